From an optimization exercise on the open Yosys and OpenROAD flow, aimed at small area; shortcuts taken in it are not production practice. In this exercise RTL edits were held to simulation tests only and were not proved equivalent to the original. The runs stand in the order in which they began. Some may have run side by side, so a run need not build on the results above it, and the first need not be the original design. The series may have gaps, and a smaller design here may also do less where the tests do not look. Power is estimated from default activity; no workload was simulated.

<file path="flow/design.v">
package alu_pkg;
  localparam int DATA_W   = 32;
  localparam int REG_AW   = 5;
  localparam int NUM_REGS = 1 << REG_AW;
  typedef enum logic [2:0] {
    ALU_ADD = 3'd0,
    ALU_SUB = 3'd1,
    ALU_AND = 3'd2,
    ALU_OR  = 3'd3,
    ALU_SLT = 3'd4
  } alu_sel_e;
  typedef enum logic {
    ST_EMPTY = 1'b0,
    ST_FULL  = 1'b1
  } issue_state_e;
  function automatic logic [NUM_REGS-1:0] addr_mask(input logic [REG_AW-1:0] a);
    addr_mask    = '0;
    addr_mask[a] = 1'b1;
  endfunction
endpackage
module alu_hold
(
  input  logic w,
  input  logic nw,
  input  logic d,
  input  logic q,
  output logic y
);
  assign y = (w & d) | (nw & q);
endmodule
module alu_rd3
(
  input  logic [2:0] s,
  input  logic [2:0] d,
  output logic       y
);
  assign y = ~((s[0] & d[0]) | (s[1] & d[1]) | (s[2] & d[2]));
endmodule
module alu_rd1
(
  input  logic s,
  input  logic d,
  output logic y
);
  assign y = ~(s & d);
endmodule
module alu_rdor
(
  input  logic [10:0] yn,
  output logic        y
);
  assign y = ~&yn;
endmodule
import alu_pkg::*;
module alu_operand_stage
(
  input  logic              clk,
  input  logic              rst,
  input  logic              in_valid,
  output logic              in_ready,
  input  logic [2:0]        in_sel,
  input  logic [REG_AW-1:0] in_rs,
  input  logic [REG_AW-1:0] in_rt,
  input  logic [REG_AW-1:0] in_rd,
  output logic              out_valid,
  input  logic              out_ready,
  output logic [DATA_W-1:0] out_a,
  output logic [DATA_W-1:0] out_b,
  output logic [2:0]        out_sel,
  output logic [REG_AW-1:0] out_rd,
  input  logic              wb_en,
  input  logic [REG_AW-1:0] wb_addr,
  input  logic [DATA_W-1:0] wb_data,
  output logic [15:0]       stall_cnt
);
  localparam int OUT_W = 2 * DATA_W + 3 + REG_AW;
  logic [NUM_REGS-1:1][DATA_W-1:0] mem, mem_d;
  logic [NUM_REGS-1:1] valid, pending;
  logic [NUM_REGS-1:1] wsel, nwsel, sel_a, sel_b, dec_rs, dec_rt, dec_rd, dec_wb;
  logic [DATA_W-1:0]   rd_a, rd_b;
  logic [OUT_W-1:0]    out_q, out_d, out_n;
  logic                hazard, slot_free, accept, nacc;
  always_comb begin
    for (int i = 1; i < NUM_REGS; i++) begin
      dec_rs[i] = (in_rs   == REG_AW'(i));
      dec_rt[i] = (in_rt   == REG_AW'(i));
      dec_rd[i] = (in_rd   == REG_AW'(i));
      dec_wb[i] = (wb_addr == REG_AW'(i));
    end
  end
  assign wsel  = dec_wb & {(NUM_REGS-1){wb_en}};
  assign nwsel = ~wsel;
  for (genvar i = 1; i < NUM_REGS; i++) begin : g_reg
    for (genvar j = 0; j < DATA_W; j++) begin : g_bit
      alu_hold u_hold (.w(wsel[i]), .nw(nwsel[i]), .d(wb_data[j]), .q(mem[i][j]),
                       .y(mem_d[i][j]));
    end
  end
  always_ff @(posedge clk) mem <= mem_d;
  always_ff @(posedge clk) begin
    if (rst) valid <= '0;
    else     valid <= valid | wsel;
  end
  assign sel_a = dec_rs & valid;
  assign sel_b = dec_rt & valid;
  for (genvar j = 0; j < DATA_W; j++) begin : g_rd
    logic [10:0] pa, pb;
    for (genvar k = 0; k < 10; k++) begin : g_grp
      alu_rd3 u_a (.s(sel_a[3*k+3:3*k+1]),
                   .d({mem[3*k+3][j], mem[3*k+2][j], mem[3*k+1][j]}), .y(pa[k]));
      alu_rd3 u_b (.s(sel_b[3*k+3:3*k+1]),
                   .d({mem[3*k+3][j], mem[3*k+2][j], mem[3*k+1][j]}), .y(pb[k]));
    end
    alu_rd1  u_a31 (.s(sel_a[31]), .d(mem[31][j]), .y(pa[10]));
    alu_rd1  u_b31 (.s(sel_b[31]), .d(mem[31][j]), .y(pb[10]));
    alu_rdor u_ora (.yn(pa), .y(rd_a[j]));
    alu_rdor u_orb (.yn(pb), .y(rd_b[j]));
  end
  assign hazard    = |(dec_rs & pending) | |(dec_rt & pending) |
                     (|(dec_rd & pending) & ~(wb_en && wb_addr == in_rd));
  assign slot_free = ~out_valid | out_ready;
  assign in_ready  = slot_free & ~hazard & ~rst;
  assign accept    = in_valid & in_ready;
  assign nacc      = ~accept;
  always_ff @(posedge clk) begin
    if (rst) begin
      out_valid <= 1'b0;
      pending   <= '0;
      stall_cnt <= '0;
    end else begin
      out_valid <= accept | (out_valid & ~out_ready);
      pending <= (pending & ~wsel) | (dec_rd & {(NUM_REGS-1){accept}});
      if (in_valid && slot_free && hazard && stall_cnt != 16'hFFFF)
        stall_cnt <= stall_cnt + 16'd1;
    end
  end
  assign out_n = {rd_a, rd_b, in_sel, in_rd};
  for (genvar j = 0; j < OUT_W; j++) begin : g_out
    alu_hold u_hold (.w(accept), .nw(nacc), .d(out_n[j]), .q(out_q[j]), .y(out_d[j]));
  end
  always_ff @(posedge clk) out_q <= out_d;
  assign {out_a, out_b, out_sel, out_rd} = out_q;
endmodule
</file>
<file path="flow/run.sh">
#!/bin/bash
# synth_recipe.tcl (not shown) runs the flow's synth.tcl, then flattens the netlist and writes it again
# the make line also repeats each setting of config.mk as NAME=value (left out here)
make -C /OpenROAD-flow-scripts/flow DESIGN_CONFIG=/design/flow/config.mk WORK_HOME=/design/flow/orfs CLKGATE_MAP_FILE= SYNTH_SCRIPT=/design/flow/synth_recipe.tcl finish
</file>
<file path="flow/config.mk">
export PLATFORM = sky130hd
export DESIGN_NAME = alu_operand_stage
export DESIGN_NICKNAME = alu_operand_stage
export VERILOG_FILES = /design/flow/design.v
export SDC_FILE = /design/flow/constraint.sdc
export NUM_CORES = 4
export LEC_CHECK = 0
export CAP_MARGIN = 20
export CORE_MARGIN = 2
export CORE_UTILIZATION = 40
export SLEW_MARGIN = 20
export SYNTH_HIERARCHICAL = 1
export SYNTH_MINIMUM_KEEP_SIZE = 0
</file>
<file path="flow/constraint.sdc">
create_clock -name core_clock -period 5.5 [get_ports {clk}]
set_input_delay 1.1000 -clock core_clock [delete_from_list [all_inputs] [get_ports {clk}]]
set_output_delay 1.1000 -clock core_clock [all_outputs]
set_load 0.01 [all_outputs]
</file>
==> run_results.csv, run 1 <==
group,metric,value,unit
setup_path,endpoint_kind,"output pin",
power_and_ir_drop,p_leak,21.1,nW
timing,hold_ws,0.464,ns
setup_path,crit_path_cell_trace,"clkdlybuf4s50_1 > and2_1 > a22o_1 > a32oi_1 > nand4_1 > or4b_1 > a211oi_2 > and3b_1 > clkdlybuf4s50_1",
timing,rsz0062_at_grt,"no",
routing,dr.pass1.iters,13,
setup_path,max_stage_delay,0.56,ns
yosys,synth-main-ff-cell,"dfxtp_1",
timing,fmax,0.188,GHz
die,dieWidth,335,um
global_route,grt_max_degree,97,
timing,skew,0.0475,ns
routing,drt_iter0_markers,9667,
routing,routedWlPerCell,37.8,um
yosys,synth_top_area_frac,0.521,
routing,viasPerCell,7.76,
yosys,syn_inst,3782,
yosys,async_reset_ff_frac,0,
min_path,hold_path_class,"reg2reg",
timing,tns,0,ns
placed_design,dpl.cell_count,5453,
setup_path,slowest_stage,"clkdlybuf4s50_1",
die,boundaryPins,150,
routing,wirelength,214000,um
setup_path,crit_top_cell,"clkdlybuf4s50_1",
timing,slew_violations,0,
setup_path,start_kind,"input port",
setup_path,path_max_fanout,11,
routing,ant_nets,0,
timing,layout_setup_ws,0.186,ns
clock_network,cts_tree,"built",
die,rows,121,
yosys,avgSynthCellArea,11.6,um2
yosys,yosys-top-cells-area,"dfxtp_1 52%, a22o_1 21%, a222oi_1 15%, nand4_1 2.0%, nand2_1 1.0%",
timing,hold_violations,0,
yosys,ys_ff_latch,1143,
timing,min_period,5.31,ns
placed_design,port_buffers,149,
global_route,antenna_found_initial,9,
die,fp.dieH,335,um
cells_and_area,fin_nets,4220,
clock_network,cts_sinks,1143,
cells_and_area,fin_util,0.483,
global_route,grt_pass1_wl,301000,um
timing,fin_crit_sh,0.966,
clock_network,clock-root-buffer,"clkbuf_16",
timing,setup_viol,0,
yosys,syn_area,0.0439,mm2
clock_network,cts_buffers,117,
cells_and_area,final_layout_size_suffix_gt1_frac,0.111,
yosys,seq_area_frac_synth,0.521,
global_route,grt_overflow_total,0,
setup_path,crit_type,"in2out",
yosys,synth_edf_count,0,
global_route,grt_pass1_vias,41700,
routing,route.detailed.drc,0,
cells_and_area,final_common_cell,"dfxtp_1",
yosys,ys.warnings.count,7,
power_and_ir_drop,ir_worst_vdd,0.273,mV
die,initial_utilization,0.404,
setup_path,cp.arrival,4.21,ns
clock_network,clk_latency,0.75,ns
global_route,grt_usage,0.363,
cells_and_area,area_growth,19.6,%
setup_path,crit_family,"simple AND/OR/NAND/NOR gates",
clock_network,cts_max_level,3,
setup_path,worstPathRequired,4.40,ns
clock_network,clk_path_buf_depth,3,
timing,tightest_slew,1.37,ns
cells_and_area,layout_common_cells,"1143 x dfxtp_1, 1067 x a22o_1, 640 x a222oi_1",
setup_path,crit_buf_inv,2,
power_and_ir_drop,cellPowerDensity,402,mW/mm2
clock_network,clkTransAtPathRegs,0.06,ns
placed_design,dp_hpwl,118000,um
run_status,status,"timing/DRC/antenna clean",
cells_and_area,layout.cells.non_filler,5675,
timing,slew_headroom,0.0875,
placed_design,gp_congestion,0.971,
yosys,synth_area_leader_cell,"dfxtp_1",
routing,num_vias,44000,
die,die-area,0.112,mm2
clock_network,hold_buffers,0,
yosys,syn_nets,3843,
yosys,synth_cell_types,67,
placed_design,place_ws,0.144,ns
job,cap_viol_max_count,0,
die,core-area,0.109,mm2
[where the power goes]
group	leakage (nW)	total [mW]	internal, mW	switching, mW
Combinational	9.60	1.75	1.07	0.688
Clock	1.99	8.48	4.92	3.56
Sequential	9.48	10.9	9.75	1.15
[flip-flops by register name (all words and copies together), names as in the netlist]
| register | count |
|---|---|
| out_q | 72 |
| out_valid | 1 |
| pending | 31 |
| mem | 992 |
| stall_cnt | 16 |
| valid | 31 |
[metal layers]
layer	up-vias	GRT usage	part of all wire	wire, um
met4	8	0.243	0.079	17000
met3	980	0.118	0.15	32000
met5	-	0.000868	0.00024	51
li1	17700	-	-	-
met2	3972	0.513	0.40	85800
met1	21300	0.470	0.37	79500
[worst register-to-register path, cell delays in order, from the launching register on]
cell       delay [ns]
dfxtp_1          0.43
mux4_2           0.50
and3_1           0.18
a2111oi_0        0.34
nand4_1          0.22
a211oi_2         0.34
buf_4            0.32
nand3b_1         0.57
o41ai_1          0.48
[area by class of cell]
class	instances	area [um2]
sequential	1143	22900
tap	1414	1770
inverter	41	155
antenna	4	10.0
multi-input combinational	2549	20900
fill	9753	56300
clock inverter	57	752
timing repair buffer	307	2830
clock buffer	160	3310
[cells by family (layout without fill, tap and decap cells)]
family	Yosys count	in the layout	synth area share
flip-flops	1143	1143	0.521
multiplexers	24	24	0.00621
buffers and inverters	90	565	0.00854
adder cells (fa/ha/maj)	1	1	0.000285
AND/OR/NAND/NOR	724	724	0.0906
other	0	4	0
XOR/XNOR	5	5	0.000997
AO/OA/AOI/OAI	1795	1795	0.373
[synth_stat cells (3+ instances only)]
| library cell | instances |
|---|---|
| nand2_1 | 120 |
| dfxtp_1 | 1143 |
| a31oi_1 | 5 |
| or3_1 | 67 |
| and4b_1 | 3 |
| clkbuf_1 | 31 |
| nor3b_1 | 3 |
| nand3_1 | 84 |
| buf_4 | 4 |
| inv_1 | 41 |
| nor2_1 | 98 |
| a32oi_1 | 3 |
| a32o_1 | 4 |
| xor2_1 | 4 |
| nand2b_1 | 15 |
| nor4bb_1 | 3 |
| nand3b_1 | 42 |
| o21ai_0 | 23 |
| nand4_1 | 142 |
| buf_2 | 12 |
| a222oi_1 | 640 |
| nor4_1 | 7 |
| a22o_1 | 1067 |
| o21ai_1 | 5 |
| and2_1 | 6 |
| o31ai_1 | 8 |
| o32ai_1 | 5 |
| mux2i_1 | 7 |
| and3_1 | 70 |
| o41ai_1 | 5 |
| a21oi_1 | 10 |
| nor3_1 | 17 |
| and3b_1 | 4 |
| or4_1 | 4 |
| mux2_2 | 16 |
| nor2b_1 | 26 |
[through the flow]
stage	total power, mW	cell area, um2
after floorplan	12.0	43900
after global routing	21.8	52600
after detailed placement	12.7	48500
after CTS	21.1	52500
after global placement	12.6	48400
final	21.1	52600
[Yosys stat by module (local to each module, per instance)]
module / cells inside / times used
alu_rdor: 4 / 64
alu_rd3: 1 / 640
alu_hold: 1 / 1064
alu_operand_stage: 1758 / 1
alu_rd1: 1 / 64
[repair_timing]
| action | in CTS | in global routing |
|---|---|---|
| resized for setup | 0 | 1 |
| setup buffers | 0 | 0 |
| endpoints found under the setup margin | 0 | 1 |
[path summary, 6_finish.rpt]
| kind | from | to | slack (ns) | cells after the start |
|---|---|---|---|---|
| hold / removal | out_q[7]$_DFF_P_ | out_q[7]$_DFF_P_ | 0.46 | 1 |
| hold reg to reg | out_q[7]$_DFF_P_ | out_q[7]$_DFF_P_ | 0.46 | 1 |
| setup reg to reg | pending[24]$_SDFF_PP0_ | pending[12]$_SDFF_PP0_ | 2.00 | 8 |
| setup / recovery | in_rs[3] | in_ready | 0.19 | 9 |
==> run 2: changes to the inputs <==
==> flow/flow/run.sh (new file) <==
#!/bin/bash
set -e
cp standard.sh standard_sh.txt
export CTS_ARGS="-sink_clustering_enable -repair_clock_nets -dont_use_dummy_load -buf_list {sky130_fd_sc_hd__clkbuf_4 sky130_fd_sc_hd__clkbuf_8}"
bash standard.sh > standard.log 2>&1
==> flow/standard.sh (new file) <==
#!/bin/bash
# synth_recipe.tcl (not shown) runs the flow's synth.tcl, then flattens the netlist and writes it again
# the make line also repeats each setting of config.mk as NAME=value (left out here)
make -C /OpenROAD-flow-scripts/flow DESIGN_CONFIG=/design/flow/config.mk WORK_HOME=/design/flow/orfs CLKGATE_MAP_FILE= SYNTH_SCRIPT=/design/flow/synth_recipe.tcl "${@:-finish}"
removed: flow/run.sh
==> run 2 against run 1 <==
Cell count decreased by 0.53%. Worst setup slack improved by 0.028 ns. Sequential power about the same. Combinational power barely moved.
==> run_results.csv, run 2 <==
group,metric,value,unit
run_status,status,"timing/DRC/antenna clean",
routing,dr.pass1.iters,12,
yosys,async_reset_ff_frac,0,
power_and_ir_drop,cellPowerDensity,368,mW/mm2
clock_network,cts_buffers,187,
yosys,synth_commonest_cells,"1143 x dfxtp_1, 1067 x a22o_1, 640 x a222oi_1",
timing,slew_headroom,0.0748,
yosys,yosys-top-cells-area,"dfxtp_1 52%, a22o_1 21%, a222oi_1 15%, nand4_1 2.0%, nand2_1 1.0%",
setup_path,worstPathRequired,4.40,ns
cells_and_area,largest_reg_flops,992,
global_route,grt_pass1_vias,41900,
cells_and_area,fin_nets,4290,
yosys,ys_ff_latch,1143,
timing,tightest_slew,1.39,ns
die,dieWidth,335,um
min_path,min_from,"out_q[7]$_DFF_P_",
cells_and_area,final_layout_size_suffix_gt1_frac,0.110,
yosys,synth_cell_types,67,
cells_and_area,top_regs,"mem x992, out_q x72",
setup_path,cp.arrival,4.19,ns
cells_and_area,regMostFlops,"mem",
yosys,synth_edf_count,0,
global_route,grt_usage,0.364,
clock_network,cts_sinks,1143,
placed_design,dp_hpwl,118000,um
clock_network,clk_path_buf_depth,3,
timing,hold_ws,0.464,ns
timing,rsz0062_at_grt,"no",
min_path,hold_path_class,"reg2reg",
cells_and_area,fillers,9945,
die,fp.dieH,335,um
routing,wirelength,214000,um
routing,routedWlPerCell,38.0,um
yosys,synth_top_area_frac,0.521,
die,core-area,0.109,mm2
timing,setup_viol,0,
timing,tns,0,ns
clock_network,clk_latency,0.91,ns
clock_network,clkTransAtPathRegs,0.06,ns
timing,skew,0.126,ns
timing,fin_crit_sh,0.961,
clock_network,cts_tree,"built",
power_and_ir_drop,p_leak,20.4,nW
timing,slew_violations,0,
global_route,grt_max_degree,97,
yosys,synth_area_leader_cell,"dfxtp_1",
routing,viasPerCell,7.80,
cells_and_area,layout_common_cells,"1143 x dfxtp_1, 1067 x a22o_1, 640 x a222oi_1",
setup_path,start_kind,"input port",
yosys,synth-main-ff-cell,"dfxtp_1",
job,cap_viol_max_count,0,
clock_network,cts_setup_buffers,0,
yosys,syn_inst,3782,
yosys,syn_area,0.0439,mm2
global_route,grt_overflow_total,0,
die,initial_utilization,0.404,
placed_design,gp_congestion,0.971,
setup_path,path_max_fanout,11,
placed_design,place_ws,0.144,ns
timing,layout_setup_ws,0.213,ns
timing,hold_violations,0,
yosys,avgSynthCellArea,11.6,um2
cells_and_area,final_common_cell,"dfxtp_1",
routing,route.detailed.drc,0,
routing,num_vias,44000,
global_route,antenna_found_initial,10,
die,boundaryPins,150,
die,die-area,0.112,mm2
setup_path,startpoint,"in_rt[3]",
global_route,grt_pass1_wl,301000,um
die,rows,121,
power_and_ir_drop,ir_worst_vdd,0.171,mV
routing,ant_nets,0,
setup_path,crit_type,"in2out",
placed_design,port_buffers,149,
cells_and_area,area_growth,16.3,%
routing,drt_iter0_markers,9482,
yosys,ys.warnings.count,7,
setup_path,endpoint_kind,"output pin",
yosys,yosysMostFrequentCell,"dfxtp_1",
timing,min_period,5.29,ns
timing,fmax,0.189,GHz
clock_network,cts_max_level,4,
yosys,syn_nets,3843,
power_and_ir_drop,power,18.8,mW
yosys,seq_area_frac_synth,0.521,
clock_network,clock-root-buffer,"clkbuf_8",
setup_path,reg2reg_from,"pending[24]$_SDFF_PP0_",
run 2: cell types whose count changed in the layout (fill, tap and decap cells not counted), moves of 2 or more:
| cell | previous run | this run |
|---|---|---|
| clkinv_2 | 28 | 1 |
| clkinvlp_4 | 7 | 0 |
| clkinv_4 | 2 | 0 |
| clkbuf_1 | 22 | 0 |
| bufinv_16 | 15 | 0 |
| clkinv_8 | 3 | 0 |
| clkbuf_8 | 20 | 187 |
| inv_6 | 2 | 0 |
| clkbuf_16 | 118 | 0 |
run 2: per-stage QoR:
step / cells / instance area, um2 / util
3_3_place_gp: 5452 / 48400 / 0.445
2_1_floorplan: 3782 / 43900 / -
5_1_grt: 5643 / 51100 / 0.469
4_1_cts: 5640 / 51000 / 0.469
6_report: 5645 / 51100 / 0.469
3_5_place_dp: 5453 / 48500 / 0.445
run 2: where the power goes:
part / internal [mW] / switching (mW)
logic: 1.07 / 0.687
registers: 9.76 / 1.15
clock network: 2.98 / 3.17
total: 13.8 / 5.00
run 2: area by class of cell:
class                           count  area (um2)  share of cell area
Antenna cell                        4        10.0            0.000196
Inverter                           41         155             0.00304
Clock buffer                      187        2570              0.0504
Tap cell                         1414        1770              0.0346
Timing Repair Buffer              307        2830              0.0554
Sequential cell                  1143       22900               0.448
Multi-Input combinational cell   2549       20900               0.408
run 2: worst paths after layout:
path,end,slack (ns),depth (start not counted)
worst min-delay path,out_q[7]$_DFF_P_,0.46,1
worst max register to register,pending[12]$_SDFF_PP0_,1.93,8
worst min register to register,out_q[7]$_DFF_P_,0.46,1
worst max-delay path,in_ready,0.21,10
run 2: metal layers:
| layer | vias up | global-route usage | share of wire |
|---|---|---|---|
| li1 | 17800 | - | - |
| met1 | 21300 | 0.466 | 0.37 |
| met2 | 4075 | 0.511 | 0.40 |
| met3 | 915 | 0.126 | 0.15 |
| met4 | 14 | 0.249 | 0.077 |
| met5 | - | 0.00347 | 0.00052 |
run 2: timing repair:
item | CTS | global route
hold buffers | 0 | 0
gates resized for setup | 0 | 1
setup endpoints to repair | 0 | 1
run 2: critical path: stages:
cell and delay [ns]:
clkdlybuf4s50_1 0.62, buf_4 0.29, and3b_1 0.18, a32o_1 0.21, a311oi_1 0.24, nand3_1 0.11, a2111o_1 0.42, a211oi_2 0.27
and3b_1 0.21, clkdlybuf4s50_1 0.53
run 2: logic make-up after synthesis:
logic type | Yosys count | share of synthesized area
AOI/OAI and AO/OA | 1795 | 0.373
DFF | 1143 | 0.521
and+or+nand+nor | 724 | 0.0906
buffers and inverters | 90 | 0.00854
muxes | 24 | 0.00621
xor gates and xnor gates | 5 | 0.000997
adders and majority gates | 1 | 0.000285
run 2: per-module statistics from Yosys, one instance, submodules excluded:
module | cells | cell area [um2]
alu_operand_stage | 1758 | 26400
alu_rdor | 4 | 23.8
alu_rd3 | 1 | 10.0
alu_hold | 1 | 8.76
alu_rd1 | 1 | 3.75
==> run 3: changes to the inputs <==
--- a/flow/design.v
+++ b/flow/design.v
@@ -47,9 +47,11 @@
 module alu_rdor
 (
   input  logic [10:0] yn,
+  input  logic        hold,
+  input  logic        q,
   output logic        y
 );
-  assign y = ~&yn;
+  assign y = ~&yn | (hold & q);
 endmodule
 import alu_pkg::*;
 module alu_operand_stage
@@ -73,11 +75,11 @@
   input  logic [DATA_W-1:0] wb_data,
   output logic [15:0]       stall_cnt
 );
-  localparam int OUT_W = 2 * DATA_W + 3 + REG_AW;
+  localparam int OUT_W = 3 + REG_AW;
   logic [NUM_REGS-1:1][DATA_W-1:0] mem, mem_d;
   logic [NUM_REGS-1:1] valid, pending;
   logic [NUM_REGS-1:1] wsel, nwsel, sel_a, sel_b, dec_rs, dec_rt, dec_rd, dec_wb;
-  logic [DATA_W-1:0]   rd_a, rd_b;
+  logic [DATA_W-1:0]   a_d, b_d;
   logic [OUT_W-1:0]    out_q, out_d, out_n;
   logic                hazard, slot_free, accept, nacc;
   always_comb begin
@@ -101,8 +103,8 @@
     if (rst) valid <= '0;
     else     valid <= valid | wsel;
   end
-  assign sel_a = dec_rs & valid;
-  assign sel_b = dec_rt & valid;
+  assign sel_a = dec_rs & valid & {(NUM_REGS-1){accept}};
+  assign sel_b = dec_rt & valid & {(NUM_REGS-1){accept}};
   for (genvar j = 0; j < DATA_W; j++) begin : g_rd
     logic [10:0] pa, pb;
     for (genvar k = 0; k < 10; k++) begin : g_grp
@@ -113,8 +115,8 @@
     end
     alu_rd1  u_a31 (.s(sel_a[31]), .d(mem[31][j]), .y(pa[10]));
     alu_rd1  u_b31 (.s(sel_b[31]), .d(mem[31][j]), .y(pb[10]));
-    alu_rdor u_ora (.yn(pa), .y(rd_a[j]));
-    alu_rdor u_orb (.yn(pb), .y(rd_b[j]));
+    alu_rdor u_ora (.yn(pa), .hold(nacc), .q(out_a[j]), .y(a_d[j]));
+    alu_rdor u_orb (.yn(pb), .hold(nacc), .q(out_b[j]), .y(b_d[j]));
   end
   assign hazard    = |(dec_rs & pending) | |(dec_rt & pending) |
                      (|(dec_rd & pending) & ~(wb_en && wb_addr == in_rd));
@@ -134,10 +136,14 @@
         stall_cnt <= stall_cnt + 16'd1;
     end
   end
-  assign out_n = {rd_a, rd_b, in_sel, in_rd};
+  always_ff @(posedge clk) begin
+    out_a <= a_d;
+    out_b <= b_d;
+  end
+  assign out_n = {in_sel, in_rd};
   for (genvar j = 0; j < OUT_W; j++) begin : g_out
     alu_hold u_hold (.w(accept), .nw(nacc), .d(out_n[j]), .q(out_q[j]), .y(out_d[j]));
   end
   always_ff @(posedge clk) out_q <= out_d;
-  assign {out_a, out_b, out_sel, out_rd} = out_q;
+  assign {out_sel, out_rd} = out_q;
 endmodule
==> flow/flow/run.sh (replaced) <==
#!/bin/bash
set -e
export CTS_ARGS="-sink_clustering_enable -repair_clock_nets -dont_use_dummy_load -buf_list {sky130_fd_sc_hd__clkbuf_8}"
export BUFFER_PORTS_ARGS="-inputs -outputs -buffer_cell sky130_fd_sc_hd__buf_2"
bash standard.sh > standard.log 2>&1
==> run 3 against run 2 <==
Highest routed layer unchanged. Area after synthesis shrank 0.39%. Clock power shrank 0.8%. Die area shrank 0.38%. Clock skew shrank 0.046 ns. Synthesized cell count shrank 1.5%. Via count grew 0.82%. Largest power group unchanged. Fmax grew 6.1%. Register-to-register slack lost 1.3 ns. Total power shrank 0.32%. Core utilization grew 0.32 points.
==> run_results.csv, run 3 <==
group,metric,value,unit
cells_and_area,layout_common_cells,"1143 x dfxtp_1, 1001 x a22o_1, 640 x a222oi_1",
timing,fin_crit_sh,0.906,
setup_path,slowest_stage,"and3_2",
setup_path,endpoint_kind,"register",
yosys,yosysMostFrequentCell,"dfxtp_1",
placed_design,port_buffers,149,
yosys,async_reset_ff_frac,0,
min_path,min_from,"out_q[0]$_DFF_P_",
run_status,status,"timing/DRC/antenna clean",
setup_path,crit_top_cell,"nand4_1",
power_and_ir_drop,cellPowerDensity,365,mW/mm2
yosys,synth_cell_types,68,
cells_and_area,area_growth,17.4,%
cells_and_area,final_layout_size_suffix_gt1_frac,0.174,
setup_path,cp.arrival,5.77,ns
yosys,synth_commonest_cells,"1143 x dfxtp_1, 1001 x a22o_1, 640 x a222oi_1",
timing,slew_headroom,0.187,
routing,wirelength,214000,um
global_route,grt_usage,0.364,
timing,slew_violations,0,
cells_and_area,fillers,10000,
clock_network,cts_buffers,184,
timing,skew,0.0796,ns
routing,num_vias,44400,
yosys,synth_area_leader_cell,"dfxtp_1",
yosys,avgSynthCellArea,11.7,um2
setup_path,path_max_fanout,26,
setup_path,worstPathRequired,6.29,ns
setup_path,crit_buf_inv,3,
die,dieWidth,335,um
die,initial_utilization,0.403,
setup_path,crit_path_cell_trace,"buf_2 > mux2i_1 > a21oi_1 > a311o_1 > or4_1 > nor4_4 > nand4_1 > buf_12 > nor3_1 > and3_2 > buf_4 > a222oi_1 > nand4_1 > a2111o_1",
setup_path,regToRegSetupSlack,0.66,ns
clock_network,cts_sinks,1143,
routing,route.detailed.drc,0,
power_and_ir_drop,ir_worst_vdd,0.215,mV
cells_and_area,layout.cells.non_filler,5688,
global_route,grt_overflow_total,0,
clock_network,clk_path_buf_depth,3,
cells_and_area,fin_nets,4335,
min_path,hold_path_class,"reg2reg",
timing,tightest_slew,1.22,ns
yosys,synth_edf_count,0,
clock_network,cts_max_level,4,
clock_network,clk_latency,0.89,ns
cells_and_area,top_regs,"mem x992, out_a x32, out_b x32",
yosys,seq_area_frac_synth,0.523,
setup_path,crit_family,"simple AND/OR/NAND/NOR gates",
yosys,ys.warnings.count,7,
clock_network,clock-root-buffer,"clkbuf_8",
setup_path,max_stage_delay,0.96,ns
cells_and_area,regArea,0.0229,mm2
routing,ant_nets,0,
clock_network,cts_tree,"built",
timing,fmax,0.201,GHz
routing,drt_iter0_markers,9702,
global_route,antenna_found_initial,12,
cells_and_area,largest_reg_flops,992,
timing,rsz0062_at_grt,"no",
die,boundaryPins,150,
setup_path,crit_type,"in2reg",
clock_network,clkTransAtPathRegs,0.06,ns
yosys,synth_top_area_frac,0.523,
global_route,grt_pass1_vias,41500,
setup_path,reg2reg_depth,13,
min_path,min_to,"out_q[0]$_DFF_P_",
die,fp.dieH,335,um
setup_path,reg2reg_to,"out_a[20]$_DFF_P_",
setup_path,critical_path_cell_count,14,
yosys,ys_ff_latch,1143,
timing,hold_violations,0,
power_and_ir_drop,p_leak,21.4,nW
routing,routedWlPerCell,37.5,um
routing,viasPerCell,7.80,
timing,setup_viol,0,
min_path,min_path_cells,1,
yosys,synth-main-ff-cell,"dfxtp_1",
job,cap_viol_max_count,0,
yosys,syn_nets,3787,
cells_and_area,regMostFlops,"mem",
yosys,yosys-top-cells-area,"dfxtp_1 52%, a22o_1 20%, a222oi_1 15%, nand4_1 2.1%, a2111o_1 1.7%",
die,die-area,0.112,mm2
setup_path,reg2reg_from,"pending[24]$_SDFF_PP0_",
clock_network,cts_resized,0,
cells_and_area,final_common_cell,"dfxtp_1",
clock_network,hold_buffers,0,
timing,tns,0,ns
die,core-area,0.109,mm2
timing,min_period,4.98,ns
global_route,grt_max_degree,63,
routing,dr.pass1.iters,14,
die,rows,121,
global_route,grt_pass1_wl,300000,um
clock_network,cts_setup_buffers,0,
setup_path,start_kind,"input port",
cells_and_area,multi_input_area,0.0207,mm2
setup_path,startpoint,"in_rs[4]",
placed_design,dpl.cell_count,5502,
yosys,syn_inst,3726,
placed_design,dp_hpwl,129000,um
placed_design,gp_congestion,0.951,
yosys,syn_area,0.0438,mm2
## run 3: Yosys stat by module, one instance, submodules excluded
| module | flip-flops and latches | area (um2) | cells | times used |
|---|---|---|---|---|
| alu_operand_stage | 1143 | 26500 | 1766 | 1 |
| alu_rdor | 0 | 28.8 | 4 | 64 |
| alu_rd3 | 0 | 10.0 | 1 | 640 |
| alu_rd1 | 0 | 3.75 | 1 | 64 |
| alu_hold | 0 | 8.76 | 1 | 1000 |
## run 3: report_power, final
group	internal, mW	switching [mW]	total [mW]
registers	9.75	1.20	11.0
logic	1.00	0.690	1.69
clock network	2.93	3.17	6.10
total	13.7	5.06	18.7
## run 3: final cells by class
type,count,share of cell area
multi-input cells,2494,0.404
diodes,2,0.0000975
inverters,46,0.00336
flip-flops and latches,1143,0.446
clock buffers,184,0.0493
well taps,1414,0.0345
repair buffers,405,0.0636
## run 3: worst max-delay path by stage
stage / end / slack [ns]
floorplan: out_b[0]$_DFF_P_ / 0.45
global placement: out_a[28]$_DFF_P_ / 0.12
detailed placement: out_a[20]$_DFF_P_ / 0.009
CTS: out_a[20]$_DFF_P_ / 0.90
global route: out_a[20]$_DFF_P_ / 0.54
finish: out_a[20]$_DFF_P_ / 0.52
## run 3: kinds of logic after synthesis
group,after synthesis,share of synthesized area
buffers and inverters,89,0.00809
flip-flops,1143,0.523
AO/OA/AOI/OAI,1786,0.378
AND/OR/NAND/NOR,668,0.0813
adder cells (fa/ha/maj),1,0.000286
XOR/XNOR,6,0.00120
multiplexers,33,0.00843
## run 3: through the flow
stage                     total power [mW]   util  instance area [um2]  setup WS [ns]  hold WS [ns]
after floorplan                       11.9      -                43800          0.453         0.446
after global placement                12.6  0.449                48800          0.119         0.448
after detailed placement              12.7  0.449                48800        0.00858         0.448
after CTS                             18.6  0.472                51300          0.898         0.410
after global routing                  19.4  0.472                51400          0.541         0.454
final                                 18.7  0.472                51400          0.517         0.463
## run 3: routing by layer
metal | vias to the layer above | global-route usage | wire length, um
met5 | - | 0 | 157
met4 | 19 | 0.184 | 12200
met3 | 863 | 0.153 | 35200
met2 | 4012 | 0.514 | 86400
met1 | 21700 | 0.471 | 79500
li1 | 17800 | - | -
==> run 4: changes to the inputs <==
--- a/flow/design.v
+++ b/flow/design.v
@@ -47,11 +47,9 @@
 module alu_rdor
 (
   input  logic [10:0] yn,
-  input  logic        hold,
-  input  logic        q,
   output logic        y
 );
-  assign y = ~&yn | (hold & q);
+  assign y = ~&yn;
 endmodule
 import alu_pkg::*;
 module alu_operand_stage
@@ -75,11 +73,11 @@
   input  logic [DATA_W-1:0] wb_data,
   output logic [15:0]       stall_cnt
 );
-  localparam int OUT_W = 3 + REG_AW;
+  localparam int OUT_W = 2 * DATA_W + 3 + REG_AW;
   logic [NUM_REGS-1:1][DATA_W-1:0] mem, mem_d;
   logic [NUM_REGS-1:1] valid, pending;
   logic [NUM_REGS-1:1] wsel, nwsel, sel_a, sel_b, dec_rs, dec_rt, dec_rd, dec_wb;
-  logic [DATA_W-1:0]   a_d, b_d;
+  logic [DATA_W-1:0]   rd_a, rd_b;
   logic [OUT_W-1:0]    out_q, out_d, out_n;
   logic                hazard, slot_free, accept, nacc;
   always_comb begin
@@ -103,8 +101,8 @@
     if (rst) valid <= '0;
     else     valid <= valid | wsel;
   end
-  assign sel_a = dec_rs & valid & {(NUM_REGS-1){accept}};
-  assign sel_b = dec_rt & valid & {(NUM_REGS-1){accept}};
+  assign sel_a = dec_rs & valid;
+  assign sel_b = dec_rt & valid;
   for (genvar j = 0; j < DATA_W; j++) begin : g_rd
     logic [10:0] pa, pb;
     for (genvar k = 0; k < 10; k++) begin : g_grp
@@ -115,8 +113,8 @@
     end
     alu_rd1  u_a31 (.s(sel_a[31]), .d(mem[31][j]), .y(pa[10]));
     alu_rd1  u_b31 (.s(sel_b[31]), .d(mem[31][j]), .y(pb[10]));
-    alu_rdor u_ora (.yn(pa), .hold(nacc), .q(out_a[j]), .y(a_d[j]));
-    alu_rdor u_orb (.yn(pb), .hold(nacc), .q(out_b[j]), .y(b_d[j]));
+    alu_rdor u_ora (.yn(pa), .y(rd_a[j]));
+    alu_rdor u_orb (.yn(pb), .y(rd_b[j]));
   end
   assign hazard    = |(dec_rs & pending) | |(dec_rt & pending) |
                      (|(dec_rd & pending) & ~(wb_en && wb_addr == in_rd));
@@ -136,14 +134,10 @@
         stall_cnt <= stall_cnt + 16'd1;
     end
   end
-  always_ff @(posedge clk) begin
-    out_a <= a_d;
-    out_b <= b_d;
-  end
-  assign out_n = {in_sel, in_rd};
+  assign out_n = {rd_a, rd_b, in_sel, in_rd};
   for (genvar j = 0; j < OUT_W; j++) begin : g_out
     alu_hold u_hold (.w(accept), .nw(nacc), .d(out_n[j]), .q(out_q[j]), .y(out_d[j]));
   end
   always_ff @(posedge clk) out_q <= out_d;
-  assign {out_sel, out_rd} = out_q;
+  assign {out_a, out_b, out_sel, out_rd} = out_q;
 endmodule
==> flow/flow/run.sh (replaced) <==
#!/bin/bash
set -e
export CTS_ARGS="-sink_clustering_enable -repair_clock_nets -dont_use_dummy_load -sink_clustering_size 20 -sink_clustering_max_diameter 120 -buf_list {sky130_fd_sc_hd__clkbuf_16}"
export BUFFER_PORTS_ARGS="-inputs -outputs -buffer_cell sky130_fd_sc_hd__buf_2"
bash standard.sh > standard.log 2>&1
==> run 4 against run 3 <==
Core utilization decreased by 2.1 points. Still clean. Sequential power about the same. Via count decreased by 2.2%. First-iteration DRC count increased by 3.3%. Worst setup slack improved by 0.37 ns. Hold slack improved by 0.0031 ns.
==> run_results.csv, run 4 <==
group,metric,value,unit
yosys,avgSynthCellArea,11.6,um2
min_path,hold_path_class,"reg2reg",
timing,tns,0,ns
timing,rsz0062_at_grt,"no",
clock_network,cts_sinks,1143,
die,initial_utilization,0.404,
timing,slew_violations,0,
timing,skew,0.0458,ns
global_route,grt_overflow_total,0,
setup_path,crit_top_cell,"buf_2",
global_route,grt_pass1_wl,294000,um
clock_network,cts_setup_buffers,0,
routing,route.detailed.drc,0,
cells_and_area,finalInstanceArea,0.0491,mm2
routing,routedWlPerCell,38.4,um
cells_and_area,fin_nets,4142,
clock_network,hold_buffers,0,
job,cap_viol_max_count,0,
placed_design,placedInstanceArea,0.0474,mm2
cells_and_area,fillers,10000,
timing,min_period,4.61,ns
clock_network,clk_latency,0.68,ns
yosys,synth_commonest_cells,"1143 x dfxtp_1, 1067 x a22o_1, 640 x a222oi_1",
yosys,async_reset_ff_frac,0,
die,die-area,0.112,mm2
setup_path,cp.arrival,3.51,ns
clock_network,cts_buffers,67,
cells_and_area,regMostFlops,"mem",
yosys,synth-main-ff-cell,"dfxtp_1",
timing,setup_viol,0,
timing,tightest_slew,1.31,ns
setup_path,crit_type,"in2out",
routing,dr.pass1.iters,13,
setup_path,crit_family,"compound AO/OA/AOI/OAI gates",
cells_and_area,regArea,0.0229,mm2
cells_and_area,area_growth,11.8,%
yosys,syn_inst,3782,
clock_network,cts_resized,0,
clock_network,cts_max_level,3,
yosys,yosys-top-cells-area,"dfxtp_1 52%, a22o_1 21%, a222oi_1 15%, nand4_1 2.0%, nand2_1 1.0%",
run_status,status,"timing/DRC/antenna clean",
placed_design,gp_congestion,0.940,
placed_design,dp_hpwl,119000,um
setup_path,slowest_stage,"a2111o_1",
routing,drt_iter0_markers,10000,
die,fp.dieH,335,um
placed_design,port_buffers,149,
yosys,synth_edf_count,0,
cells_and_area,final_common_cell,"dfxtp_1",
power_and_ir_drop,p_leak,20.0,nW
timing,hold_violations,0,
power_and_ir_drop,cellPowerDensity,358,mW/mm2
cells_and_area,layout_common_cells,"1143 x dfxtp_1, 1067 x a22o_1, 640 x a222oi_1",
die,core-area,0.109,mm2
setup_path,worstPathRequired,4.40,ns
yosys,synth_top_area_frac,0.521,
cells_and_area,final_layout_size_suffix_gt1_frac,0.115,
yosys,synth_area_leader_cell,"dfxtp_1",
setup_path,crit_path_cell_trace,"buf_2 > mux2_2 > a32o_1 > a311oi_1 > nand3_1 > a2111o_1 > a211oi_2 > and3b_1 > buf_2",
die,rows,121,
yosys,ys.warnings.count,7,
clock_network,clk_path_buf_depth,3,
global_route,grt_usage,0.356,
power_and_ir_drop,ir_worst_vdd,0.214,mV
cells_and_area,multi_input_area,0.0209,mm2
routing,ant_nets,0,
setup_path,endpoint_kind,"output pin",
die,boundaryPins,150,
yosys,seq_area_frac_synth,0.521,
clock_network,clkTransAtPathRegs,0.08,ns
clock_network,clock-root-buffer,"clkbuf_16",
cells_and_area,fin_util,0.451,
yosys,yosysMostFrequentCell,"dfxtp_1",
setup_path,crit_buf_inv,2,
routing,num_vias,43400,
setup_path,start_kind,"input port",
yosys,syn_nets,3843,
setup_path,path_max_fanout,24,
global_route,antenna_found_initial,4,
yosys,ys_ff_latch,1143,
yosys,syn_area,0.0439,mm2
routing,wirelength,211000,um
timing,slew_headroom,0.127,
cells_and_area,top_regs,"mem x992, out_q x72",
yosys,synth_cell_types,67,
cells_and_area,largest_reg_flops,992,
timing,fin_crit_sh,0.839,
die,dieWidth,335,um
global_route,grt_pass1_vias,39900,
global_route,grt_max_degree,93,
setup_path,max_stage_delay,0.44,ns
routing,viasPerCell,7.90,
clock_network,cts_tree,"built",
timing,fmax,0.217,GHz
## run 4: metal layers
layer	GRT usage	up-vias	wire length (um)
li1	-	17500	-
met1	0.476	21100	79000
met2	0.489	4045	83200
met3	0.118	825	33400
met4	0.222	4	15500
met5	0.0117	-	149
## run 4: stage by stage
stage	worst slack [ns]	hold slack (ns)	cells	power, mW
finish	0.885	0.466	5499	17.6
global placement	0.879	0.449	5426	12.5
floorplan	0.396	0.446	3782	12.0
detailed placement	0.869	0.452	5426	12.6
global route	0.795	0.483	5493	18.1
CTS	0.924	0.471	5493	17.5
## run 4: per-module statistics from Yosys, one instance, submodules excluded
module / copies in the design / flip-flops and latches / cell area (um2) / cells
alu_hold: 1064 / 0 / 8.76 / 1
alu_rd3: 640 / 0 / 10.0 / 1
alu_rdor: 64 / 0 / 23.8 / 4
alu_rd1: 64 / 0 / 3.75 / 1
alu_operand_stage: 1 / 1143 / 26400 / 1758
## run 4: kinds of logic after synthesis
| family | share of synthesized area |
|---|---|
| compound gates | 0.373 |
| fa+ha+maj | 0.000285 |
| xor+xnor | 0.000997 |
| flops | 0.521 |
| simple gates | 0.0906 |
| buf+inv | 0.00854 |
| mux | 0.00621 |
## run 4: power breakdown
group	switching [mW]	internal, mW
combinational	0.673	0.999
clock	2.84	2.18
sequential	1.14	9.73
total	4.66	12.9
## run 4: final cells by class
class                   instances  share of cell area
inverters                      41             0.00316
repair buffers                279              0.0361
well taps                    1414              0.0360
flip-flops and latches       1143               0.466
clock buffers                  67              0.0341
multi-input cells            2549               0.424
diodes                          6            0.000306
## run 4: path summary, 6_finish.rpt
check / start / slack, ns / cells after the start / endpoint
worst max-delay path: in_rs[4] / 0.89 / 9 / in_ready
worst min-delay path: out_q[44]$_DFF_P_ / 0.47 / 1 / out_q[44]$_DFF_P_
worst max register to register: pending[21]$_SDFF_PP0_ / 1.97 / 11 / out_q[43]$_DFF_P_
worst min register to register: out_q[44]$_DFF_P_ / 0.47 / 1 / out_q[44]$_DFF_P_
==> run 5: changes to the inputs <==
==> flow/flow/run.sh (replaced) <==
#!/bin/bash
set -e
export CTS_ARGS="-sink_clustering_enable -repair_clock_nets -dont_use_dummy_load -sink_clustering_size 12 -sink_clustering_max_diameter 120 -buf_list {sky130_fd_sc_hd__clkbuf_8}"
export BUFFER_PORTS_ARGS="-inputs -outputs -buffer_cell sky130_fd_sc_hd__buf_2"
bash standard.sh > standard.log 2>&1
--- a/flow/config.mk
+++ b/flow/config.mk
@@ -7,7 +7,8 @@
 export LEC_CHECK = 0
 export CAP_MARGIN = 20
 export CORE_MARGIN = 2
-export CORE_UTILIZATION = 40
+export CORE_UTILIZATION = 55
+export PLACE_DENSITY = 0.7
 export SLEW_MARGIN = 20
 export SYNTH_HIERARCHICAL = 1
 export SYNTH_MINIMUM_KEEP_SIZE = 0
==> run 5 against run 4 <==
Sequential power barely moved. Sequential cell count is the same. Critical path depth stayed put. Total power decreased by 3.0%. Largest cell class unchanged. Count of clock-buffer cells in the layout up 38. Global-route usage rose by 11 points. Synthesized cell count stayed put.
==> run_results.csv, run 5 <==
group,metric,value,unit
run_status,status,"timing/DRC/antenna clean",
yosys,yosysMostFrequentCell,"dfxtp_1",
power_and_ir_drop,ir_worst_vdd,0.195,mV
timing,slew_violations,0,
yosys,yosys-top-cells-area,"dfxtp_1 52%, a22o_1 21%, a222oi_1 15%, nand4_1 2.0%, nand2_1 1.0%",
timing,hold_violations,0,
timing,min_period,4.50,ns
routing,dr_wl_met3,33900,um
timing,layout_setup_ws,1.00,ns
setup_path,slowest_stage,"a2111o_1",
clock_network,clkTransAtPathRegs,0.08,ns
cells_and_area,final_common_cell,"dfxtp_1",
clock_network,cts_sinks,1143,
placed_design,place_ws,0.708,ns
yosys,syn_inst,3782,
global_route,antenna_found_initial,11,
power_and_ir_drop,p_leak,19.7,nW
clock_network,cts_setup_buffers,0,
clock_network,cts_max_level,3,
yosys,async_reset_ff_frac,0,
global_route,grt_pass1_vias,40600,
cells_and_area,regMostFlops,"mem",
cells_and_area,top_regs,"mem x992, out_q x72",
yosys,syn_nets,3843,
clock_network,clk_latency,0.80,ns
yosys,synth_xor_area_frac,0.000997,
setup_path,crit_buf_inv,2,
cells_and_area,final_layout_size_suffix_gt1_frac,0.114,
global_route,grt_pass1_wl,284000,um
global_route,grt_usage,0.468,
clock_network,clk_path_buf_depth,3,
routing,ant_nets,0,
placed_design,port_buffers,149,
timing,tightest_slew,1.41,ns
min_path,hold_path_class,"reg2reg",
yosys,synth_comb_area_leader,"compound AO/OA/AOI/OAI gates",
clock_network,cts_resized,0,
die,die-area,0.0821,mm2
yosys,synth_compound_area_frac,0.373,
yosys,avgSynthCellArea,11.6,um2
placed_design,dp_hpwl,111000,um
setup_path,start_kind,"input port",
placed_design,gp_congestion,0.990,
yosys,synth_commonest_cells,"1143 x dfxtp_1, 1067 x a22o_1, 640 x a222oi_1",
yosys,ys.warnings.count,7,
routing,route.detailed.drc,0,
setup_path,endpoint_kind,"output pin",
cells_and_area,layout_common_cells,"1143 x dfxtp_1, 1067 x a22o_1, 640 x a222oi_1",
yosys,synth_cell_types,67,
routing,met2_length,79500,um
routing,top_layer_used,"met5",
job,cap_viol_max_count,0,
setup_path,max_stage_delay,0.41,ns
cells_and_area,area_growth,9.63,%
setup_path,worstPathRequired,4.40,ns
clock_network,cts_buffers,105,
timing,fin_crit_sh,0.818,
timing,fmax,0.222,GHz
global_route,grt_max_degree,53,
setup_path,reg2reg_depth,10,
routing,drt_iter0_markers,10800,
yosys,synth_edf_count,0,
routing,dr.pass1.iters,22,
clock_network,clock-root-buffer,"clkbuf_8",
setup_path,critical_path_cell_count,9,
clock_network,hold_buffers,0,
routing,routedWlPerCell,39.1,um
routing,num_vias,43600,
timing,tns,0,ns
routing,drt-met1-wl,70200,um
setup_path,crit_type,"in2out",
die,initial_utilization,0.556,
routing,wirelength,201000,um
clock_network,cts_tree,"built",
die,fp.dieH,287,um
die,rows,103,
die,core-area,0.0790,mm2
setup_path,cp.arrival,3.40,ns
yosys,synth-simple-area-share,0.0906,
yosys,synth_fa_ha_area_frac,0.000285,
yosys,synth_top_area_frac,0.521,
setup_path,crit_path_cell_trace,"buf_2 > mux2_2 > a32o_1 > a311oi_1 > nand3_1 > a2111o_1 > a211oi_2 > and3b_1 > buf_2",
yosys,synth_area_leader_cell,"dfxtp_1",
die,boundaryPins,150,
cells_and_area,largest_reg_flops,992,
setup_path,path_max_fanout,24,
cells_and_area,fin_nets,4142,
yosys,muxShareOfSynthArea,0.00621,
setup_path,crit_top_cell,"buf_2",
timing,slew_headroom,0.0625,
timing,rsz0062_at_grt,"no",
routing,viasPerCell,8.48,
setup_path,crit_family,"compound AO/OA/AOI/OAI gates",
timing,skew,0.0791,ns
yosys,synth-main-ff-cell,"dfxtp_1",
power_and_ir_drop,cellPowerDensity,354,mW/mm2
min_path,min_path_cells,1,
global_route,grt_overflow_total,0,
yosys,seq_area_frac_synth,0.521,
yosys,ys_ff_latch,1143,
yosys,syn_area,0.0439,mm2
timing,setup_viol,0,
die,dieWidth,287,um
## run 5: cell counts after synthesis
Identical to the previous run, type by type.
## run 5: power breakdown
part	switching (mW)	leakage (nW)	internal [mW]
clock network	2.80	0.755	1.69
registers	1.14	9.48	9.73
logic	0.673	9.47	0.999
## run 5: area by class of cell
class | count | area (um2)
Sequential cell | 1143 | 22900
Fill cell | 6576 | 30800
Multi-Input combinational cell | 2549 | 20900
Timing Repair Buffer | 241 | 1470
Antenna cell | 9 | 22.5
Tap cell | 1050 | 1310
Inverter | 41 | 154
Clock buffer | 105 | 1450
## run 5: worst paths after layout
| kind | start | endpoint | slack, ns |
|---|---|---|---|
| setup reg to reg | pending[24]$_SDFF_PP0_ | out_q[41]$_DFF_P_ | 1.75 |
| hold reg to reg | out_q[6]$_DFF_P_ | out_q[6]$_DFF_P_ | 0.47 |
| hold / removal | out_q[6]$_DFF_P_ | out_q[6]$_DFF_P_ | 0.47 |
| setup / recovery | in_rs[4] | in_ready | 1.00 |
## run 5: modules after synthesis, one instance, submodules excluded
module             cells  copies in the design  area, um2  flip-flops and latches
alu_rdor               4                    64       23.8                       0
alu_hold               1                  1064       8.76                       0
alu_rd3                1                   640       10.0                       0
alu_operand_stage   1758                     1      26400                    1143
alu_rd1                1                    64       3.75                       0
## run 5: logic make-up after synthesis
logic type               Yosys count
AO/OA/AOI/OAI                   1795
flip-flops                      1143
AND/OR/NAND/NOR                  724
buffers and inverters             90
multiplexers                      24
XOR/XNOR                           5
adder cells (fa/ha/maj)            1
## run 5: worst reg2reg max path: cells and delay by family, from the launching register on
| kind | cells | cell delay, ns |
|---|---|---|
| AOI/OAI and AO/OA | 3 | 1.01 |
| DFF | 1 | 0.40 |
| muxes | 1 | 0.48 |
| buffers and inverters | 3 | 1.05 |
| and+or+nand+nor | 3 | 0.75 |
## run 5: per-stage QoR
stage / hold slack [ns] / cell area, um2 / util / power (mW) / cells
6_report: 0.468 / 48200 / 0.610 / 17.0 / 5138
5_1_grt: 0.486 / 48100 / 0.609 / 17.6 / 5130
4_1_cts: 0.473 / 48100 / 0.608 / 16.9 / 5127
3_5_place_dp: 0.447 / 46600 / 0.590 / 12.6 / 5022
3_3_place_gp: 0.447 / 46600 / 0.590 / 12.5 / 5021
2_1_floorplan: 0.446 / 43900 / - / 12.0 / 3782
## run 5: metal layers
layer | up-vias | GRT usage
met5 | - | 0.00465
met4 | 6 | 0.338
met3 | 1030 | 0.182
met2 | 4274 | 0.642
met1 | 20800 | 0.596
li1 | 17500 | -
==> run 6: changes to the inputs <==
--- a/flow/design.v
+++ b/flow/design.v
@@ -116,8 +116,10 @@
     alu_rdor u_ora (.yn(pa), .y(rd_a[j]));
     alu_rdor u_orb (.yn(pb), .y(rd_b[j]));
   end
-  assign hazard    = |(dec_rs & pending) | |(dec_rt & pending) |
-                     (|(dec_rd & pending) & ~(wb_en && wb_addr == in_rd));
+  logic [NUM_REGS-1:0] pend_all;
+  assign pend_all  = {pending, 1'b0};
+  assign hazard    = pend_all[in_rs] | pend_all[in_rt] |
+                     (pend_all[in_rd] & ~(wb_en && wb_addr == in_rd));
   assign slot_free = ~out_valid | out_ready;
   assign in_ready  = slot_free & ~hazard & ~rst;
   assign accept    = in_valid & in_ready;
==> run 6 against run 5 <==
Area after synthesis fell by 0.85%. Non-clock buffer count fell by 7. Critical path depth did not move. Register-to-register slack improved by 0.42 ns. Count of clock-buffer cells in the layout did not move. Largest power group unchanged. Highest routed layer unchanged.
==> run_results.csv, run 6 <==
group,metric,value,unit
clock_network,cts_sinks,1143,
yosys,synth_top_area_frac,0.525,
yosys,synth_area_leader_cell,"dfxtp_1",
cells_and_area,layout.cells.non_filler,5028,
setup_path,max_stage_delay,0.37,ns
clock_network,cts_resized,0,
global_route,grt_pass1_vias,40200,
routing,ant_nets,0,
cells_and_area,largest_reg_flops,992,
cells_and_area,final_layout_size_suffix_gt1_frac,0.114,
global_route,grt_usage,0.452,
routing,dr.pass1.iters,14,
clock_network,cts_buffers,105,
yosys,synth_edf_count,0,
yosys,synth-main-ff-cell,"dfxtp_1",
timing,min_period,4.38,ns
power_and_ir_drop,ir_worst_vdd,0.218,mV
power_and_ir_drop,p_leak,19.6,nW
clock_network,clock-root-buffer,"clkbuf_8",
placed_design,gp_congestion,0.976,
die,boundaryPins,150,
setup_path,crit_top_cell,"buf_2",
yosys,seq_area_frac_synth,0.525,
global_route,grt_pass1_wl,275000,um
power_and_ir_drop,cellPowerDensity,357,mW/mm2
clock_network,hold_buffers,0,
routing,viasPerCell,8.46,
routing,route.detailed.drc,0,
routing,num_vias,42500,
timing,hold_violations,0,
cells_and_area,regMostFlops,"mem",
routing,wirelength,193000,um
yosys,synth_cell_types,51,
timing,fin_crit_sh,0.796,
run_status,status,"timing/DRC/antenna clean",
min_path,hold_path_class,"reg2reg",
routing,routedWlPerCell,38.3,um
power_and_ir_drop,power,17.0,mW
timing,fmax,0.228,GHz
yosys,avgSynthCellArea,11.8,um2
placed_design,dpl.cell_count,4916,
timing,tns,0,ns
setup_path,slowest_stage,"mux2_1",
yosys,async_reset_ff_frac,0,
setup_path,cp.arrival,3.28,ns
setup_path,crit_type,"in2out",
timing,rsz0062_at_grt,"no",
cells_and_area,layout_common_cells,"1143 x dfxtp_1, 1065 x a22o_1, 640 x a222oi_1",
setup_path,endpoint_kind,"output pin",
timing,skew,0.0432,ns
yosys,syn_inst,3677,
cells_and_area,finalInstanceArea,0.0477,mm2
routing,drt_iter0_markers,10100,
yosys,yosysMostFrequentCell,"dfxtp_1",
clock_network,clk_path_buf_depth,3,
die,initial_utilization,0.553,
setup_path,path_max_fanout,18,
timing,hold_ws,0.468,ns
global_route,grt_overflow_total,0,
setup_path,regToRegSetupSlack,2.17,ns
placed_design,placedInstanceArea,0.0462,mm2
setup_path,crit_path_cell_trace,"buf_2 > mux2_1 > a221o_1 > a311o_1 > a32oi_1 > o31a_2 > nand2_1 > nor2_1 > buf_2",
clock_network,cts_tree,"built",
die,dieWidth,285,um
cells_and_area,fin_nets,4036,
placed_design,port_buffers,149,
yosys,synth_commonest_cells,"1143 x dfxtp_1, 1065 x a22o_1, 640 x a222oi_1",
clock_network,cts_setup_buffers,0,
cells_and_area,area_growth,9.61,%
yosys,ys.warnings.count,7,
clock_network,clk_latency,0.79,ns
setup_path,worstPathRequired,4.40,ns
die,rows,103,
clock_network,cts_max_level,3,
clock_network,clkTransAtPathRegs,0.07,ns
global_route,grt_max_degree,63,
timing,tightest_slew,1.34,ns
yosys,yosys-top-cells-area,"dfxtp_1 53%, a22o_1 21%, a222oi_1 15%, nand4_1 1.9%, nand2_1 1.0%",
yosys,ys_ff_latch,1143,
job,cap_viol_max_count,0,
timing,slew_headroom,0.109,
die,core-area,0.0787,mm2
timing,setup_viol,0,
setup_path,start_kind,"input port",
die,fp.dieH,285,um
timing,slew_violations,0,
placed_design,dp_hpwl,106000,um
yosys,syn_nets,3738,
global_route,antenna_found_initial,13,
cells_and_area,final_common_cell,"dfxtp_1",
yosys,syn_area,0.0436,mm2
die,die-area,0.0815,mm2
cells_and_area,top_regs,"mem x992, out_q x72",
==> run 6: final timing paths <==
path | startpoint | end | cells past startpoint
worst min register to register | out_q[16]$_DFF_P_ | out_q[16]$_DFF_P_ | 1
worst min-delay path | out_q[16]$_DFF_P_ | out_q[16]$_DFF_P_ | 1
worst max register to register | pending[3]$_SDFF_PP0_ | out_q[5]$_DFF_P_ | 10
worst max-delay path | in_rt[1] | in_ready | 9
==> run 6: per-module statistics from Yosys (local to each module, per instance) <==
module,flip-flops and latches,times used,cells,area [um2]
alu_rd3,0,640,1,10.0
alu_operand_stage,1143,1,1653,26100
alu_hold,0,1064,1,8.76
alu_rd1,0,64,1,3.75
alu_rdor,0,64,4,23.8
==> run 6: cell families (layout without fill, tap and decap cells) <==
| family | count (synthesis) | after routing | synth area share |
|---|---|---|---|
| AOI/OAI and AO/OA | 1780 | 1780 | 0.373 |
| and+or+nand+nor | 634 | 634 | 0.0795 |
| other | 0 | 5 | 0 |
| buffers and inverters | 80 | 376 | 0.00744 |
| muxes | 34 | 34 | 0.0129 |
| DFF | 1143 | 1143 | 0.525 |
| adders and majority gates | 1 | 1 | 0.000287 |
| xor gates and xnor gates | 5 | 5 | 0.00101 |
==> run 6: worst max-delay path, delay by kind of cell <==
kind | cells | cell delay [ns]
AO/OA/AOI/OAI | 4 | 1.14
buffers and inverters | 2 | 0.49
multiplexers | 1 | 0.37
AND/OR/NAND/NOR | 2 | 0.17
==> run 6: area by class of cell <==
type / instances / area (um2)
diodes: 5 / 12.5
clock buffers: 105 / 1450
fillers: 6542 / 31000
inverters: 37 / 139
multi-input cells: 2454 / 20500
flip-flops and latches: 1143 / 22900
well taps: 1050 / 1310
repair buffers: 234 / 1450
==> run 6: routing by layer <==
metal	vias to the layer above	GRT usage	routed length (um)
met1	20300	0.579	67700
met3	938	0.171	32600
met4	12	0.313	15500
met5	-	0.00233	185
met2	4198	0.625	76500
li1	17100	-	-
==> run 6: through the flow <==
stage / worst slack (ns) / util
floorplan: 0.796 / -
detailed placement: 1.08 / 0.587
global placement: 1.07 / 0.587
global route: 0.989 / 0.606
finish: 1.12 / 0.606
CTS: 1.12 / 0.605
==> run 6: where the power goes <==
part | switching [mW] | internal (mW)
clock | 2.80 | 1.69
combinational | 0.658 | 1.00
sequential | 1.14 | 9.73
==> run 7: changes to the inputs <==
==> flow/flow/run.sh (replaced) <==
#!/bin/bash
set -e
export CTS_ARGS="-sink_clustering_enable -repair_clock_nets -dont_use_dummy_load -sink_clustering_size 25 -sink_clustering_max_diameter 120 -buf_list {sky130_fd_sc_hd__clkbuf_16}"
export BUFFER_PORTS_ARGS="-inputs -outputs -buffer_cell sky130_fd_sc_hd__buf_2"
bash standard.sh > standard.log 2>&1
==> run 7 against run 6 <==
Still clean on timing, DRC and antenna. Combinational power is essentially flat. Fmax hardly changed. Core utilization decreased by 0.25 points. Cell count is 1.1% lower. Clock skew fell by 0.0096 ns. Sequential share of layout area up 0.20 points. Wire length fell by 0.98%. Sequential cell count unchanged. Final area down 0.41%. Via count is 1.0% lower. Critical endpoint unchanged.
==> run_results.csv, run 7 <==
group,metric,value,unit
setup_path,crit_top_cell,"buf_2",
timing,layout_setup_ws,1.12,ns
cells_and_area,finalInstanceArea,0.0475,mm2
job,cap_viol_max_count,0,
cells_and_area,largest_reg_flops,992,
clock_network,clkTransAtPathRegs,0.09,ns
yosys,yosys-top-cells-area,"dfxtp_1 53%, a22o_1 21%, a222oi_1 15%, nand4_1 1.9%, nand2_1 1.0%",
yosys,synth_edf_count,0,
timing,rsz0062_at_grt,"no",
power_and_ir_drop,clock_power_share,0.255,
die,initial_utilization,0.553,
cells_and_area,top_regs,"mem x992, out_q x72",
timing,min_period,4.38,ns
yosys,yosysMostFrequentCell,"dfxtp_1",
die,dieWidth,285,um
setup_path,endpoint_kind,"output pin",
yosys,async_reset_ff_frac,0,
power_and_ir_drop,power,16.8,mW
timing,fin_crit_sh,0.796,
clock_network,clock-root-buffer,"clkbuf_16",
timing,tns,0,ns
cells_and_area,regMostFlops,"mem",
cells_and_area,layout_common_cells,"1143 x dfxtp_1, 1065 x a22o_1, 640 x a222oi_1",
cells_and_area,fillers,6535,
yosys,synth_cell_types,51,
die,die-area,0.0815,mm2
routing,wirelength,191000,um
global_route,grt_usage,0.447,
routing,num_vias,42100,
yosys,synth_top_area_frac,0.525,
setup_path,cp.arrival,3.28,ns
timing,hold_violations,0,
setup_path,path_max_fanout,18,
timing,skew,0.0335,ns
die,fp.dieH,285,um
setup_path,crit_path_cell_trace,"buf_2 > mux2_1 > a221o_1 > a311o_1 > a32oi_1 > o31a_2 > nand2_1 > nor2_1 > buf_2",
clock_network,cts_resized,0,
placed_design,placedInstanceArea,0.0462,mm2
clock_network,cts_sinks,1143,
setup_path,crit_buf_inv,2,
timing,slew_headroom,0.0980,
die,core-area,0.0787,mm2
cells_and_area,final_layout_size_suffix_gt1_frac,0.102,
global_route,grt_pass1_vias,39700,
yosys,synth_area_leader_cell,"dfxtp_1",
routing,dr.pass1.iters,13,
clock_network,clk_latency,0.68,ns
die,boundaryPins,150,
cells_and_area,final_common_cell,"dfxtp_1",
clock_network,cts_buffers,51,
cells_and_area,area_growth,9.16,%
power_and_ir_drop,p_switching,4.42,mW
global_route,grt_pass1_wl,273000,um
placed_design,gp_congestion,0.976,
routing,drt_iter0_markers,10400,
yosys,ys_ff_latch,1143,
yosys,syn_area,0.0436,mm2
placed_design,dp_hpwl,106000,um
clock_network,clk_path_buf_depth,3,
yosys,avgSynthCellArea,11.8,um2
timing,setup_viol,0,
yosys,synth-main-ff-cell,"dfxtp_1",
yosys,syn_inst,3677,
setup_path,worstPathRequired,4.40,ns
power_and_ir_drop,pwr-share-seq,0.646,
min_path,hold_path_class,"reg2reg",
yosys,synth_commonest_cells,"1143 x dfxtp_1, 1065 x a22o_1, 640 x a222oi_1",
power_and_ir_drop,p_leak,19.5,nW
timing,slew_violations,0,
yosys,syn_nets,3738,
placed_design,place_ws,1.08,ns
clock_network,cts_max_level,2,
timing,tightest_slew,1.35,ns
global_route,grt_overflow_total,0,
run_status,status,"timing/DRC/antenna clean",
yosys,seq_area_frac_synth,0.525,
power_and_ir_drop,pwr-share-comb,0.098,
setup_path,crit_type,"in2out",
routing,viasPerCell,8.46,
cells_and_area,fin_nets,3981,
clock_network,cts_tree,"built",
routing,ant_nets,0,
placed_design,port_buffers,149,
clock_network,cts_setup_buffers,0,
clock_network,hold_buffers,0,
setup_path,slowest_stage,"mux2_1",
power_and_ir_drop,ir_worst_vdd,0.257,mV
setup_path,crit_family,"compound AO/OA/AOI/OAI gates",
yosys,ys.warnings.count,7,
timing,fmax,0.228,GHz
power_and_ir_drop,cellPowerDensity,354,mW/mm2
global_route,antenna_found_initial,12,
power_and_ir_drop,switching_share,0.263,
global_route,grt_max_degree,63,
setup_path,max_stage_delay,0.37,ns
die,rows,103,
setup_path,regToRegSetupSlack,2.14,ns
power_and_ir_drop,p_int,12.4,mW
routing,route.detailed.drc,0,
setup_path,start_kind,"input port",
routing,routedWlPerCell,38.3,um
run 7: area by class of cell:
cell class                 instances  area (um2)  share of cell area
antenna                            5        12.5            0.000263
timing repair buffer             233        1420              0.0299
clock buffer                      51        1280              0.0268
sequential                      1143       22900               0.481
inverter                          37         139             0.00292
multi-input combinational       2454       20500               0.431
tap                             1050        1310              0.0276
run 7: worst paths after layout:
kind                                            start           endpoint  cells past startpoint
worst max-delay path                         in_rt[1]           in_ready                      9
worst min-delay path                out_q[16]$_DFF_P_  out_q[16]$_DFF_P_                      1
worst max register to register  pending[3]$_SDFF_PP0_   out_q[5]$_DFF_P_                     10
worst min register to register      out_q[16]$_DFF_P_  out_q[16]$_DFF_P_                      1
run 7: layer usage:
layer  up-vias  GRT usage  share of wire  wire length (um)
li1      17000          -              -                 -
met1     20100      0.576           0.36             68200
met2      4034      0.620           0.40             75700
met3       893      0.166           0.17             31500
met4         6      0.305          0.080             15200
met5         -    0.00407        0.00030                58
run 7: power groups by stage:
| stage | Sequential [mW] | Combinational, mW | Clock [mW] |
|---|---|---|---|
| 6_report | 10.9 | 1.65 | 4.29 |
| 2_1_floorplan | 10.7 | 1.24 | 0 |
| 4_1_cts | 10.8 | 1.63 | 4.28 |
| 5_1_grt | 11.0 | 1.80 | 4.56 |
| 3_3_place_gp | 10.9 | 1.55 | 0 |
| 3_5_place_dp | 11.0 | 1.63 | 0 |
run 7: logic make-up after synthesis:
family,share of synthesized area
AOI/OAI and AO/OA,0.373
and+or+nand+nor,0.0795
adders and majority gates,0.000287
buffers and inverters,0.00744
xor gates and xnor gates,0.00101
muxes,0.0129
DFF,0.525
run 7: modules after synthesis (local to each module, per instance):
module	cells	copies in the design	cell area [um2]	flip-flops and latches
alu_operand_stage	1653	1	26100	1143
alu_rdor	4	64	23.8	0
alu_rd3	1	640	10.0	0
alu_hold	1	1064	8.76	0
alu_rd1	1	64	3.75	0
run 7: stage by stage:
| stage | hold slack, ns | utilization | instances |
|---|---|---|---|
| detailed placement | 0.448 | 0.587 | 4916 |
| global route | 0.500 | 0.604 | 4969 |
| floorplan | 0.446 | - | 3677 |
| global placement | 0.450 | 0.587 | 4916 |
| CTS | 0.476 | 0.603 | 4967 |
| finish | 0.474 | 0.604 | 4973 |
==> run 8: changes to the inputs <==
==> flow/flow/run.sh (replaced) <==
#!/bin/bash
set -e
export CTS_ARGS="-sink_clustering_enable -repair_clock_nets -dont_use_dummy_load -sink_clustering_size 15 -sink_clustering_max_diameter 100 -buf_list {sky130_fd_sc_hd__clkbuf_8}"
export BUFFER_PORTS_ARGS="-inputs -outputs -buffer_cell sky130_fd_sc_hd__buf_1"
bash standard.sh > standard.log 2>&1
==> run 8 against run 7 <==
Sequential share of layout area shrank 0.17 points. First-iteration DRC count is 5.8% higher. Synthesized cell count is the same. Still clean. Count of clock-buffer cells in the layout up 35. Critical path depth unchanged. Total power is 1.0% lower. Core utilization grew 0.22 points.
==> run_results.csv, run 8 <==
group,metric,value,unit
yosys,synth_top_area_frac,0.525,
cells_and_area,layout.cells.non_filler,5066,
die,boundaryPins,150,
setup_path,worstPathRequired,4.40,ns
cells_and_area,regArea,0.0229,mm2
yosys,syn_nets,3738,
timing,fin_crit_sh,0.827,
placed_design,gp_congestion,0.945,
clock_network,cts_max_level,3,
global_route,groute.layer.met2.usage,0.617,
die,initial_utilization,0.553,
cells_and_area,finalInstanceArea,0.0477,mm2
cells_and_area,top_regs,"mem x992, out_q x72",
clock_network,cts_tree,"built",
setup_path,crit_family,"compound AO/OA/AOI/OAI gates",
power_and_ir_drop,p_leak,19.2,nW
placed_design,dpl.cell_count,4968,
routing,viasPerCell,8.49,
routing,num_vias,43000,
yosys,async_reset_ff_frac,0,
power_and_ir_drop,pwr-share-seq,0.653,
cells_and_area,area_growth,9.55,%
power_and_ir_drop,cellPowerDensity,349,mW/mm2
global_route,grt_pass1_vias,39600,
power_and_ir_drop,switching_share,0.271,
global_route,grt_overflow_total,0,
yosys,muxShareOfSynthArea,0.0129,
routing,route.detailed.drc,0,
yosys,synth-simple-area-share,0.0795,
power_and_ir_drop,p_switching,4.51,mW
cells_and_area,multi_input_area,0.0205,mm2
yosys,ys_ff_latch,1143,
routing,ant_nets,0,
clock_network,cts_setup_buffers,0,
cells_and_area,largest_reg_flops,992,
global_route,grtUsageMet1,0.582,
yosys,synth_fa_ha_area_frac,0.000287,
setup_path,crit_type,"in2out",
routing,wirelength,193000,um
global_route,grt_pass1_wl,272000,um
setup_path,cp.arrival,3.45,ns
setup_path,crit_path_cell_trace,"buf_1 > mux2_1 > a221o_1 > a311o_1 > a32oi_1 > o31a_2 > nand2_1 > nor2_1 > buf_1",
yosys,yosysMostFrequentCell,"dfxtp_1",
timing,tns,0,ns
placed_design,port_buffers,149,
min_path,hold_path_class,"reg2reg",
timing,slew_violations,0,
yosys,synth_area_leader_cell,"dfxtp_1",
setup_path,start_kind,"input port",
setup_path,crit_top_cell,"buf_1",
global_route,grt_use_met3,0.160,
setup_path,crit_buf_inv,2,
cells_and_area,layout_common_cells,"1143 x dfxtp_1, 1065 x a22o_1, 640 x a222oi_1",
global_route,grt_max_degree,83,
placed_design,placedInstanceArea,0.0465,mm2
timing,tightest_slew,1.34,ns
run_status,status,"timing/DRC/antenna clean",
timing,skew,0.0568,ns
routing,routedWlPerCell,38.1,um
routing,drt_iter0_markers,11000,
setup_path,slowest_stage,"buf_1",
yosys,synth_compound_area_frac,0.373,
power_and_ir_drop,pwr-share-comb,0.100,
global_route,top_usage_layer,"met2",
yosys,ys.warnings.count,7,
clock_network,hold_buffers,0,
clock_network,cts_resized,0,
clock_network,clkTransAtPathRegs,0.09,ns
yosys,synth-main-ff-cell,"dfxtp_1",
yosys,seq_area_frac_synth,0.525,
clock_network,clock-root-buffer,"clkbuf_8",
yosys,synth_comb_area_leader,"compound AO/OA/AOI/OAI gates",
clock_network,cts_sinks,1143,
setup_path,max_stage_delay,0.50,ns
global_route,grt_usage,0.449,
power_and_ir_drop,clock_power_share,0.246,
cells_and_area,final_common_cell,"dfxtp_1",
die,die-area,0.0815,mm2
timing,setup_viol,0,
yosys,syn_inst,3677,
routing,dr.pass1.iters,14,
timing,hold_violations,0,
clock_network,clk_latency,0.74,ns
setup_path,endpoint_kind,"output pin",
yosys,avgSynthCellArea,11.8,um2
yosys,synth_cell_types,51,
cells_and_area,regMostFlops,"mem",
die,core-area,0.0787,mm2
cells_and_area,fillers,6521,
yosys,synth_commonest_cells,"1143 x dfxtp_1, 1065 x a22o_1, 640 x a222oi_1",
cells_and_area,final_layout_size_suffix_gt1_frac,0.0844,
power_and_ir_drop,p_int,12.1,mW
timing,min_period,4.55,ns
yosys,synth_edf_count,0,
cells_and_area,fin_nets,4069,
yosys,yosys-top-cells-area,"dfxtp_1 53%, a22o_1 21%, a222oi_1 15%, nand4_1 1.9%, nand2_1 1.0%",
die,rows,103,
job,cap_viol_max_count,0,
timing,fmax,0.220,GHz
global_route,antenna_found_initial,10,
clock_network,cts_buffers,86,
die,fp.dieH,285,um
power_and_ir_drop,ir_worst_vdd,0.206,mV
timing,slew_headroom,0.109,
timing,rsz0062_at_grt,"no",
yosys,syn_area,0.0436,mm2
yosys,synth_xor_area_frac,0.00101,
clock_network,clk_path_buf_depth,3,
placed_design,dp_hpwl,107000,um
setup_path,path_max_fanout,10,
die,dieWidth,285,um
## run 8: power by group through the flow
| stage | sequential (mW) | clock [mW] | combinational [mW] |
|---|---|---|---|
| global route | 11.0 | 4.37 | 1.80 |
| CTS | 10.8 | 4.09 | 1.63 |
| global placement | 10.9 | 0 | 1.56 |
| finish | 10.9 | 4.10 | 1.67 |
| floorplan | 10.7 | 0 | 1.24 |
| detailed placement | 11.0 | 0 | 1.64 |
## run 8: area by class of cell
cell class                      instances  area share
Sequential cell                      1143       0.480
Multi-Input combinational cell       2454       0.429
Timing Repair Buffer                  286      0.0352
Tap cell                             1050      0.0275
Clock buffer                           86      0.0248
Inverter                               37     0.00291
Antenna cell                           10    0.000524
## run 8: cells by family after synthesis
group,Yosys count
adder cells (fa/ha/maj),1
flip-flops,1143
buffers and inverters,80
AO/OA/AOI/OAI,1780
XOR/XNOR,5
AND/OR/NAND/NOR,634
multiplexers,34
## run 8: routing by layer
layer  vias up  wire length, um
met5         -               42
met4         6            16600
met3       998            33200
met2      4427            75400
met1     20400            67800
li1      17200                -
## run 8: path summary, 6_finish.rpt
path / startpoint / depth (start not counted) / end / slack, ns
worst min register to register: out_q[67]$_DFF_P_ / 1 / out_q[67]$_DFF_P_ / 0.47
worst max register to register: pending[3]$_SDFF_PP0_ / 10 / out_q[47]$_DFF_P_ / 2.27
worst max-delay path: in_rt[1] / 9 / in_ready / 0.95
worst min-delay path: out_q[67]$_DFF_P_ / 1 / out_q[67]$_DFF_P_ / 0.47
## run 8: metrics by stage
step	utilization	hold slack (ns)	power, mW	worst slack (ns)
floorplan	-	0.446	11.9	0.796
global placement	0.590	0.450	12.5	0.988
detailed placement	0.590	0.453	12.6	0.972
CTS	0.605	0.478	16.5	0.961
global route	0.606	0.492	17.2	0.873
finish	0.606	0.474	16.6	0.951
## run 8: per-module statistics from Yosys (local to each module, per instance)
module | times used | cells | cell area (um2)
alu_hold | 1064 | 1 | 8.76
alu_rd3 | 640 | 1 | 10.0
alu_operand_stage | 1 | 1653 | 26100
alu_rd1 | 64 | 1 | 3.75
alu_rdor | 64 | 4 | 23.8

afterwards: timing with drivers on the ports:
The results above use ideal ports. As a check the final layouts listed here were re-extracted and re-timed, cells and wires unchanged. Step 1, drivers: a clkbuf_16 drives clk and a buf_2 each remaining input, both assumed. Step 2 times the ports against the registers' clock, not the clock port: input delays grow and output delays shrink by t, the midpoint of the rising clock arrivals with the driver on. Slacks: ideal / step 1 / step 2; pairs: ideal / step 1.
run	t (ns)	setup slack, ns	worst setup path at the end
run 1	0.792	0.186 / 0.165 / 0.052	input to register
run 2	0.912	0.213 / 0.191 / 0.191	input to output
run 3	0.927	0.517 / 0.564 / -0.363	input to register
run 4	0.730	0.885 / 0.857 / 0.792	input to register
run 5	0.826	1.001 / 0.980 / 0.595	input to register
run 6	0.823	1.123 / 1.099 / 1.010	input to register
run 7	0.731	1.123 / 1.099 / 0.996	input to register
run 8	0.782	0.951 / 0.926 / 0.764	input to register
With both steps, setup timing fails in run 3, where it was met with ideal ports. For run 3, which loses most, drivers alone change the setup slack by +0.047 ns; drivers and shift together by -0.880 ns.
